This design comes from an exercise in tuning for small area, a short achievable clock period and few clock cycles per item on the open sky130 flow, not from production work.
RTL that was checked went through simulation tests only; none was proved equivalent to the original.
Order is by start time. A run may have started before the one above it ended, and the first run may already hold edits.
Not every run is shown, and edits may drop behaviour that the tests do not exercise.
Function not checked in runs 1 to 3 and 11: the RTL went through the layout flow alone.

==> flow/design.v <==
`timescale 1ns / 1ps
package spic_pkg;
  localparam int unsigned CFG_INDEX_W = 3;
  localparam logic [CFG_INDEX_W-1:0] CFG_QUERY_LENGTH   = 3'd0;
  localparam logic [CFG_INDEX_W-1:0] CFG_KEY_LENGTH     = 3'd1;
  localparam logic [CFG_INDEX_W-1:0] CFG_EXPECTED_TASKS = 3'd2;
  localparam logic [CFG_INDEX_W-1:0] CFG_ROW_LIMIT      = 3'd3;
  localparam logic [CFG_INDEX_W-1:0] CFG_INTERVAL_LIMIT = 3'd4;
  localparam logic [31:0] RST_QUERY_LENGTH   = 32'd1024;
  localparam logic [31:0] RST_KEY_LENGTH     = 32'd1024;
  localparam logic [31:0] RST_EXPECTED_TASKS = 32'd32;
  localparam logic [15:0] RST_ROW_LIMIT      = 16'd32;
  localparam logic [7:0]  RST_INTERVAL_LIMIT = 8'd16;
  typedef enum logic [1:0] {
    VERDICT_PENDING = 2'd0,
    VERDICT_VALID   = 2'd1,
    VERDICT_INVALID = 2'd2
  } verdict_t;
  typedef struct packed {
    logic [31:0] query_length;
    logic [31:0] key_length;
    logic [31:0] expected_tasks;
    logic [15:0] row_limit;
    logic [7:0]  interval_limit;
  } cfg_t;
  typedef struct packed {
    logic [31:0] task_query_start;
    logic [31:0] task_query_rows;
    logic [31:0] task_interval_total;
    logic [31:0] interval_start;
    logic [31:0] interval_stop;
    logic        plan_end;
  } item_t;
  typedef struct packed {
    verdict_t verdict;
    logic     error_seen;
  } result_t;
endpackage
`timescale 1ns / 1ps
module spic_cfg_regs (
  input  logic                                clk,
  input  logic                                rst_n,
  input  logic                                cfg_we,
  input  logic [spic_pkg::CFG_INDEX_W-1:0]    cfg_index,
  input  logic [31:0]                         cfg_wdata,
  output spic_pkg::cfg_t                      cfg
);
  spic_pkg::cfg_t cfg_r;
  always_ff @(posedge clk) begin
    if (!rst_n) begin
      cfg_r.query_length   <= spic_pkg::RST_QUERY_LENGTH;
      cfg_r.key_length     <= spic_pkg::RST_KEY_LENGTH;
      cfg_r.expected_tasks <= spic_pkg::RST_EXPECTED_TASKS;
      cfg_r.row_limit      <= spic_pkg::RST_ROW_LIMIT;
      cfg_r.interval_limit <= spic_pkg::RST_INTERVAL_LIMIT;
    end else if (cfg_we) begin
      unique case (cfg_index)
        spic_pkg::CFG_QUERY_LENGTH:   cfg_r.query_length   <= cfg_wdata;
        spic_pkg::CFG_KEY_LENGTH:     cfg_r.key_length     <= cfg_wdata;
        spic_pkg::CFG_EXPECTED_TASKS: cfg_r.expected_tasks <= cfg_wdata;
        spic_pkg::CFG_ROW_LIMIT:      cfg_r.row_limit      <= cfg_wdata[15:0];
        spic_pkg::CFG_INTERVAL_LIMIT: cfg_r.interval_limit <= cfg_wdata[7:0];
        default: ;
      endcase
    end
  end
  assign cfg = cfg_r;
endmodule
`timescale 1ns / 1ps
module spic_check_core (
  input  logic              clk,
  input  logic              rst_n,
  input  logic              advance,
  input  spic_pkg::cfg_t    cfg,
  input  spic_pkg::item_t   item,
  output spic_pkg::result_t result
);
  logic [31:0] query_cursor_r, query_cursor_nxt;
  logic [31:0] last_stop_r, last_stop_nxt;
  logic [31:0] intervals_left_r, intervals_left_nxt;
  logic [31:0] tasks_seen_r, tasks_seen_nxt;
  logic        failed_r, failed_nxt;
  logic        first;
  logic [31:0] remaining;
  logic        hdr_bad;
  logic        ivl_bad;
  logic [32:0] cursor_sum;
  logic [32:0] tasks_sum;
  logic [31:0] cursor_upd;
  logic [31:0] tasks_upd;
  logic [31:0] left_open;
  logic [31:0] left_upd;
  logic        failed_upd;
  logic        plan_ok;
  always_comb begin
    first     = (intervals_left_r == 32'd0);
    remaining = (cfg.query_length > query_cursor_r) ?
                (cfg.query_length - query_cursor_r) : 32'd0;
    hdr_bad = first && ((item.task_query_start != query_cursor_r) ||
                        (item.task_query_rows == 32'd0) ||
                        (item.task_query_rows > {16'd0, cfg.row_limit}) ||
                        (item.task_query_rows > remaining) ||
                        (item.task_interval_total == 32'd0) ||
                        (item.task_interval_total > {24'd0, cfg.interval_limit}));
    ivl_bad = (item.interval_start >= item.interval_stop) ||
              (item.interval_stop > cfg.key_length) ||
              (!first && (item.interval_start < last_stop_r));
    cursor_sum = {1'b0, query_cursor_r} + {1'b0, item.task_query_rows};
    tasks_sum  = {1'b0, tasks_seen_r} + 33'd1;
    cursor_upd = !first ? query_cursor_r :
                 (cursor_sum[32] ? 32'hFFFF_FFFF : cursor_sum[31:0]);
    tasks_upd  = !first ? tasks_seen_r :
                 (tasks_sum[32] ? 32'hFFFF_FFFF : tasks_sum[31:0]);
    left_open  = first ? item.task_interval_total : intervals_left_r;
    left_upd   = (left_open != 32'd0) ? (left_open - 32'd1) : 32'd0;
    failed_upd = failed_r | hdr_bad | ivl_bad;
    plan_ok = !failed_upd && (cursor_upd == cfg.query_length) &&
              (tasks_upd == cfg.expected_tasks) && (left_upd == 32'd0);
    if (item.plan_end) begin
      result.verdict     = plan_ok ? spic_pkg::VERDICT_VALID : spic_pkg::VERDICT_INVALID;
      result.error_seen  = !plan_ok;
      query_cursor_nxt   = 32'd0;
      last_stop_nxt      = 32'd0;
      intervals_left_nxt = 32'd0;
      tasks_seen_nxt     = 32'd0;
      failed_nxt         = 1'b0;
    end else begin
      result.verdict     = spic_pkg::VERDICT_PENDING;
      result.error_seen  = failed_upd;
      query_cursor_nxt   = cursor_upd;
      last_stop_nxt      = item.interval_stop;
      intervals_left_nxt = left_upd;
      tasks_seen_nxt     = tasks_upd;
      failed_nxt         = failed_upd;
    end
  end
  always_ff @(posedge clk) begin
    if (!rst_n) begin
      query_cursor_r   <= 32'd0;
      last_stop_r      <= 32'd0;
      intervals_left_r <= 32'd0;
      tasks_seen_r     <= 32'd0;
      failed_r         <= 1'b0;
    end else if (advance) begin
      query_cursor_r   <= query_cursor_nxt;
      last_stop_r      <= last_stop_nxt;
      intervals_left_r <= intervals_left_nxt;
      tasks_seen_r     <= tasks_seen_nxt;
      failed_r         <= failed_nxt;
    end
  end
endmodule
`timescale 1ns / 1ps
module sparse_interval_plan_checker (
  input  logic                             clk,
  input  logic                             rst_n,
  input  logic                             cfg_we,
  input  logic [spic_pkg::CFG_INDEX_W-1:0] cfg_index,
  input  logic [31:0]                      cfg_wdata,
  input  logic                             in_valid,
  output logic                             in_ready,
  input  logic [31:0]                      in_task_query_start,
  input  logic [31:0]                      in_task_query_rows,
  input  logic [31:0]                      in_task_interval_total,
  input  logic [31:0]                      in_interval_start,
  input  logic [31:0]                      in_interval_stop,
  input  logic                             in_plan_end,
  output logic                             out_valid,
  input  logic                             out_ready,
  output logic [1:0]                       out_verdict,
  output logic                             out_error_seen
);
  spic_pkg::cfg_t    cfg;
  spic_pkg::item_t   item_r;
  logic    item_valid_r;
  spic_pkg::result_t res;
  spic_pkg::result_t res_r;
  logic    res_valid_r;
  logic    advance;
  spic_cfg_regs u_cfg_regs (
    .clk       (clk),
    .rst_n     (rst_n),
    .cfg_we    (cfg_we),
    .cfg_index (cfg_index),
    .cfg_wdata (cfg_wdata),
    .cfg       (cfg)
  );
  assign advance  = item_valid_r && (!res_valid_r || out_ready);
  assign in_ready = !item_valid_r || advance;
  always_ff @(posedge clk) begin
    if (!rst_n) begin
      item_valid_r <= 1'b0;
    end else if (in_ready) begin
      item_valid_r <= in_valid;
    end
  end
  always_ff @(posedge clk) begin
    if (in_ready && in_valid) begin
      item_r.task_query_start    <= in_task_query_start;
      item_r.task_query_rows     <= in_task_query_rows;
      item_r.task_interval_total <= in_task_interval_total;
      item_r.interval_start      <= in_interval_start;
      item_r.interval_stop       <= in_interval_stop;
      item_r.plan_end            <= in_plan_end;
    end
  end
  spic_check_core u_check_core (
    .clk     (clk),
    .rst_n   (rst_n),
    .advance (advance),
    .cfg     (cfg),
    .item    (item_r),
    .result  (res)
  );
  always_ff @(posedge clk) begin
    if (!rst_n) begin
      res_valid_r <= 1'b0;
    end else if (advance) begin
      res_valid_r <= 1'b1;
    end else if (out_ready) begin
      res_valid_r <= 1'b0;
    end
  end
  always_ff @(posedge clk) begin
    if (advance) begin
      res_r <= res;
    end
  end
  assign out_valid      = res_valid_r;
  assign out_verdict    = res_r.verdict;
  assign out_error_seen = res_r.error_seen;
endmodule
==> flow/run.sh <==
#!/bin/bash
# synth_recipe.tcl (not shown) runs the flow's synth.tcl, then flattens the netlist and writes it again
# the make line also repeats each setting of config.mk as NAME=value (left out here)
make -C /OpenROAD-flow-scripts/flow DESIGN_CONFIG=/design/flow/config.mk WORK_HOME=/design/flow/orfs CLKGATE_MAP_FILE= SYNTH_SCRIPT=/design/flow/synth_recipe.tcl finish
==> flow/config.mk <==
export PLATFORM = sky130hd
export DESIGN_NAME = sparse_interval_plan_checker
export DESIGN_NICKNAME = sparse_interval_plan_checker
export VERILOG_FILES = /design/flow/design.v
export SDC_FILE = /design/flow/constraint.sdc
export NUM_CORES = 4
export LEC_CHECK = 0
export CAP_MARGIN = 20
export CORE_MARGIN = 2
export CORE_UTILIZATION = 40
export SLEW_MARGIN = 20
==> flow/constraint.sdc <==
create_clock -name core_clock -period 7.0 [get_ports {clk}]
set_input_delay 1.4000 -clock core_clock [delete_from_list [all_inputs] [get_ports {clk}]]
set_output_delay 1.4000 -clock core_clock [all_outputs]
set_load 0.01 [all_outputs]
==> summary.md, run 1 <==
| Metric | Value |
|---|---|
| Max FO, Critical Path | 9 |
| Final setup violation count | 0 |
| CP Data Required Time | 7.35 ns |
| Seq. cell area | 9950 um2 |
| Post-synthesis sequential area ratio | 35.9% |
| Flops & latches, synth | 415 |
| Period utilization | 93.5% |
| Share of cells above drive strength 1 | 7.16% |
| Most common cell in the netlist | nand2_1 |
| RSZ-0062 raised after global routing | no |
| FFs w/ async S/R, synth | 0% |
| Most common cell on crit path | a21oi_2 |
| # IOs | 206 |
| Post-CTS setup buffer count | 0 |
| CP max stage cell | or4_1 |
| Top cell type's share of synthesized area | 18.1% |
| GRT Overall Usage | 28.4% |
| Netlist Area Pre-Place | 27700 um2 |
| Syn Inst Count | 3260 |
| CTS tree | built |
| Via-to-Cell Ratio | 5.97 |
| Vias | 26300 |
| Cell taking the most area after synthesis | dfxtp_1 |
| Die width | 267 um |
| Worst r2r src | u_cfg_regs.cfg_r[88]$_SDFFE_PN0P_ |
| Critical path launch point | u_cfg_regs.cfg_r[88]$_SDFFE_PN0P_ |
| Drt initial violations | 3081 |
| Worst Tran Pin Value | 1.18 ns |
| Skew final | 0.0352 ns |
| Post-DP HPWL | 77500 um |
| Hold path start | u_cfg_regs.cfg_r[19]$_SDFFE_PN0P_ |
| Largest net degree at the start of global routing | 115 |
| WP data arrival | 6.89 ns |
| Routed Antenna Nets | 0 |
| Area of the multi-input gates | 16400 um2 |
| Total gr overflow | 0 |
| Setup TNS | 0 ns |
| Sink Count | 415 |
| Adder-cell area share of the yosys netlist | 9.98% |
| Min Clock Period, post-route | 6.55 ns |
| 1st-pass router iterations | 9 |
| Area contributors post-synth | dfxtp_1 18%, edfxtp_1 18%, ha_1 9.8%, nand2_1 5.8%, a21oi_1 4.4% |
| Synthesis Warnings | 3 |
| Slew HR | 20.4% |
| Hold Path Class | reg -> reg |
| P&R area growth vs syn | 17.9% |
| Die area | 71500 um2 |
| Status | timing/DRC/antenna clean |
| Buf/Inv on CP | 4 |
| Gpl congestion | 1.01 |
| Fmax | 153 MHz |
| Startpoint Class | flip-flop |
| Residual DRC | 0 |
| # H-tree levels | 2 |
| Final hold vios | 0 |
| First-pass GRT wire length | 154000 um |
| Area share of xor/xnor cells in the synthesized design | 4.11% |
| Vias in the first global route | 24700 |
| Avg Cell Area, Syn | 8.51 um2 |
| Crit path largest cell delay | 0.64 ns |
| Clock root buffer | clkbuf_16 |
| Core area | 68600 um2 |
| Crit path max-delay family | compound AO/OA/AOI/OAI gates |
| Post-synth top cells | 429 x nand2_1, 251 x dfxtp_1, 243 x a21oi_1 |
| Syn nets | 3681 |
| WL final | 103000 um |
| Port Buf Inserts | 205 |
| DR WL/cell | 23.4 um |
| EDFF count, synth | 164 |
| Die Y | 267 um |
| Worst skew pair latency | 0.63 ns |
| Largest family of logic cells by synthesized area | compound AO/OA/AOI/OAI gates |
| Final Slew Violations | 0 |
| Max Cap Violations | 0 |
| Cts bufs inserted | 51 |
| # rows | 96 |
| Clk pin slew, worst setup/hold paths | 0.06 ns |
| Compound-cell area share of the yosys netlist | 22.5% |
| Clock Tree Buf Depth | 3 |
| Setup CP Type | reg -> reg |
| Fill count | 6700 |
| Layout Nets | 3855 |
| Initial antenna violation count | 9 |
| Portion of netlist area occupied by mux cells | 0.663% |
| Simple-gate area share of the yosys netlist | 21.7% |
| Top_reg_cell synth | dfxtp_1 |
| Netlist cell types | 100 |
| Initial core utilization | 40.4% |
| Critical path endpoint category | flip-flop |
==> metal layers <==
layer | wire (um) | GRT usage (%)
met2 | 45100 | 44.2
met5 | 86 | 0
met1 | 45300 | 39.5
met4 | 3500 | 9.32
met3 | 9140 | 5.16
==> layout by cell type (no fill, tap or decap), drive strengths merged, types with 76 or more instances in the layout <==
| cell type | count |
|---|---|
| a21boi | 137 |
| nor2 | 156 |
| o21ai | 152 |
| buf | 76 |
| clkdlybuf4s50 | 204 |
| inv | 199 |
| nand2 | 429 |
| ha | 218 |
| nor3 | 130 |
| a21oi | 243 |
| nor2b | 77 |
| dfxtp | 251 |
| nand3 | 83 |
| xnor2 | 88 |
| edfxtp | 164 |
==> tightest hold or removal path, delay by kind of cell (launching register included) <==
family / cells / cell delay, ns
AO/OA/AOI/OAI: 1 / 0.06
flip-flops: 1 / 0.30
AND/OR/NAND/NOR: 1 / 0.05
==> cell type report <==
cell class              instances  area share, %
clock inverters                27           1.10
diodes                          1        0.00765
flip-flops and latches        415           30.4
clock buffers                  68           4.32
repair buffers                280           8.08
well taps                     931           3.56
multi-input cells            2489           50.3
inverters                     197           2.26
==> state kept, by name, summed over array words and instances, names as in the netlist, 3 cells and up <==
| name | flops |
|---|---|
| u_check_core.tasks_seen_r | 32 |
| u_check_core.query_cursor_r | 32 |
| u_cfg_regs.cfg_r | 120 |
| item_r | 161 |
| u_check_core.intervals_left_r | 32 |
| u_check_core.last_stop_r | 32 |
| res_r | 3 |
==> cell families (layout without fill, tap and decap cells) <==
| kind of cell | Yosys count | count (layout) |
|---|---|---|
| other | 0 | 1 |
| adder cells (fa/ha/maj) | 220 | 220 |
| buffers and inverters | 356 | 572 |
| XOR/XNOR | 130 | 130 |
| AND/OR/NAND/NOR | 1197 | 1197 |
| flip-flops | 415 | 415 |
| multiplexers | 18 | 18 |
| AO/OA/AOI/OAI | 924 | 924 |
==> stage by stage <==
step | instances | setup WS (ns) | utilization (%) | cell area, um2 | hold WS, ns
2_1_floorplan | 3260 | 0.933 | - | 27700 | 0.443
3_3_place_gp | 4312 | 0.228 | 45.0 | 30900 | 0.452
3_5_place_dp | 4312 | 0.161 | 45.0 | 30900 | 0.458
4_1_cts | 4407 | 0.128 | 47.6 | 32700 | 0.466
5_1_grt | 4407 | 0.0657 | 47.7 | 32700 | 0.484
6_report | 4408 | 0.452 | 47.7 | 32700 | 0.462
==> worst paths after layout <==
path | to | slack [ns] | cells after the start
worst max register to register | res_r[0]$_DFFE_PP_ | 0.45 | 30
worst min register to register | u_cfg_regs.cfg_r[19]$_SDFFE_PN0P_ | 0.46 | 2
worst max-delay path | res_r[0]$_DFFE_PP_ | 0.45 | 30
worst min-delay path | u_cfg_regs.cfg_r[19]$_SDFFE_PN0P_ | 0.46 | 2
==> timing repair <==
action,in CTS,in global routing
hold buffers,0,0
endpoints found under the setup margin,0,3
resized for setup,0,12
Power of run 1 is not shown: the default activity estimate is doubtful for this run.
==> run 2, diff against run 1 <==
==> flow/design.v (replaced) <==
`timescale 1ns / 1ps
package spic_pkg;
  localparam int unsigned CFG_INDEX_W = 3;
  localparam logic [CFG_INDEX_W-1:0] CFG_QUERY_LENGTH   = 3'd0;
  localparam logic [CFG_INDEX_W-1:0] CFG_KEY_LENGTH     = 3'd1;
  localparam logic [CFG_INDEX_W-1:0] CFG_EXPECTED_TASKS = 3'd2;
  localparam logic [CFG_INDEX_W-1:0] CFG_ROW_LIMIT      = 3'd3;
  localparam logic [CFG_INDEX_W-1:0] CFG_INTERVAL_LIMIT = 3'd4;
  localparam logic [31:0] RST_QUERY_LENGTH   = 32'd1024;
  localparam logic [31:0] RST_KEY_LENGTH     = 32'd1024;
  localparam logic [31:0] RST_EXPECTED_TASKS = 32'd32;
  localparam logic [15:0] RST_ROW_LIMIT      = 16'd32;
  localparam logic [7:0]  RST_INTERVAL_LIMIT = 8'd16;
  typedef struct packed {
    logic [31:0] query_length;
    logic [31:0] key_length;
    logic [31:0] expected_tasks;
    logic [15:0] row_limit;
    logic [7:0]  interval_limit;
  } cfg_t;
endpackage
`timescale 1ns / 1ps
module spic_cfg_regs (
  input  logic                                clk,
  input  logic                                rst_n,
  input  logic                                cfg_we,
  input  logic [spic_pkg::CFG_INDEX_W-1:0]    cfg_index,
  input  logic [31:0]                         cfg_wdata,
  output spic_pkg::cfg_t                      cfg
);
  spic_pkg::cfg_t cfg_r;
  always_ff @(posedge clk) begin
    if (!rst_n) begin
      cfg_r.query_length   <= spic_pkg::RST_QUERY_LENGTH;
      cfg_r.key_length     <= spic_pkg::RST_KEY_LENGTH;
      cfg_r.expected_tasks <= spic_pkg::RST_EXPECTED_TASKS;
      cfg_r.row_limit      <= spic_pkg::RST_ROW_LIMIT;
      cfg_r.interval_limit <= spic_pkg::RST_INTERVAL_LIMIT;
    end else if (cfg_we) begin
      case (cfg_index)
        spic_pkg::CFG_QUERY_LENGTH:   cfg_r.query_length   <= cfg_wdata;
        spic_pkg::CFG_KEY_LENGTH:     cfg_r.key_length     <= cfg_wdata;
        spic_pkg::CFG_EXPECTED_TASKS: cfg_r.expected_tasks <= cfg_wdata;
        spic_pkg::CFG_ROW_LIMIT:      cfg_r.row_limit      <= cfg_wdata[15:0];
        spic_pkg::CFG_INTERVAL_LIMIT: cfg_r.interval_limit <= cfg_wdata[7:0];
        default: ;
      endcase
    end
  end
  assign cfg = cfg_r;
endmodule
`timescale 1ns / 1ps
module spic_check_core (
  input  logic              clk,
  input  logic              rst_n,
  input  logic              advance,
  input  spic_pkg::cfg_t    cfg,
  input  logic [31:0]       qs,
  input  logic [31:0]       qr,
  input  logic [31:0]       it,
  input  logic [31:0]       is,
  input  logic [31:0]       ie,
  input  logic              pe,
  output logic [1:0]        verdict,
  output logic              error_seen
);
  logic [31:0] cursor_r;
  logic [31:0] tasks_r;
  logic [31:0] last_stop_r;
  logic [7:0]  left_r;
  logic        failed_r;
  logic        first;
  logic [32:0] rem;          
  logic        rem_hi_zero;
  logic [31:0] tasks_inc;
  logic        hdr_bad, ivl_bad, failed_upd;
  logic        cur_ok, tasks_ok, left_ok, plan_ok;
  always_comb begin
    first       = (left_r == 8'd0);
    rem         = {1'b0, cfg.query_length} - {1'b0, cursor_r};
    rem_hi_zero = (rem[32:16] == 17'd0);
    tasks_inc   = tasks_r + 32'd1;
    hdr_bad = first && ((qs != cursor_r) ||
                        (qr[31:16] != 16'd0) ||
                        (qr[15:0] == 16'd0) ||
                        (qr[15:0] > cfg.row_limit) ||
                        rem[32] ||
                        (rem_hi_zero && (qr[15:0] > rem[15:0])) ||
                        (it[31:8] != 24'd0) ||
                        (it[7:0] == 8'd0) ||
                        (it[7:0] > cfg.interval_limit));
    ivl_bad = (is >= ie) || (ie > cfg.key_length) ||
              (!first && (is < last_stop_r));
    failed_upd = failed_r | hdr_bad | ivl_bad;
    cur_ok   = first ? (rem_hi_zero && (qr[15:0] == rem[15:0])) : (rem == 33'd0);
    tasks_ok = first ? (tasks_inc == cfg.expected_tasks) : (tasks_r == cfg.expected_tasks);
    left_ok  = first ? (it[31:1] == 31'd0) : (left_r == 8'd1);
    plan_ok  = !failed_upd && cur_ok && tasks_ok && left_ok;
    if (pe) begin
      verdict    = plan_ok ? 2'd1 : 2'd2;
      error_seen = !plan_ok;
    end else begin
      verdict    = 2'd0;
      error_seen = failed_upd;
    end
  end
  always_ff @(posedge clk) begin
    if (advance) begin
      last_stop_r <= ie;
    end
  end
  always_ff @(posedge clk) begin
    if (!rst_n) begin
      cursor_r <= 32'd0;
      tasks_r  <= 32'd0;
      left_r   <= 8'd0;
      failed_r <= 1'b0;
    end else if (advance) begin
      if (pe) begin
        cursor_r <= 32'd0;
        tasks_r  <= 32'd0;
        left_r   <= 8'd0;
        failed_r <= 1'b0;
      end else begin
        if (first) begin
          cursor_r <= cursor_r + {16'd0, qr[15:0]};
          tasks_r  <= tasks_inc;
        end
        left_r   <= (first ? it[7:0] : left_r) - 8'd1;
        failed_r <= failed_upd;
      end
    end
  end
endmodule
`timescale 1ns / 1ps
module sparse_interval_plan_checker (
  input  logic                             clk,
  input  logic                             rst_n,
  input  logic                             cfg_we,
  input  logic [spic_pkg::CFG_INDEX_W-1:0] cfg_index,
  input  logic [31:0]                      cfg_wdata,
  input  logic                             in_valid,
  output logic                             in_ready,
  input  logic [31:0]                      in_task_query_start,
  input  logic [31:0]                      in_task_query_rows,
  input  logic [31:0]                      in_task_interval_total,
  input  logic [31:0]                      in_interval_start,
  input  logic [31:0]                      in_interval_stop,
  input  logic                             in_plan_end,
  output logic                             out_valid,
  input  logic                             out_ready,
  output logic [1:0]                       out_verdict,
  output logic                             out_error_seen
);
  spic_pkg::cfg_t cfg;
  logic           advance;
  logic [1:0]     verdict;
  logic           error_seen;
  logic           res_valid_r;
  logic [1:0]     verdict_r;
  logic           error_seen_r;
  spic_cfg_regs u_cfg_regs (
    .clk       (clk),
    .rst_n     (rst_n),
    .cfg_we    (cfg_we),
    .cfg_index (cfg_index),
    .cfg_wdata (cfg_wdata),
    .cfg       (cfg)
  );
  assign in_ready = !res_valid_r || out_ready;
  assign advance  = in_valid && in_ready;
  spic_check_core u_check_core (
    .clk        (clk),
    .rst_n      (rst_n),
    .advance    (advance),
    .cfg        (cfg),
    .qs         (in_task_query_start),
    .qr         (in_task_query_rows),
    .it         (in_task_interval_total),
    .is         (in_interval_start),
    .ie         (in_interval_stop),
    .pe         (in_plan_end),
    .verdict    (verdict),
    .error_seen (error_seen)
  );
  always_ff @(posedge clk) begin
    if (!rst_n) begin
      res_valid_r <= 1'b0;
    end else if (in_ready) begin
      res_valid_r <= in_valid;
    end
  end
  always_ff @(posedge clk) begin
    if (in_ready) begin
      verdict_r    <= verdict;
      error_seen_r <= error_seen;
    end
  end
  assign out_valid      = res_valid_r;
  assign out_verdict    = verdict_r;
  assign out_error_seen = error_seen_r;
endmodule
==> summary.md, run 2 <==
| Metric | Value |
|---|---|
| Status | timing/DRC/antenna clean |
| Core area | 40700 um2 |
| Clock Tree Buf Depth | 3 |
| GRT Overall Usage | 24.6% |
| Die area | 42900 um2 |
| 1st-pass router iterations | 5 |
| Period utilization | 66.7% |
| P&R area growth vs syn | 20.9% |
| WL final | 54300 um |
| Worst Tran Pin Value | 1.04 ns |
| Area contributors post-synth | dfxtp_1 24%, ha_1 14%, a21oi_1 7.8%, nand2_1 7.7%, edfxtp_1 6.4% |
| Commonest non-fill, non-tap cell in the layout | nand2_1 |
| # H-tree levels | 1 |
| CTS tree | built |
| # rows | 74 |
| Drt initial violations | 1029 |
| Min Clock Period, post-route | 4.67 ns |
| Final setup violation count | 0 |
| Top cell type's share of synthesized area | 23.5% |
| Post-DP HPWL | 42200 um |
| Syn nets | 2501 |
| DP Worst Slack | 1.96 ns |
| Clk pin slew, worst setup/hold paths | 0.06 ns |
| Worst r2r src | u_cfg_regs.cfg_r[88]$_SDFFE_PN0P_ |
| Cts bufs inserted | 27 |
| Ant diodes | 0 |
| Die width | 207 um |
| Total gr overflow | 0 |
| Netlist Area Pre-Place | 16500 um2 |
| Skew final | 0.0248 ns |
| Top_reg_cell synth | dfxtp_1 |
| Hold Path Class | reg -> reg |
| Post-synth top cells | 340 x nand2_1, 258 x a21oi_1, 194 x dfxtp_1 |
| Post-synthesis sequential area ratio | 29.9% |
| EDFF count, synth | 35 |
| Biggest register | u_cfg_regs.cfg_r |
| Final Slew Violations | 0 |
| Die Y | 207 um |
| Fmax | 214 MHz |
| Worst skew pair latency | 0.55 ns |
| Vias in the first global route | 15300 |
| Final hold vios | 0 |
| Most frequent cells in the layout | 339 x nand2_1, 258 x a21oi_1, 205 x clkdlybuf4s50_1 |
| Post-Layout Cell Count | 2821 |
| Initial antenna violation count | 0 |
| Cell taking the most area after synthesis | dfxtp_1 |
| Residual DRC | 0 |
| FFs w/ async S/R, synth | 0% |
| RSZ-0062 raised after global routing | no |
| Netlist cell types | 88 |
| Post-CTS setup buffer count | 0 |
| Syn Inst Count | 2113 |
| Min setup slack post-route | 2.33 ns |
| # IOs | 206 |
| Sink Count | 229 |
| Share of cells above drive strength 1 | 4.41% |
| Vias | 15700 |
| Hold path start | u_cfg_regs.cfg_r[61]$_SDFFE_PN0P_ |
| Gpl congestion | 0.942 |
| Synthesis Warnings | 3 |
| Port Buf Inserts | 205 |
| Placed cells | 2772 |
| Max Cap Violations | 0 |
| Largest net degree at the start of global routing | 91 |
| Avg Cell Area, Syn | 7.81 um2 |
| Clock root buffer | clkbuf_16 |
| Most common cell in the netlist | nand2_1 |
| WP data arrival | 4.95 ns |
| Via-to-Cell Ratio | 5.57 |
| Layout Nets | 2657 |
| Routed Antenna Nets | 0 |
| Hold-fix buffers at CTS | 0 |
| Max FO, Critical Path | 4 |
| Max reg flops | 120 |
| CP Data Required Time | 7.28 ns |
| Setup TNS | 0 ns |
| Critical path launch point | u_cfg_regs.cfg_r[88]$_SDFFE_PN0P_ |
| First-pass GRT wire length | 85000 um |
| Slew HR | 30.3% |
| DR WL/cell | 19.3 um |
| Startpoint Class | flip-flop |
| Initial core utilization | 40.5% |
| Critical path endpoint category | flip-flop |
| Flops & latches, synth | 229 |
| Post-CTS sizing | 0 |
| Setup CP Type | reg -> reg |
run 2: cell types whose count changed in the layout (fill, tap and decap cells not counted), sizes merged, moves of 28 or more:
| cell | previous run | this run |
|---|---|---|
| nor3 | 130 | 50 |
| ha | 218 | 185 |
| o221a | 35 | 1 |
| nand3 | 83 | 43 |
| nand4 | 75 | 46 |
| a21boi | 137 | 5 |
| buf | 76 | 13 |
| o21ai | 152 | 73 |
| nand2 | 429 | 341 |
| edfxtp | 164 | 35 |
| dfxtp | 251 | 194 |
| nor2b | 77 | 13 |
| clkbuf | 68 | 31 |
| or3 | 37 | 9 |
run 2: routing by layer:
layer | vias up | track usage (%) | part of all wire [%]
li1 | 7771 | - | -
met1 | 7434 | 32.7 | 45
met2 | 428 | 42.0 | 47
met3 | 75 | 2.55 | 5.2
met4 | 0 | 7.61 | 2.8
met5 | - | 0 | 0
run 2: logic make-up after synthesis:
logic type / count (synthesis) / synth area share [%]
simple gates: 766 / 22.7
mux: 6 / 0.371
xor+xnor: 126 / 6.69
fa+ha+maj: 187 / 14.3
compound gates: 533 / 19.7
flops: 229 / 29.9
buf+inv: 266 / 6.30
run 2: critical path, cell delays in order, from the launching register on:
cell	delay, ns
dfxtp_1	0.33
inv_1	0.05
ha_1	0.21
fa_1	0.40
nand2b_1	0.18
a21oi_1	0.28
o21ai_0	0.22
a21oi_1	0.22
a31oi_1	0.13
xnor2_1	0.22
inv_1	0.07
ha_1	0.29
and4_1	0.21
nand3_1	0.11
nor3_1	0.26
a311o_2	0.23
and4b_1	0.21
nand4_1	0.09
nor4bb_1	0.27
nand4_1	0.18
a21boi_2	0.23
run 2: worst paths after layout:
check	slack, ns	cells after the start	endpoint
setup / recovery	2.33	20	error_seen_r$_DFFE_PN_
setup reg to reg	2.33	20	error_seen_r$_DFFE_PN_
hold reg to reg	0.46	2	u_cfg_regs.cfg_r[61]$_SDFFE_PN0P_
hold / removal	0.46	2	u_cfg_regs.cfg_r[61]$_SDFFE_PN0P_
run 2: stage by stage:
stage / hold slack, ns / instance area (um2) / utilization (%)
after global placement: 0.443 / 18900 / 46.5
after floorplan: 0.436 / 16500 / -
after CTS: 0.456 / 20000 / 49.0
final: 0.456 / 20000 / 49.0
after detailed placement: 0.447 / 18900 / 46.5
after global routing: 0.479 / 20000 / 49.0
run 2: cell type report:
class                      count  area, um2
timing repair buffer         218       2150
sequential                   229       4930
tap                          532        666
clock inverter                18        236
clock buffer                  31        764
inverter                     175        659
multi-input combinational   1618      10500
fill                        4058      20800
Power of run 2 is not shown: the default activity estimate is doubtful for this run.
==> run 3, diff against run 2 <==
==> flow/design.v (replaced) <==
`timescale 1ns / 1ps
package spic_pkg;
  localparam int unsigned CFG_INDEX_W = 3;
  localparam logic [CFG_INDEX_W-1:0] CFG_QUERY_LENGTH   = 3'd0;
  localparam logic [CFG_INDEX_W-1:0] CFG_KEY_LENGTH     = 3'd1;
  localparam logic [CFG_INDEX_W-1:0] CFG_EXPECTED_TASKS = 3'd2;
  localparam logic [CFG_INDEX_W-1:0] CFG_ROW_LIMIT      = 3'd3;
  localparam logic [CFG_INDEX_W-1:0] CFG_INTERVAL_LIMIT = 3'd4;
  localparam logic [31:0] RST_QUERY_LENGTH   = 32'd1024;
  localparam logic [31:0] RST_KEY_LENGTH     = 32'd1024;
  localparam logic [31:0] RST_EXPECTED_TASKS = 32'd32;
  localparam logic [15:0] RST_ROW_LIMIT      = 16'd32;
  localparam logic [7:0]  RST_INTERVAL_LIMIT = 8'd16;
  typedef struct packed {
    logic [31:0] query_length;
    logic [31:0] key_length;
    logic [31:0] expected_tasks;
    logic [15:0] row_limit;
    logic [7:0]  interval_limit;
  } cfg_t;
endpackage
`timescale 1ns / 1ps
module spic_cfg_regs (
  input  logic                                clk,
  input  logic                                rst_n,
  input  logic                                cfg_we,
  input  logic [spic_pkg::CFG_INDEX_W-1:0]    cfg_index,
  input  logic [31:0]                         cfg_wdata,
  output spic_pkg::cfg_t                      cfg
);
  spic_pkg::cfg_t cfg_r;
  logic [4:0]     en;
  logic [31:0]    wd_ql, wd_kl, wd_et;
  logic [15:0]    wd_rl;
  logic [7:0]     wd_il;
  always_comb begin
    for (int i = 0; i < 5; i++)
      en[i] = !rst_n || (cfg_we && (cfg_index == i[2:0]));
    wd_ql = rst_n ? cfg_wdata        : spic_pkg::RST_QUERY_LENGTH;
    wd_kl = rst_n ? cfg_wdata        : spic_pkg::RST_KEY_LENGTH;
    wd_et = rst_n ? cfg_wdata        : spic_pkg::RST_EXPECTED_TASKS;
    wd_rl = rst_n ? cfg_wdata[15:0]  : spic_pkg::RST_ROW_LIMIT;
    wd_il = rst_n ? cfg_wdata[7:0]   : spic_pkg::RST_INTERVAL_LIMIT;
  end
  always_ff @(posedge clk) begin
    if (en[0]) cfg_r.query_length   <= wd_ql;
    if (en[1]) cfg_r.key_length     <= wd_kl;
    if (en[2]) cfg_r.expected_tasks <= wd_et;
    if (en[3]) cfg_r.row_limit      <= wd_rl;
    if (en[4]) cfg_r.interval_limit <= wd_il;
  end
  assign cfg = cfg_r;
endmodule
`timescale 1ns / 1ps
module spic_check_core (
  input  logic              clk,
  input  logic              rst_n,
  input  spic_pkg::cfg_t    cfg,
  input  logic              acc,       
  input  logic              adv,       
  input  logic [31:0]       qs,
  input  logic [31:0]       qr,
  input  logic [31:0]       it,
  input  logic [31:0]       is,
  input  logic [31:0]       ie,
  input  logic              pe,
  output logic [1:0]        verdict,
  output logic              error_seen
);
  logic        fresh_r;
  logic [32:0] cursor_r;
  logic [31:0] tasks_r;
  logic [7:0]  left_r;
  logic [31:0] last_stop_r;
  logic        bad_r, first_r, pe_r;
  logic        failed_r;
  logic        first;
  logic [31:0] cur_cur, tasks_cur;
  logic [32:0] cursor_nxt;
  logic [31:0] tasks_nxt;
  logic [7:0]  left_nxt;
  logic        hdr_bad, ivl_bad;
  logic        cur_gt, cur_eq;
  logic        failed_upd, plan_ok;
  always_comb begin
    first     = fresh_r || (left_r == 8'd0);
    cur_cur   = fresh_r ? 32'd0 : cursor_r[31:0];
    tasks_cur = fresh_r ? 32'd0 : tasks_r;
    hdr_bad = first && ((qs != cur_cur) ||
                        (qr[31:16] != 16'd0) ||
                        (qr[15:0] == 16'd0) ||
                        (qr[15:0] > cfg.row_limit) ||
                        (it[31:8] != 24'd0) ||
                        (it[7:0] == 8'd0) ||
                        (it[7:0] > cfg.interval_limit));
    ivl_bad = (is >= ie) || (!first && (is < last_stop_r));
    cursor_nxt = {1'b0, cur_cur} + {17'd0, first ? qr[15:0] : 16'd0};
    tasks_nxt  = tasks_cur + {31'd0, first};
    left_nxt   = (first ? it[7:0] : left_r) - 8'd1;
    cur_gt = cursor_r[32] || (cursor_r[31:0] > cfg.query_length);
    cur_eq = !cursor_r[32] && (cursor_r[31:0] == cfg.query_length);
    failed_upd = failed_r || bad_r || (first_r && cur_gt) ||
                 (last_stop_r > cfg.key_length);
    plan_ok    = !failed_upd && cur_eq && (tasks_r == cfg.expected_tasks) &&
                 (left_r == 8'd0);
    if (pe_r) begin
      verdict    = plan_ok ? 2'd1 : 2'd2;
      error_seen = !plan_ok;
    end else begin
      verdict    = 2'd0;
      error_seen = failed_upd;
    end
  end
  always_ff @(posedge clk) begin
    if (acc) begin
      cursor_r    <= cursor_nxt;
      tasks_r     <= tasks_nxt;
      left_r      <= left_nxt;
      last_stop_r <= ie;
      bad_r       <= hdr_bad || ivl_bad;
      first_r     <= first;
      pe_r        <= pe;
    end
  end
  always_ff @(posedge clk) begin
    if (!rst_n) begin
      fresh_r <= 1'b1;
    end else if (acc) begin
      fresh_r <= pe;
    end
  end
  always_ff @(posedge clk) begin
    if (!rst_n) begin
      failed_r <= 1'b0;
    end else if (adv) begin
      failed_r <= !pe_r && failed_upd;
    end
  end
endmodule
`timescale 1ns / 1ps
module sparse_interval_plan_checker (
  input  logic                             clk,
  input  logic                             rst_n,
  input  logic                             cfg_we,
  input  logic [spic_pkg::CFG_INDEX_W-1:0] cfg_index,
  input  logic [31:0]                      cfg_wdata,
  input  logic                             in_valid,
  output logic                             in_ready,
  input  logic [31:0]                      in_task_query_start,
  input  logic [31:0]                      in_task_query_rows,
  input  logic [31:0]                      in_task_interval_total,
  input  logic [31:0]                      in_interval_start,
  input  logic [31:0]                      in_interval_stop,
  input  logic                             in_plan_end,
  output logic                             out_valid,
  input  logic                             out_ready,
  output logic [1:0]                       out_verdict,
  output logic                             out_error_seen
);
  spic_pkg::cfg_t cfg;
  logic           s2_valid_r;
  logic           res_valid_r;
  logic [1:0]     verdict_r;
  logic           error_seen_r;
  logic           res_free, acc, adv;
  logic [1:0]     verdict;
  logic           error_seen;
  spic_cfg_regs u_cfg_regs (
    .clk       (clk),
    .rst_n     (rst_n),
    .cfg_we    (cfg_we),
    .cfg_index (cfg_index),
    .cfg_wdata (cfg_wdata),
    .cfg       (cfg)
  );
  assign res_free = !res_valid_r || out_ready;
  assign in_ready = !s2_valid_r || res_free;
  assign acc      = in_valid && in_ready;
  assign adv      = s2_valid_r && res_free;
  spic_check_core u_check_core (
    .clk        (clk),
    .rst_n      (rst_n),
    .cfg        (cfg),
    .acc        (acc),
    .adv        (adv),
    .qs         (in_task_query_start),
    .qr         (in_task_query_rows),
    .it         (in_task_interval_total),
    .is         (in_interval_start),
    .ie         (in_interval_stop),
    .pe         (in_plan_end),
    .verdict    (verdict),
    .error_seen (error_seen)
  );
  always_ff @(posedge clk) begin
    if (!rst_n) begin
      s2_valid_r  <= 1'b0;
      res_valid_r <= 1'b0;
    end else begin
      if (in_ready) s2_valid_r  <= in_valid;
      if (res_free) res_valid_r <= s2_valid_r;
    end
  end
  always_ff @(posedge clk) begin
    if (adv) begin
      verdict_r    <= verdict;
      error_seen_r <= error_seen;
    end
  end
  assign out_valid      = res_valid_r;
  assign out_verdict    = verdict_r;
  assign out_error_seen = error_seen_r;
endmodule
==> summary.md, run 3 <==
| Metric | Value |
|---|---|
| Status | timing/DRC/antenna clean |
| Max Cap Violations | 0 |
| Cell taking the most area after synthesis | edfxtp_1 |
| Die width | 198 um |
| Min setup slack post-route | 2.74 ns |
| Final Slew Violations | 0 |
| P&R area growth vs syn | 23.0% |
| Most frequent cells in the layout | 231 x edfxtp_1, 204 x clkdlybuf4s50_1, 170 x ha_1 |
| Avg Cell Area, Syn | 10.6 um2 |
| Syn Inst Count | 1419 |
| DR WL/cell | 18.2 um |
| Syn nets | 1791 |
| Final hold vios | 0 |
| Die area | 39200 um2 |
| Final Core Density | 49.6% |
| Share of cells above drive strength 1 | 4.42% |
| Skew final | 0.0113 ns |
| Via-to-Cell Ratio | 5.23 |
| Slew HR | 42.0% |
| Synthesis Warnings | 3 |
| Netlist Area Pre-Place | 15100 um2 |
| Clock Tree Buf Depth | 3 |
| Initial antenna violation count | 4 |
| Met2 Resource Use GR | 32.3% |
| CTS tree | built |
| Post-synth top cells | 231 x edfxtp_1, 170 x ha_1, 163 x inv_1 |
| RSZ-0062 raised after global routing | no |
| Port Buf Inserts | 205 |
| Post-DP Area | 17700 um2 |
| WL final | 39400 um |
| Netlist cell types | 69 |
| # rows | 71 |
| Largest net degree at the start of global routing | 73 |
| 1st-pass router iterations | 5 |
| Die Y | 198 um |
| Largest registers | u_cfg_regs.cfg_r (120), u_check_core.cursor_r (33) |
| EDFF count, synth | 231 |
| Worst Tran Pin Value | 0.870 ns |
| Commonest non-fill, non-tap cell in the layout | edfxtp_1 |
| Clock root buffer | clkbuf_16 |
| Final setup violation count | 0 |
| Period utilization | 60.9% |
| Fmax | 234 MHz |
| CP max stage cell | a221oi_2 |
| Vias in the first global route | 11200 |
| Biggest register | u_cfg_regs.cfg_r |
| Most common cell in the netlist | edfxtp_1 |
| CP cell instances | nor4_1 > a21oi_2 > buf_4 > nor2b_1 > ha_1 > a211oi_1 > o21bai_1 > a21boi_1 > o31ai_2 > a221oi_2 > nor3_1 > o21ba_2 |
| GRT Overall Usage | 20.1% |
| Post-CTS sizing | 0 |
| Setup CP Type | reg -> reg |
| Initial core utilization | 40.3% |
| WP data arrival | 4.56 ns |
| Total gr overflow | 0 |
| Drt initial violations | 735 |
| Setup TNS | 0 ns |
| Critical path endpoint category | flip-flop |
| Worst skew pair latency | 0.54 ns |
| Routed Antenna Nets | 0 |
| Max reg flops | 120 |
| Cts bufs inserted | 26 |
| Top_reg_cell synth | edfxtp_1 |
| Sink Count | 235 |
| # IOs | 206 |
| Vias | 11300 |
| Residual DRC | 0 |
| Cell area after layout | 18500 um2 |
| First-pass GRT wire length | 60500 um |
| Startpoint Class | flip-flop |
| CP Data Required Time | 7.29 ns |
| FFs w/ async S/R, synth | 0% |
| Hold Path Class | reg -> reg |
| GRT met1 Usage | 27.4% |
| Min Clock Period, post-route | 4.26 ns |
| Clk pin slew, worst setup/hold paths | 0.06 ns |
| Gpl congestion | 0.932 |
| Crit path largest cell delay | 0.78 ns |
| DP Worst Slack | 2.39 ns |
| Post-DP HPWL | 31100 um |
| Hold-fix buffers at CTS | 0 |
| Top cell type's share of synthesized area | 46.1% |
| Area contributors post-synth | edfxtp_1 46%, ha_1 14%, inv_1 4.1%, xnor2_1 3.5%, a21oi_1 3.1% |
| Core area | 37400 um2 |
| Layout Nets | 2004 |
| # H-tree levels | 1 |
| Post-CTS setup buffer count | 0 |
| Top Usage Layer GRT | met2 |
| Max FO, Critical Path | 18 |
| M3 GR Usage | 3.54% |
| Post-synthesis sequential area ratio | 46.6% |
| Flops & latches, synth | 235 |
## run 3: worst max-delay path: cells and delay by family (launching register included)
kind / cells / cell delay, ns
buffers and inverters: 1 / 0.31
DFF: 1 / 0.42
AOI/OAI and AO/OA: 7 / 2.09
adders and majority gates: 1 / 0.29
and+or+nand+nor: 3 / 0.91
## run 3: per-stage QoR
step / instances / hold slack, ns
after floorplan: 1419 / 0.448
after global placement: 2114 / 0.489
after detailed placement: 2114 / 0.494
after CTS: 2161 / 0.499
after global routing: 2162 / 0.529
final: 2163 / 0.501
## run 3: routing by layer
layer  up-vias  part of all wire, %  wire [um]
met4         2                  3.3       1290
li1       5605                    -          -
met3        64                  6.9       2720
met2       365                   44      17300
met5         -                0.033         13
met1      5267                   46      18000
## run 3: cell families (layout without fill, tap and decap cells)
group,Yosys count,after routing,synth area share (%)
adder cells (fa/ha/maj),171,171,14.3
other,0,1,0
AND/OR/NAND/NOR,442,442,16.9
buffers and inverters,192,424,5.12
XOR/XNOR,91,91,5.29
AO/OA/AOI/OAI,281,281,11.4
multiplexers,7,7,0.465
flip-flops,235,235,46.6
## run 3: path summary, 6_finish.rpt
kind / startpoint / end / slack, ns / cells past startpoint
hold reg to reg: u_check_core.failed_r$_SDFFE_PN0P_ / u_check_core.failed_r$_SDFFE_PN0P_ / 0.50 / 2
setup / recovery: u_check_core.left_r[4]$_DFFE_PP_ / u_check_core.cursor_r[29]$_DFFE_PP_ / 2.74 / 12
hold / removal: u_check_core.failed_r$_SDFFE_PN0P_ / u_check_core.failed_r$_SDFFE_PN0P_ / 0.50 / 2
setup reg to reg: u_check_core.left_r[4]$_DFFE_PP_ / u_check_core.cursor_r[29]$_DFFE_PP_ / 2.74 / 12
## run 3: layout make-up
class / count / area (um2)
diodes: 1 / 2.50
clock buffers: 30 / 687
clock inverters: 17 / 130
fillers: 3399 / 18900
inverters: 163 / 612
multi-input cells: 992 / 7310
flip-flops and latches: 235 / 7020
well taps: 511 / 639
repair buffers: 214 / 2130
Power of run 3 is not shown: the default activity estimate is doubtful for this run.
==> run 4, diff against run 3 <==
--- a/flow/design.v
+++ b/flow/design.v
@@ -68,5 +68,6 @@
   output logic              error_seen
 );
-  logic        fresh_r;
+  logic        fresh_r;       
+  logic        lz_r;          
   logic [32:0] cursor_r;
   logic [31:0] tasks_r;
@@ -77,14 +78,13 @@
   logic        first;
   logic [31:0] cur_cur, tasks_cur;
-  logic [32:0] cursor_nxt;
-  logic [31:0] tasks_nxt;
-  logic [7:0]  left_nxt;
+  logic [7:0]  left_open;
   logic        hdr_bad, ivl_bad;
   logic        cur_gt, cur_eq;
   logic        failed_upd, plan_ok;
   always_comb begin
-    first     = fresh_r || (left_r == 8'd0);
+    first     = fresh_r || lz_r;
     cur_cur   = fresh_r ? 32'd0 : cursor_r[31:0];
     tasks_cur = fresh_r ? 32'd0 : tasks_r;
+    left_open = first ? it[7:0] : left_r;
     hdr_bad = first && ((qs != cur_cur) ||
                         (qr[31:16] != 16'd0) ||
@@ -95,13 +95,9 @@
                         (it[7:0] > cfg.interval_limit));
     ivl_bad = (is >= ie) || (!first && (is < last_stop_r));
-    cursor_nxt = {1'b0, cur_cur} + {17'd0, first ? qr[15:0] : 16'd0};
-    tasks_nxt  = tasks_cur + {31'd0, first};
-    left_nxt   = (first ? it[7:0] : left_r) - 8'd1;
     cur_gt = cursor_r[32] || (cursor_r[31:0] > cfg.query_length);
     cur_eq = !cursor_r[32] && (cursor_r[31:0] == cfg.query_length);
     failed_upd = failed_r || bad_r || (first_r && cur_gt) ||
                  (last_stop_r > cfg.key_length);
-    plan_ok    = !failed_upd && cur_eq && (tasks_r == cfg.expected_tasks) &&
-                 (left_r == 8'd0);
+    plan_ok    = !failed_upd && cur_eq && (tasks_r == cfg.expected_tasks) && lz_r;
     if (pe_r) begin
       verdict    = plan_ok ? 2'd1 : 2'd2;
@@ -113,8 +109,13 @@
   end
   always_ff @(posedge clk) begin
+    if (acc && first) begin
+      cursor_r <= {1'b0, cur_cur} + {17'd0, qr[15:0]};
+      tasks_r  <= tasks_cur + 32'd1;
+    end
+  end
+  always_ff @(posedge clk) begin
     if (acc) begin
-      cursor_r    <= cursor_nxt;
-      tasks_r     <= tasks_nxt;
-      left_r      <= left_nxt;
+      left_r      <= left_open - 8'd1;
+      lz_r        <= (left_open == 8'd1);
       last_stop_r <= ie;
       bad_r       <= hdr_bad || ivl_bad;
@@ -160,8 +161,7 @@
   spic_pkg::cfg_t cfg;
   logic           s2_valid_r;
-  logic           res_valid_r;
-  logic [1:0]     verdict_r;
-  logic           error_seen_r;
-  logic           res_free, acc, adv;
+  logic           a_valid_r, b_valid_r;    
+  logic [2:0]     a_res_r, b_res_r;        
+  logic           acc, adv, pop;
   logic [1:0]     verdict;
   logic           error_seen;
@@ -174,8 +174,8 @@
     .cfg       (cfg)
   );
-  assign res_free = !res_valid_r || out_ready;
-  assign in_ready = !s2_valid_r || res_free;
+  assign in_ready = !(s2_valid_r && b_valid_r);
   assign acc      = in_valid && in_ready;
-  assign adv      = s2_valid_r && res_free;
+  assign pop      = a_valid_r && out_ready;
+  assign adv      = s2_valid_r && (!b_valid_r || out_ready);
   spic_check_core u_check_core (
     .clk        (clk),
@@ -195,19 +195,24 @@
   always_ff @(posedge clk) begin
     if (!rst_n) begin
-      s2_valid_r  <= 1'b0;
-      res_valid_r <= 1'b0;
+      s2_valid_r <= 1'b0;
+      a_valid_r  <= 1'b0;
+      b_valid_r  <= 1'b0;
     end else begin
-      if (in_ready) s2_valid_r  <= in_valid;
-      if (res_free) res_valid_r <= s2_valid_r;
-    end
-  end
-  always_ff @(posedge clk) begin
-    if (adv) begin
-      verdict_r    <= verdict;
-      error_seen_r <= error_seen;
-    end
-  end
-  assign out_valid      = res_valid_r;
-  assign out_verdict    = verdict_r;
-  assign out_error_seen = error_seen_r;
+      s2_valid_r <= acc || (s2_valid_r && !adv);
+      a_valid_r  <= (a_valid_r && !pop) || b_valid_r || adv;
+      b_valid_r  <= (b_valid_r && !pop) || (adv && a_valid_r && !pop) ||
+                    (adv && b_valid_r);
+    end
+  end
+  always_ff @(posedge clk) begin
+    if (!a_valid_r || pop) begin
+      a_res_r <= b_valid_r ? b_res_r : {verdict, error_seen};
+    end
+    if (adv && (b_valid_r || !pop) && a_valid_r) begin
+      b_res_r <= {verdict, error_seen};
+    end
+  end
+  assign out_valid      = a_valid_r;
+  assign out_verdict    = a_res_r[2:1];
+  assign out_error_seen = a_res_r[0];
 endmodule
==> flow/flow/run.sh (new file) <==
#!/bin/bash
# Layout flow: the standard ORFS flow, with plain buffers (buf_2) on the
# ports in place of the delay-cell buffers buffer_ports picks by default.
set -euo pipefail
export BUFFER_PORTS_ARGS="-buffer_cell sky130_fd_sc_hd__buf_2"
bash standard.sh > standard.log 2>&1
==> flow/standard.sh (new file) <==
#!/bin/bash
# synth_recipe.tcl (not shown) runs the flow's synth.tcl, then flattens the netlist and writes it again
# the make line also repeats each setting of config.mk as NAME=value (left out here)
make -C /OpenROAD-flow-scripts/flow DESIGN_CONFIG=/design/flow/config.mk WORK_HOME=/design/flow/orfs CLKGATE_MAP_FILE= SYNTH_SCRIPT=/design/flow/synth_recipe.tcl "${@:-finish}"
--- a/flow/config.mk
+++ b/flow/config.mk
@@ -9,3 +9,4 @@
 export CORE_MARGIN = 2
 export CORE_UTILIZATION = 40
+export SETUP_SLACK_MARGIN = 4.5
 export SLEW_MARGIN = 20
removed: flow/run.sh
==> summary.md, run 4 <==
| Metric | Value |
|---|---|
| Status | timing/DRC/antenna clean |
| CP Data Required Time | 7.42 ns |
| First-pass GRT wire length | 70200 um |
| Area contributors post-synth | edfxtp_1 46%, ha_1 14%, inv_1 4.6%, xnor2_1 3.1%, and2_1 2.7% |
| Max Cap Violations | 0 |
| DR WL/cell | 20.3 um |
| Hold-fix buffers at CTS | 0 |
| Clock Tree Buf Depth | 3 |
| Ant diodes | 0 |
| Routed Antenna Nets | 0 |
| Most common cell in the netlist | edfxtp_1 |
| Clk pin slew, worst setup/hold paths | 0.06 ns |
| Adder-cell area share of the yosys netlist | 14.0% |
| Simple-gate area share of the yosys netlist | 17.2% |
| RSZ-0062 raised after global routing | yes |
| Cts bufs inserted | 28 |
| Largest net degree at the start of global routing | 77 |
| WP data arrival | 3.50 ns |
| Largest registers | u_cfg_regs.cfg_r (120), u_check_core.cursor_r (33) |
| Die width | 200 um |
| Area share of xor/xnor cells in the synthesized design | 5.14% |
| Reg2Reg Depth | 14 |
| Port Buf Inserts | 205 |
| 1st-pass router iterations | 5 |
| Total gr overflow | 0 |
| Initial core utilization | 40.7% |
| Worst r2r src | u_check_core.fresh_r$_SDFFE_PN1P_ |
| Largest family of logic cells by synthesized area | simple AND/OR/NAND/NOR gates |
| Wl on met1 | 20600 um |
| Gpl congestion | 0.872 |
| # rows | 71 |
| Vias | 12700 |
| Most frequent cells in the layout | 235 x edfxtp_1, 197 x buf_2, 184 x inv_1 |
| Vias in the first global route | 12300 |
| Max reg flops | 120 |
| Share of cells above drive strength 1 | 28.2% |
| Met3 WL | 3670 um |
| # H-tree levels | 1 |
| Cell taking the most area after synthesis | edfxtp_1 |
| Reg2reg setup slack | 3.96 ns |
| Period utilization | 44.0% |
| Final Slew Violations | 0 |
| Worst skew pair latency | 0.56 ns |
| Drt initial violations | 1088 |
| Netlist cell types | 74 |
| Max FO, Critical Path | 4 |
| Die Y | 200 um |
| Max Used Layer | met5 |
| Final hold vios | 0 |
| Worst Tran Pin Value | 1.04 ns |
| Min Clock Period, post-route | 3.08 ns |
| Post-Layout Cell Count | 2328 |
| Worst Hold End | b_valid_r$_SDFF_PN0_ |
| Reg2reg end | u_check_core.cursor_r[23]$_DFFE_PP_ |
| Placed cells | 2168 |
| Post-synth top cells | 235 x edfxtp_1, 189 x inv_1, 170 x ha_1 |
| GRT Overall Usage | 23.2% |
| Syn nets | 1848 |
| Commonest non-fill, non-tap cell in the layout | edfxtp_1 |
| Avg Cell Area, Syn | 10.4 um2 |
| Post-synthesis sequential area ratio | 46.7% |
| FFs w/ async S/R, synth | 0% |
| Critical path endpoint category | flip-flop |
| Slew HR | 30.5% |
| Residual DRC | 0 |
| Hold WS | 0.554 ns |
| CTS tree | built |
| Hold Path Class | reg -> reg |
| Met2 WL post-DR | 21200 um |
| Initial antenna violation count | 2 |
| Biggest register | u_cfg_regs.cfg_r |
| Hold path start | a_valid_r$_SDFF_PN0_ |
| Die area | 39900 um2 |
| Synthesis Warnings | 3 |
| Via-to-Cell Ratio | 5.44 |
| Sink Count | 240 |
| Fmax | 325 MHz |
| EDFF count, synth | 235 |
| Netlist Area Pre-Place | 15300 um2 |
| Hold depth | 3 |
| Startpoint Class | primary input |
| Portion of netlist area occupied by mux cells | 1.18% |
| WL final | 47200 um |
| Final setup violation count | 0 |
| P&R area growth vs syn | 31.0% |
| Flops & latches, synth | 240 |
| Setup CP Type | in -> reg |
| Core area | 37700 um2 |
| Top cell type's share of synthesized area | 46.0% |
| # IOs | 206 |
| Syn Inst Count | 1476 |
| Top_reg_cell synth | edfxtp_1 |
| Layout Nets | 2168 |
| Clock root buffer | clkbuf_16 |
| Skew final | 0.0218 ns |
| Compound-cell area share of the yosys netlist | 10.3% |
| Post-DP HPWL | 34200 um |
| Setup TNS | 0 ns |
## run 4: cells by family (layout without fill, tap and decap cells)
group,after synthesis,in the layout
flip-flops,240,240
multiplexers,17,17
AND/OR/NAND/NOR,487,487
AO/OA/AOI/OAI,248,249
adder cells (fa/ha/maj),171,171
XOR/XNOR,90,90
buffers and inverters,223,563
## run 4: layout make-up
class,count,area [um2]
clock buffers,30,708
clock inverters,21,295
fillers,3385,17600
inverters,190,723
multi-input cells,1014,8390
flip-flops and latches,240,7170
well taps,511,639
repair buffers,322,2150
## run 4: worst max path at each step
stage / slack [ns] / depth (start not counted) / startpoint / end
CTS: 3.84 / 12 / in_task_query_rows[0] / u_check_core.cursor_r[30]$_DFFE_PP_
finish: 3.92 / 11 / in_task_query_rows[1] / u_check_core.cursor_r[23]$_DFFE_PP_
detailed placement: 2.74 / 7 / in_task_query_rows[27] / u_check_core.bad_r$_DFFE_PP_
global placement: 2.75 / 7 / in_task_query_rows[27] / u_check_core.bad_r$_DFFE_PP_
floorplan: 3.52 / 10 / in_task_query_rows[0] / u_check_core.cursor_r[20]$_DFFE_PP_
global route: 3.86 / 11 / in_task_query_rows[1] / u_check_core.cursor_r[23]$_DFFE_PP_
## run 4: metrics by stage
step / util, % / area, um2 / setup WS (ns)
after floorplan: - / 15700 / 3.52
after global placement: 45.9 / 17300 / 2.75
after detailed placement: 45.9 / 17300 / 2.74
after CTS: 51.6 / 19400 / 3.84
after global routing: 53.3 / 20100 / 3.86
final: 53.3 / 20100 / 3.92
## run 4: layer usage
layer	vias to the layer above	global-route usage, %
met5	-	0
met4	4	7.71
met3	80	2.57
met2	513	37.6
met1	6040	32.6
li1	6024	-
## run 4: timing repair
action | in CTS | in global routing
pin swaps | 40 | 46
gates cloned | 3 | 0
setup buffers | 72 | 33
setup endpoints to repair | 49 | 48
resized for setup | 106 | 69
## run 4: critical path, stage by stage
cell and delay, ns:
buf_8 0.10, ha_4 0.24, a21o_1 0.15, nand4_1 0.18
a31oi_4 0.26, nand2_2 0.11, buf_6 0.12, buf_6 0.10
a311o_1 0.31, or4_1 0.43, nand3_1 0.08
Testbench counts for the RTL of run 4, summed over its fixed seeds: cycles 18,664, items 18,648.
Power of run 4 is not shown: the default activity estimate is doubtful for this run.
==> run 5, diff against run 4 <==
--- a/flow/design.v
+++ b/flow/design.v
@@ -13,9 +13,9 @@
   localparam logic [7:0]  RST_INTERVAL_LIMIT = 8'd16;
   typedef struct packed {
-    logic [31:0] query_length;
+    logic [31:0] query_length_n;
     logic [31:0] key_length;
     logic [31:0] expected_tasks;
-    logic [15:0] row_limit;
-    logic [7:0]  interval_limit;
+    logic [15:0] row_limit_n;
+    logic [7:0]  interval_limit_n;
   } cfg_t;
 endpackage
@@ -31,22 +31,22 @@
   spic_pkg::cfg_t cfg_r;
   logic [4:0]     en;
-  logic [31:0]    wd_ql, wd_kl, wd_et;
-  logic [15:0]    wd_rl;
-  logic [7:0]     wd_il;
+  logic [31:0]    wd_ql_n, wd_kl, wd_et;
+  logic [15:0]    wd_rl_n;
+  logic [7:0]     wd_il_n;
   always_comb begin
     for (int i = 0; i < 5; i++)
       en[i] = !rst_n || (cfg_we && (cfg_index == i[2:0]));
-    wd_ql = rst_n ? cfg_wdata        : spic_pkg::RST_QUERY_LENGTH;
-    wd_kl = rst_n ? cfg_wdata        : spic_pkg::RST_KEY_LENGTH;
-    wd_et = rst_n ? cfg_wdata        : spic_pkg::RST_EXPECTED_TASKS;
-    wd_rl = rst_n ? cfg_wdata[15:0]  : spic_pkg::RST_ROW_LIMIT;
-    wd_il = rst_n ? cfg_wdata[7:0]   : spic_pkg::RST_INTERVAL_LIMIT;
-  end
-  always_ff @(posedge clk) begin
-    if (en[0]) cfg_r.query_length   <= wd_ql;
-    if (en[1]) cfg_r.key_length     <= wd_kl;
-    if (en[2]) cfg_r.expected_tasks <= wd_et;
-    if (en[3]) cfg_r.row_limit      <= wd_rl;
-    if (en[4]) cfg_r.interval_limit <= wd_il;
+    wd_ql_n = ~(rst_n ? cfg_wdata       : spic_pkg::RST_QUERY_LENGTH);
+    wd_kl   =   rst_n ? cfg_wdata       : spic_pkg::RST_KEY_LENGTH;
+    wd_et   =   rst_n ? cfg_wdata       : spic_pkg::RST_EXPECTED_TASKS;
+    wd_rl_n = ~(rst_n ? cfg_wdata[15:0] : spic_pkg::RST_ROW_LIMIT);
+    wd_il_n = ~(rst_n ? cfg_wdata[7:0]  : spic_pkg::RST_INTERVAL_LIMIT);
+  end
+  always_ff @(posedge clk) begin
+    if (en[0]) cfg_r.query_length_n   <= wd_ql_n;
+    if (en[1]) cfg_r.key_length       <= wd_kl;
+    if (en[2]) cfg_r.expected_tasks   <= wd_et;
+    if (en[3]) cfg_r.row_limit_n      <= wd_rl_n;
+    if (en[4]) cfg_r.interval_limit_n <= wd_il_n;
   end
   assign cfg = cfg_r;
@@ -68,4 +68,18 @@
   output logic              error_seen
 );
+  function automatic logic [1:0] cmp32(input logic [31:0] a, input logic [31:0] bn);
+    logic [31:0] g, p;
+    g = a & bn;
+    p = a | bn;
+    for (int lvl = 0; lvl < 5; lvl++) begin
+      for (int i = 0; i < 16; i++) begin
+        if (i < (16 >> lvl)) begin
+          g[i] = g[2*i+1] | (p[2*i+1] & g[2*i]);
+          p[i] = p[2*i+1] & p[2*i];
+        end
+      end
+    end
+    cmp32 = {g[0], g[0] | p[0]};
+  endfunction
   logic        fresh_r;       
   logic        lz_r;          
@@ -73,5 +87,5 @@
   logic [31:0] tasks_r;
   logic [7:0]  left_r;
-  logic [31:0] last_stop_r;
+  logic [31:0] last_stop_n_r;
   logic        bad_r, first_r, pe_r;
   logic        failed_r;
@@ -79,4 +93,6 @@
   logic [31:0] cur_cur, tasks_cur;
   logic [7:0]  left_open;
+  logic [31:0] ie_n;
+  logic [1:0]  c_rl, c_il, c_ie, c_ls, c_ql, c_kl;
   logic        hdr_bad, ivl_bad;
   logic        cur_gt, cur_eq;
@@ -87,16 +103,22 @@
     tasks_cur = fresh_r ? 32'd0 : tasks_r;
     left_open = first ? it[7:0] : left_r;
+    ie_n      = ~ie;
+    c_rl = cmp32({16'd0, qr[15:0]}, {16'hFFFF, cfg.row_limit_n});    
+    c_il = cmp32({24'd0, it[7:0]}, {24'hFF_FFFF, cfg.interval_limit_n});
+    c_ie = cmp32(is, ie_n);                                          
+    c_ls = cmp32(is, last_stop_n_r);                                 
     hdr_bad = first && ((qs != cur_cur) ||
                         (qr[31:16] != 16'd0) ||
                         (qr[15:0] == 16'd0) ||
-                        (qr[15:0] > cfg.row_limit) ||
+                        c_rl[1] ||
                         (it[31:8] != 24'd0) ||
                         (it[7:0] == 8'd0) ||
-                        (it[7:0] > cfg.interval_limit));
-    ivl_bad = (is >= ie) || (!first && (is < last_stop_r));
-    cur_gt = cursor_r[32] || (cursor_r[31:0] > cfg.query_length);
-    cur_eq = !cursor_r[32] && (cursor_r[31:0] == cfg.query_length);
-    failed_upd = failed_r || bad_r || (first_r && cur_gt) ||
-                 (last_stop_r > cfg.key_length);
+                        c_il[1]);
+    ivl_bad = c_ie[0] || (!first && !c_ls[0]);
+    c_ql   = cmp32(cursor_r[31:0], cfg.query_length_n);
+    c_kl   = cmp32(cfg.key_length, last_stop_n_r);                   
+    cur_gt = cursor_r[32] || c_ql[1];
+    cur_eq = !cursor_r[32] && c_ql[0] && !c_ql[1];
+    failed_upd = failed_r || bad_r || (first_r && cur_gt) || !c_kl[0];
     plan_ok    = !failed_upd && cur_eq && (tasks_r == cfg.expected_tasks) && lz_r;
     if (pe_r) begin
@@ -116,10 +138,10 @@
   always_ff @(posedge clk) begin
     if (acc) begin
-      left_r      <= left_open - 8'd1;
-      lz_r        <= (left_open == 8'd1);
-      last_stop_r <= ie;
-      bad_r       <= hdr_bad || ivl_bad;
-      first_r     <= first;
-      pe_r        <= pe;
+      left_r        <= left_open - 8'd1;
+      lz_r          <= (left_open == 8'd1);
+      last_stop_n_r <= ie_n;
+      bad_r         <= hdr_bad || ivl_bad;
+      first_r       <= first;
+      pe_r          <= pe;
     end
   end
--- a/flow/config.mk
+++ b/flow/config.mk
@@ -9,4 +9,5 @@
 export CORE_MARGIN = 2
 export CORE_UTILIZATION = 40
+export CTS_BUF_LIST = sky130_fd_sc_hd__clkbuf_8
 export SETUP_SLACK_MARGIN = 4.5
 export SLEW_MARGIN = 20
==> summary.md, run 5 <==
| Metric | Value |
|---|---|
| Die width | 187 um |
| WP data arrival | 3.52 ns |
| Setup TNS | 0 ns |
| Worst Tran Pin Value | 1.04 ns |
| Clk pin slew, worst setup/hold paths | 0.06 ns |
| Post-synth top cells | 235 x edfxtp_1, 123 x inv_1, 120 x nor2_1 |
| # IOs | 206 |
| Critical path endpoint category | flip-flop |
| # rows | 67 |
| Via-to-Cell Ratio | 5.59 |
| Area contributors post-synth | edfxtp_1 52%, xnor2_1 3.8%, inv_1 3.4%, nor2_1 3.3%, xor2_1 2.5% |
| Synthesis Warnings | 3 |
| Status | timing/DRC/antenna clean |
| Crit path largest cell delay | 0.39 ns |
| Largest net degree at the start of global routing | 66 |
| Gpl congestion | 0.914 |
| Biggest register | u_cfg_regs.cfg_r |
| Layout Nets | 1809 |
| CP max stage cell | or3b_4 |
| Skew final | 0.0190 ns |
| Port Buf Inserts | 205 |
| P&R area growth vs syn | 30.9% |
| Post-synthesis sequential area ratio | 53.2% |
| Netlist cell types | 75 |
| DR WL/cell | 19.7 um |
| Most common cell in the netlist | edfxtp_1 |
| Worst skew pair latency | 0.55 ns |
| Cts bufs inserted | 42 |
| RSZ-0062 raised after global routing | yes |
| CP cell instances | buf_2 > ha_4 > and4_4 > or3b_4 > a211oi_4 > o31a_1 > buf_4 > o2111ai_2 > xor2_1 > nor2_1 |
| Die area | 35100 um2 |
| FFs w/ async S/R, synth | 0% |
| Clock Tree Buf Depth | 3 |
| Fill count | 3040 |
| Final Slew Violations | 0 |
| CTS tree | built |
| Commonest non-fill, non-tap cell in the layout | edfxtp_1 |
| Flops & latches, synth | 240 |
| Vias | 11600 |
| Vias in the first global route | 11100 |
| Hold-fix buffers at CTS | 0 |
| Min Clock Period, post-route | 3.21 ns |
| Initial core utilization | 40.3% |
| Final Core Density | 52.8% |
| Max FO, Critical Path | 5 |
| Syn Inst Count | 1275 |
| Slew HR | 30.4% |
| First-pass GRT wire length | 61400 um |
| Netlist Area Pre-Place | 13500 um2 |
| Final setup violation count | 0 |
| Core area | 33400 um2 |
| 1st-pass router iterations | 7 |
| Drt initial violations | 1093 |
| Max reg flops | 120 |
| Share of cells above drive strength 1 | 30.3% |
| Startpoint Class | primary input |
| Top cell type's share of synthesized area | 52.4% |
| Fmax | 311 MHz |
| Routed Antenna Nets | 0 |
| Hold Path Class | reg -> reg |
| Clock root buffer | clkbuf_8 |
| Syn nets | 1496 |
| Post-DP HPWL | 28500 um |
| CP Data Required Time | 7.31 ns |
| Initial antenna violation count | 3 |
| Cell taking the most area after synthesis | edfxtp_1 |
| # H-tree levels | 2 |
| Period utilization | 45.9% |
| Final hold vios | 0 |
| Residual DRC | 0 |
| WL final | 40800 um |
| EDFF count, synth | 235 |
| Reg2reg setup slack | 3.98 ns |
| Largest registers | u_cfg_regs.cfg_r (120), u_check_core.cursor_r (33) |
| Setup CP Type | in -> reg |
| GRT Overall Usage | 22.5% |
| Max Cap Violations | 0 |
| Sink Count | 240 |
| Total gr overflow | 0 |
| Top_reg_cell synth | edfxtp_1 |
| Die Y | 187 um |
| Avg Cell Area, Syn | 10.6 um2 |
| Most frequent cells in the layout | 235 x edfxtp_1, 196 x buf_2, 128 x inv_1 |
-- run 5: cell types whose count changed in the layout (fill, tap and decap cells not counted), moves of 15 or more --
cell       delta
o22ai_1      +32
nand4_1      -28
a31oi_1      +22
nor2_1       +22
nand2b_1     +15
clkbuf_8     +43
o21ai_0      -17
and2_1       -61
clkbuf_16    -26
ha_1        -143
inv_1        -56
-- run 5: layer usage --
layer / up-vias / global-route usage (%) / wire, um
met5: - / 0 / 29
met3: 89 / 3.28 / 2900
met1: 5580 / 31.0 / 17900
li1: 5422 / - / -
met4: 4 / 7.60 / 1140
met2: 492 / 36.4 / 18800
-- run 5: cells by family (layout without fill, tap and decap cells) --
group                    count (synthesis)  after routing  share of synthesized area [%]
other                                    0              1                              0
XOR/XNOR                                97             97                           6.31
multiplexers                             8              8                          0.595
flip-flops                             240            240                           53.2
AO/OA/AOI/OAI                          327            327                           16.6
buffers and inverters                  154            501                           4.30
AND/OR/NAND/NOR                        406            406                           15.4
adder cells (fa/ha/maj)                 43             43                           3.63
-- run 5: area by class of cell --
type / count / area [um2] / share of cell area, %
flip-flops and latches: 240 / 7170 / 40.7
multi-input cells: 881 / 6580 / 37.3
diodes: 1 / 2.50 / 0.0142
clock buffers: 43 / 592 / 3.36
well taps: 448 / 561 / 3.18
repair buffers: 300 / 1970 / 11.2
clock inverters: 35 / 282 / 1.60
inverters: 123 / 465 / 2.64
-- run 5: worst paths after layout --
path                                                          from                                  end  cells after the start
worst max-delay path                        in_task_query_rows[12]  u_check_core.cursor_r[28]$_DFFE_PP_                     10
worst min-delay path            u_check_core.failed_r$_SDFFE_PN0P_   u_check_core.failed_r$_SDFFE_PN0P_                      1
worst max register to register   u_check_core.fresh_r$_SDFFE_PN1P_  u_check_core.cursor_r[28]$_DFFE_PP_                     12
worst min register to register  u_check_core.failed_r$_SDFFE_PN0P_   u_check_core.failed_r$_SDFFE_PN0P_                      1
-- run 5: stage by stage --
step | cell area (um2) | hold WS [ns] | setup slack, ns | instances
final | 17600 | 0.503 | 3.79 | 2071
after global routing | 17600 | 0.538 | 3.73 | 2070
after CTS | 17000 | 0.513 | 3.77 | 2030
after detailed placement | 15300 | 0.499 | 2.89 | 1903
after global placement | 15300 | 0.488 | 3.01 | 1903
after floorplan | 13900 | 0.461 | 3.53 | 1275
-- run 5: timing repair --
action,in CTS,in global routing
setup buffers,47,37
setup endpoints to repair,172,44
hold endpoints to repair,0,0
resized for setup,86,48
pin swaps,45,44
cloned,2,2
-- run 5: worst max-delay path, delay by kind of cell --
kind / cells / cell delay (ns)
AO/OA/AOI/OAI: 3 / 0.65
buffers and inverters: 2 / 0.32
XOR/XNOR: 1 / 0.19
adder cells (fa/ha/maj): 1 / 0.27
AND/OR/NAND/NOR: 3 / 0.68
Testbench counts for the RTL of run 5, summed over its fixed seeds: cycles 18,664, items 18,648.
Power of run 5 is not shown: the default activity estimate is doubtful for this run.
==> run 6, diff against run 5 <==
--- a/flow/config.mk
+++ b/flow/config.mk
@@ -10,4 +10,4 @@
 export CORE_UTILIZATION = 40
 export CTS_BUF_LIST = sky130_fd_sc_hd__clkbuf_8
-export SETUP_SLACK_MARGIN = 4.5
+export SETUP_SLACK_MARGIN = 3.8
 export SLEW_MARGIN = 20
==> summary.md, run 6 <==
| Metric | Value |
|---|---|
| Status | timing/DRC/antenna clean |
| Most common cell in the netlist | edfxtp_1 |
| Portion of netlist area occupied by mux cells | 0.595% |
| Biggest register | u_cfg_regs.cfg_r |
| Gpl congestion | 0.896 |
| Cts bufs inserted | 42 |
| Ant diodes | 0 |
| CP Data Required Time | 7.40 ns |
| 1st-pass router iterations | 5 |
| # H-tree levels | 2 |
| Hold Path Class | reg -> reg |
| Drt initial violations | 873 |
| DP Worst Slack | 2.89 ns |
| Die width | 187 um |
| Initial antenna violation count | 2 |
| RSZ-0062 raised after global routing | yes |
| P&R area growth vs syn | 21.7% |
| Initial core utilization | 40.3% |
| GRT Overall Usage | 21.1% |
| Largest family of logic cells by synthesized area | compound AO/OA/AOI/OAI gates |
| Hold depth | 1 |
| Final hold vios | 0 |
| WL final | 38000 um |
| FFs w/ async S/R, synth | 0% |
| Netlist cell types | 75 |
| Startpoint Class | primary input |
| Netlist Area Pre-Place | 13500 um2 |
| Skew final | 0.0246 ns |
| Setup TNS | 0 ns |
| Port Buf Inserts | 205 |
| Final Slew Violations | 0 |
| Max reg flops | 120 |
| Post-DP Area | 15300 um2 |
| Clock Tree Buf Depth | 3 |
| Core area | 33400 um2 |
| Top_reg_cell synth | edfxtp_1 |
| Clock root buffer | clkbuf_8 |
| Worst Tran Pin Value | 1.06 ns |
| # rows | 67 |
| Reg2reg end | u_check_core.cursor_r[22]$_DFFE_PP_ |
| Slew HR | 29.2% |
| Via-to-Cell Ratio | 5.55 |
| Simple-gate area share of the yosys netlist | 15.4% |
| Min Clock Period, post-route | 3.21 ns |
| Period utilization | 45.9% |
| Hold WS | 0.495 ns |
| Avg Cell Area, Syn | 10.6 um2 |
| Hold-fix buffers at CTS | 0 |
| Worst r2r src | u_check_core.fresh_r$_SDFFE_PN1P_ |
| Min setup slack post-route | 3.79 ns |
| Syn nets | 1496 |
| Worst skew pair latency | 0.56 ns |
| Synthesis Warnings | 3 |
| Reg2reg setup slack | 3.85 ns |
| Area share of xor/xnor cells in the synthesized design | 6.31% |
| Fmax | 312 MHz |
| EDFF count, synth | 235 |
| Final setup violation count | 0 |
| Layout Nets | 1737 |
| Cell taking the most area after synthesis | edfxtp_1 |
| Commonest non-fill, non-tap cell in the layout | edfxtp_1 |
| Post-synth top cells | 235 x edfxtp_1, 123 x inv_1, 120 x nor2_1 |
| First-pass GRT wire length | 58000 um |
| Die Y | 187 um |
| Adder-cell area share of the yosys netlist | 3.63% |
| Hold path start | u_check_core.failed_r$_SDFFE_PN0P_ |
| Clk pin slew, worst setup/hold paths | 0.06 ns |
| DR WL/cell | 19.1 um |
| Vias in the first global route | 10600 |
| Critical path endpoint category | flip-flop |
| Top cell type's share of synthesized area | 52.4% |
| Reg2Reg Depth | 10 |
| Largest net degree at the start of global routing | 66 |
| Compound-cell area share of the yosys netlist | 16.6% |
| Max Cap Violations | 0 |
| Largest registers | u_cfg_regs.cfg_r (120), u_check_core.cursor_r (33) |
| Area contributors post-synth | edfxtp_1 52%, xnor2_1 3.8%, inv_1 3.4%, nor2_1 3.3%, xor2_1 2.5% |
| Sink Count | 240 |
| Total gr overflow | 0 |
| Routed Antenna Nets | 0 |
| Die area | 35100 um2 |
| # IOs | 206 |
| Max FO, Critical Path | 6 |
| Most frequent cells in the layout | 235 x edfxtp_1, 203 x buf_2, 130 x inv_1 |
| Share of cells above drive strength 1 | 23.0% |
| CTS tree | built |
| Setup CP Type | in -> reg |
| Post-DP HPWL | 28400 um |
| Residual DRC | 0 |
| Syn Inst Count | 1275 |
| Worst Hold End | u_check_core.failed_r$_SDFFE_PN0P_ |
| Post-synthesis sequential area ratio | 53.2% |
| WP data arrival | 3.61 ns |
| Cell area after layout | 16400 um2 |
| Vias | 11100 |
| Flops & latches, synth | 240 |
-- run 6: area by class of cell --
type / instances / area [um2]
Multi-Input combinational cell: 881 / 6190
Clock buffer: 42 / 578
Timing Repair Buffer: 228 / 1240
Inverter: 123 / 462
Tap cell: 448 / 561
Clock inverter: 31 / 189
Sequential cell: 240 / 7160
Fill cell: 3097 / 17000
-- run 6: worst max-delay path by stage --
stage               slack (ns)                             endpoint                       from  cells after the start
detailed placement        2.89         u_check_core.bad_r$_DFFE_PP_  in_task_interval_total[7]                      8
floorplan                 3.53  u_check_core.cursor_r[22]$_DFFE_PP_     in_task_query_rows[12]                      8
finish                    3.79  u_check_core.cursor_r[22]$_DFFE_PP_     in_task_query_rows[11]                      9
CTS                       3.80  u_check_core.cursor_r[30]$_DFFE_PP_      in_task_query_rows[0]                     13
global route              3.68  u_check_core.cursor_r[22]$_DFFE_PP_      in_task_query_rows[0]                     12
global placement          2.97         u_check_core.bad_r$_DFFE_PP_  in_task_interval_total[7]                      8
-- run 6: kinds of logic (layout without fill, tap and decap cells) --
logic type                 after synthesis  count (layout)
muxes                                    8               8
and+or+nand+nor                        406             406
buffers and inverters                  154             424
adders and majority gates               43              43
xor gates and xnor gates                97              97
AOI/OAI and AO/OA                      327             327
DFF                                    240             240
-- run 6: worst max-delay path: stages --
cell and delay [ns]:
buf_2 0.16, ha_4 0.31, and4_4 0.22, or3b_4 0.39
a211oi_4 0.20, o31a_1 0.31, o21ai_2 0.13, or4_4 0.43
o21ai_2 0.06
-- run 6: stage by stage --
stage | util [%] | cells
2_1_floorplan | - | 1275
3_3_place_gp | 45.8 | 1906
3_5_place_dp | 45.8 | 1906
4_1_cts | 48.4 | 1983
5_1_grt | 49.1 | 1993
6_report | 49.1 | 1993
-- run 6: repair_timing --
action                     4_1_cts  5_1_grt
resized for setup               12       27
gates cloned                     0        1
pin swaps                        7       25
setup buffers                    4        9
setup endpoints to repair       16       19
-- run 6: metal layers --
layer  GRT usage [%]  share of wire (%)  up-vias
met1            28.6                 44     5309
li1                -                  -     5259
met5               0              0.058        -
met2            33.5                 46      400
met4            7.27                3.0        4
met3            4.80                7.5       93
Power of run 6 is not shown: the default activity estimate is doubtful for this run.
==> run 7, diff against run 6 <==
--- a/flow/design.v
+++ b/flow/design.v
@@ -88,18 +88,16 @@
   logic [7:0]  left_r;
   logic [31:0] last_stop_n_r;
-  logic        bad_r, first_r, pe_r;
+  logic [3:0]  bad_r;
+  logic        first_r, pe_r;
   logic        failed_r;
   logic        first;
-  logic [31:0] cur_cur, tasks_cur;
   logic [7:0]  left_open;
   logic [31:0] ie_n;
   logic [1:0]  c_rl, c_il, c_ie, c_ls, c_ql, c_kl;
-  logic        hdr_bad, ivl_bad;
+  logic [3:0]  bad;
   logic        cur_gt, cur_eq;
   logic        failed_upd, plan_ok;
   always_comb begin
     first     = fresh_r || lz_r;
-    cur_cur   = fresh_r ? 32'd0 : cursor_r[31:0];
-    tasks_cur = fresh_r ? 32'd0 : tasks_r;
     left_open = first ? it[7:0] : left_r;
     ie_n      = ~ie;
@@ -108,17 +106,14 @@
     c_ie = cmp32(is, ie_n);                                          
     c_ls = cmp32(is, last_stop_n_r);                                 
-    hdr_bad = first && ((qs != cur_cur) ||
-                        (qr[31:16] != 16'd0) ||
-                        (qr[15:0] == 16'd0) ||
-                        c_rl[1] ||
-                        (it[31:8] != 24'd0) ||
-                        (it[7:0] == 8'd0) ||
-                        c_il[1]);
-    ivl_bad = c_ie[0] || (!first && !c_ls[0]);
+    bad[0] = first && (fresh_r ? (qs != 32'd0) : (qs != cursor_r[31:0]));
+    bad[1] = first && ((qr[31:16] != 16'd0) || (qr[15:0] == 16'd0) ||
+                       (it[31:8] != 24'd0) || (it[7:0] == 8'd0));
+    bad[2] = first && (c_rl[1] || c_il[1]);
+    bad[3] = c_ie[0] || (!first && !c_ls[0]);
     c_ql   = cmp32(cursor_r[31:0], cfg.query_length_n);
     c_kl   = cmp32(cfg.key_length, last_stop_n_r);                   
     cur_gt = cursor_r[32] || c_ql[1];
     cur_eq = !cursor_r[32] && c_ql[0] && !c_ql[1];
-    failed_upd = failed_r || bad_r || (first_r && cur_gt) || !c_kl[0];
+    failed_upd = failed_r || (bad_r != 4'd0) || (first_r && cur_gt) || !c_kl[0];
     plan_ok    = !failed_upd && cur_eq && (tasks_r == cfg.expected_tasks) && lz_r;
     if (pe_r) begin
@@ -132,6 +127,6 @@
   always_ff @(posedge clk) begin
     if (acc && first) begin
-      cursor_r <= {1'b0, cur_cur} + {17'd0, qr[15:0]};
-      tasks_r  <= tasks_cur + 32'd1;
+      cursor_r <= {1'b0, qs} + {17'd0, qr[15:0]};
+      tasks_r  <= fresh_r ? 32'd1 : tasks_r + 32'd1;
     end
   end
@@ -141,5 +136,5 @@
       lz_r          <= (left_open == 8'd1);
       last_stop_n_r <= ie_n;
-      bad_r         <= hdr_bad || ivl_bad;
+      bad_r         <= bad;
       first_r       <= first;
       pe_r          <= pe;
@@ -186,4 +181,6 @@
   logic [2:0]     a_res_r, b_res_r;        
   logic           acc, adv, pop;
+  logic           s2_valid_nxt, a_valid_nxt, b_valid_nxt;
+  logic           in_ready_r;
   logic [1:0]     verdict;
   logic           error_seen;
@@ -196,5 +193,5 @@
     .cfg       (cfg)
   );
-  assign in_ready = !(s2_valid_r && b_valid_r);
+  assign in_ready = in_ready_r;
   assign acc      = in_valid && in_ready;
   assign pop      = a_valid_r && out_ready;
@@ -215,4 +212,10 @@
     .error_seen (error_seen)
   );
+  always_comb begin
+    s2_valid_nxt = acc || (s2_valid_r && !adv);
+    a_valid_nxt  = (a_valid_r && !pop) || b_valid_r || adv;
+    b_valid_nxt  = (b_valid_r && !pop) || (adv && a_valid_r && !pop) ||
+                   (adv && b_valid_r);
+  end
   always_ff @(posedge clk) begin
     if (!rst_n) begin
@@ -220,9 +223,10 @@
       a_valid_r  <= 1'b0;
       b_valid_r  <= 1'b0;
+      in_ready_r <= 1'b1;
     end else begin
-      s2_valid_r <= acc || (s2_valid_r && !adv);
-      a_valid_r  <= (a_valid_r && !pop) || b_valid_r || adv;
-      b_valid_r  <= (b_valid_r && !pop) || (adv && a_valid_r && !pop) ||
-                    (adv && b_valid_r);
+      s2_valid_r <= s2_valid_nxt;
+      a_valid_r  <= a_valid_nxt;
+      b_valid_r  <= b_valid_nxt;
+      in_ready_r <= !(s2_valid_nxt && b_valid_nxt);
     end
   end
--- a/flow/config.mk
+++ b/flow/config.mk
@@ -10,4 +10,4 @@
 export CORE_UTILIZATION = 40
 export CTS_BUF_LIST = sky130_fd_sc_hd__clkbuf_8
-export SETUP_SLACK_MARGIN = 3.8
+export SETUP_SLACK_MARGIN = 4.2
 export SLEW_MARGIN = 20
==> summary.md, run 7 <==
| Metric | Value |
|---|---|
| Status | timing/DRC/antenna clean |
| WP data arrival | 3.32 ns |
| Skew final | 0.0245 ns |
| First-pass GRT wire length | 56100 um |
| Min Clock Period, post-route | 3.03 ns |
| Largest registers | u_cfg_regs.cfg_r (120), u_check_core.cursor_r (33) |
| Crit path max-delay family | compound AO/OA/AOI/OAI gates |
| Biggest register | u_cfg_regs.cfg_r |
| Area contributors post-synth | edfxtp_1 54%, xor2_1 5.2%, inv_1 3.3%, nor2_1 3.2%, xnor2_1 3.1% |
| Sink Count | 244 |
| Largest net degree at the start of global routing | 66 |
| Hold depth | 2 |
| Drt initial violations | 765 |
| Critical path launch point | in_task_query_start[12] |
| Avg Cell Area, Syn | 10.9 um2 |
| CP Data Required Time | 7.30 ns |
| Flops & latches, synth | 244 |
| Top cell type's share of synthesized area | 54.2% |
| Fill count | 2979 |
| Max reg flops | 120 |
| Commonest non-fill, non-tap cell in the layout | edfxtp_1 |
| Share of cells above drive strength 1 | 24.8% |
| Initial core utilization | 40.6% |
| DR WL/cell | 19.0 um |
| Seq. cell area | 7270 um2 |
| Hold Path Class | reg -> reg |
| Most common cell in the netlist | edfxtp_1 |
| Area of the multi-input gates | 5810 um2 |
| Final setup violation count | 0 |
| Die Y | 186 um |
| Residual DRC | 0 |
| Vias | 10600 |
| Worst Tran Pin Value | 1.01 ns |
| Initial antenna violation count | 2 |
| CP cell instances | buf_2 > ha_1 > a21o_1 > a21oi_1 > a21boi_0 > o31ai_4 > and3_1 > xor2_1 |
| Period utilization | 43.3% |
| RSZ-0062 raised after global routing | yes |
| CP max stage cell | a21boi_0 |
| Via-to-Cell Ratio | 5.43 |
| Vias in the first global route | 10100 |
| Crit path largest cell delay | 0.51 ns |
| Syn nets | 1431 |
| Clock Tree Buf Depth | 3 |
| Max FO, Critical Path | 8 |
| Clock root buffer | clkbuf_8 |
| Cell taking the most area after synthesis | edfxtp_1 |
| Fmax | 330 MHz |
| Most frequent cells in the layout | 238 x edfxtp_1, 193 x buf_2, 118 x inv_1 |
| WL final | 37100 um |
| EDFF count, synth | 238 |
| Buf/Inv on CP | 1 |
| Final Slew Violations | 0 |
| Gpl congestion | 0.930 |
| FFs w/ async S/R, synth | 0% |
| Layout Nets | 1695 |
| 1st-pass router iterations | 5 |
| # H-tree levels | 2 |
| Die area | 34400 um2 |
| Cts bufs inserted | 44 |
| Netlist Area Pre-Place | 13200 um2 |
| GRT Overall Usage | 21.5% |
| Post-DP Area | 14900 um2 |
| Setup CP Type | in -> reg |
| Hold-fix buffers at CTS | 0 |
| Reg2Reg Depth | 8 |
| Post-DP HPWL | 27700 um |
| Hold WS | 0.468 ns |
| Post-synthesis sequential area ratio | 55.1% |
| Crit path capture | u_check_core.cursor_r[31]$_DFFE_PP_ |
| WP depth | 8 |
| Reg2reg end | a_res_r[0]$_DFFE_PN_ |
| Core area | 32500 um2 |
| Total gr overflow | 0 |
| CTS tree | built |
| P&R area growth vs syn | 23.5% |
| Worst skew pair latency | 0.56 ns |
| Synthesis Warnings | 3 |
| Startpoint Class | primary input |
| # rows | 66 |
| Worst r2r src | u_check_core.tasks_r[2]$_SDFFCE_PP0P_ |
| Clk pin slew, worst setup/hold paths | 0.06 ns |
| Final hold vios | 0 |
| Final Core Density | 50.2% |
| Post-synth top cells | 238 x edfxtp_1, 115 x inv_1, 111 x nor2_1 |
| Netlist cell types | 62 |
| # IOs | 206 |
| Cell area after layout | 16300 um2 |
| Syn Inst Count | 1210 |
| Port Buf Inserts | 205 |
| Routed Antenna Nets | 0 |
| Die width | 186 um |
| Slew HR | 32.1% |
| Setup TNS | 0 ns |
| Top_reg_cell synth | edfxtp_1 |
| Max Cap Violations | 0 |
| Critical path endpoint category | flip-flop |
| Reg2reg setup slack | 4.37 ns |
## run 7: how the worst min path moves through the flow
| stage | from | endpoint | slack, ns |
|---|---|---|---|
| floorplan | u_check_core.failed_r$_SDFFE_PN0P_ | u_check_core.failed_r$_SDFFE_PN0P_ | 0.43 |
| global placement | u_check_core.failed_r$_SDFFE_PN0P_ | u_check_core.failed_r$_SDFFE_PN0P_ | 0.45 |
| detailed placement | u_check_core.failed_r$_SDFFE_PN0P_ | u_check_core.failed_r$_SDFFE_PN0P_ | 0.46 |
| CTS | u_check_core.failed_r$_SDFFE_PN0P_ | u_check_core.failed_r$_SDFFE_PN0P_ | 0.48 |
| global route | u_check_core.failed_r$_SDFFE_PN0P_ | u_check_core.failed_r$_SDFFE_PN0P_ | 0.51 |
| finish | u_check_core.failed_r$_SDFFE_PN0P_ | u_check_core.failed_r$_SDFFE_PN0P_ | 0.47 |
## run 7: routing by layer
metal / vias to the layer above / GRT usage [%] / part of all wire [%]
met3: 79 / 3.48 / 5.9
met1: 5046 / 28.4 / 42
met4: 0 / 7.84 / 3.3
met5: - / 0 / 0
met2: 383 / 35.8 / 48
li1: 5081 / - / -
## run 7: timing repair
action	4_1_cts	5_1_grt
resized for setup	39	34
endpoints found under the setup margin	24	35
pin swaps	39	41
hold endpoints to repair	0	0
setup buffers	10	14
## run 7: cell families after synthesis
kind of cell,after synthesis,share of synthesized area (%)
multiplexers,8,0.608
adder cells (fa/ha/maj),43,3.70
buffers and inverters,131,3.80
XOR/XNOR,125,8.31
flip-flops,244,55.1
AND/OR/NAND/NOR,387,14.7
AO/OA/AOI/OAI,272,13.7
## run 7: worst reg2reg max path, cell delays in order (launching register included)
cell and delay [ns]:
edfxtp_1 0.46, xor2_1 0.21, or4_1 0.55, nor4b_2 0.27, nand4_1 0.16, nor4_1 0.23
and3_2 0.28, o21a_1 0.14, a2bb2oi_1 0.06
## run 7: area by class of cell
cell class	instances	area share (%)
multi-input cells	835	35.7
clock buffers	50	4.23
diodes	2	0.0307
repair buffers	234	8.42
inverters	115	2.67
flip-flops and latches	244	44.7
clock inverters	28	0.930
well taps	442	3.40
## run 7: metrics by stage
stage,std cells,worst slack (ns)
after floorplan,1210,3.65
after global placement,1845,3.29
after CTS,1933,4.02
after global routing,1949,3.92
final,1950,3.97
after detailed placement,1845,3.25
Testbench counts for the RTL of run 7, summed over its fixed seeds: cycles 18,664, items 18,648.
Power of run 7 is not shown: the default activity estimate is doubtful for this run.
==> run 8, diff against run 7 <==
==> flow/flow/run.sh (replaced) <==
#!/bin/bash
# Layout flow: the standard ORFS flow, with the smallest plain buffer
# (buf_1) on the ports in place of the delay-cell buffers buffer_ports picks
# by default; the resizer upsizes the ones on critical paths.
set -euo pipefail
export BUFFER_PORTS_ARGS="-buffer_cell sky130_fd_sc_hd__buf_1"
bash standard.sh > standard.log 2>&1
--- a/flow/config.mk
+++ b/flow/config.mk
@@ -9,5 +9,7 @@
 export CORE_MARGIN = 2
 export CORE_UTILIZATION = 40
-export CTS_BUF_LIST = sky130_fd_sc_hd__clkbuf_8
+export CTS_BUF_LIST = sky130_fd_sc_hd__clkbuf_4
+export CTS_CLUSTER_DIAMETER = 40
+export CTS_CLUSTER_SIZE = 10
 export SETUP_SLACK_MARGIN = 4.2
 export SLEW_MARGIN = 20
==> summary.md, run 8 <==
| Metric | Value |
|---|---|
| Status | timing/DRC/antenna clean |
| DR WL/cell | 18.8 um |
| Share of cells above drive strength 1 | 12.1% |
| Period utilization | 41.9% |
| Hold Path Class | reg -> reg |
| # rows | 66 |
| Flops & latches, synth | 244 |
| Area contributors post-synth | edfxtp_1 54%, xor2_1 5.2%, inv_1 3.3%, nor2_1 3.2%, xnor2_1 3.1% |
| Skew final | 0.0333 ns |
| Max Cap Violations | 0 |
| Worst skew pair latency | 0.67 ns |
| Worst Tran Pin Value | 1.03 ns |
| Top cell type's share of synthesized area | 54.2% |
| Netlist cell types | 62 |
| Largest net degree at the start of global routing | 66 |
| Wl on met1 | 16000 um |
| Hold-fix buffers at CTS | 0 |
| # H-tree levels | 2 |
| Via-to-Cell Ratio | 5.37 |
| Residual DRC | 0 |
| Syn nets | 1431 |
| P&R area growth vs syn | 18.5% |
| Avg Cell Area, Syn | 10.9 um2 |
| Top_reg_cell synth | edfxtp_1 |
| Core area | 32500 um2 |
| WL final | 36300 um |
| Sink Count | 244 |
| Gpl congestion | 0.905 |
| Largest registers | u_cfg_regs.cfg_r (120), u_check_core.cursor_r (33) |
| Most common cell in the netlist | edfxtp_1 |
| Max Used Layer | met4 |
| Most frequent cells in the layout | 238 x edfxtp_1, 191 x buf_1, 113 x inv_1 |
| Cts bufs inserted | 39 |
| Fill count | 3035 |
| Post-synth top cells | 238 x edfxtp_1, 115 x inv_1, 111 x nor2_1 |
| Clk pin slew, worst setup/hold paths | 0.10 ns |
| Die area | 34400 um2 |
| Final setup violation count | 0 |
| Setup TNS | 0 ns |
| Initial antenna violation count | 2 |
| Slew HR | 30.9% |
| Met2 WL post-DR | 17900 um |
| Routed Antenna Nets | 0 |
| Total gr overflow | 0 |
| CTS tree | built |
| Initial core utilization | 40.6% |
| Drt initial violations | 697 |
| Clock Tree Buf Depth | 3 |
| First-pass GRT wire length | 54800 um |
| Die width | 186 um |
| Layout Nets | 1686 |
| Post-synthesis sequential area ratio | 55.1% |
| Syn Inst Count | 1210 |
| Clock root buffer | clkbuf_4 |
| Die Y | 186 um |
| Port Buf Inserts | 205 |
| Post-DP HPWL | 27300 um |
| Biggest register | u_cfg_regs.cfg_r |
| EDFF count, synth | 238 |
| Max FO, Critical Path | 8 |
| CP Data Required Time | 7.40 ns |
| WP data arrival | 3.34 ns |
| RSZ-0062 raised after global routing | yes |
| Cell taking the most area after synthesis | edfxtp_1 |
| Setup CP Type | in -> reg |
| GRT Overall Usage | 21.0% |
| Commonest non-fill, non-tap cell in the layout | edfxtp_1 |
| Startpoint Class | primary input |
| # IOs | 206 |
| Final hold vios | 0 |
| 1st-pass router iterations | 5 |
| Vias in the first global route | 9728 |
| Critical path endpoint category | flip-flop |
| FFs w/ async S/R, synth | 0% |
| Met3 WL | 1610 um |
| Vias | 10400 |
| Fmax | 341 MHz |
| Netlist Area Pre-Place | 13200 um2 |
| Min Clock Period, post-route | 2.93 ns |
| Synthesis Warnings | 3 |
| Max reg flops | 120 |
| Final Slew Violations | 0 |
## run 8: cell counts after synthesis
Identical to the previous run, type by type.
## run 8: worst paths after layout
path / from / end / slack (ns) / cells past startpoint
worst max-delay path: in_task_query_rows[0] / u_check_core.cursor_r[20]$_DFFE_PP_ / 4.07 / 12
worst min-delay path: u_check_core.failed_r$_SDFFE_PN0P_ / u_check_core.failed_r$_SDFFE_PN0P_ / 0.49 / 2
worst max register to register: u_check_core.tasks_r[2]$_SDFFCE_PP0P_ / a_res_r[0]$_DFFE_PN_ / 4.28 / 8
worst min register to register: u_check_core.failed_r$_SDFFE_PN0P_ / u_check_core.failed_r$_SDFFE_PN0P_ / 0.49 / 2
## run 8: cells by family (layout without fill, tap and decap cells)
| logic type | Yosys count | in the layout | share of synthesized area [%] |
|---|---|---|---|
| buf+inv | 131 | 413 | 3.80 |
| mux | 8 | 8 | 0.608 |
| simple gates | 387 | 387 | 14.7 |
| fa+ha+maj | 43 | 43 | 3.70 |
| xor+xnor | 125 | 125 | 8.31 |
| compound gates | 272 | 272 | 13.7 |
| flops | 244 | 244 | 55.1 |
| other cells | 0 | 1 | 0 |
## run 8: timing repair
| action | in CTS | in global routing |
|---|---|---|
| setup buffers | 10 | 8 |
| pin swaps | 29 | 37 |
| resized for setup | 30 | 41 |
| setup endpoints to repair | 22 | 38 |
| gates cloned | 0 | 0 |
## run 8: stage by stage
| stage | setup WS, ns | cell area [um2] | hold WS [ns] | instances | util (%) |
|---|---|---|---|---|---|
| after CTS | 4.14 | 15400 | 0.490 | 1925 | 47.4 |
| final | 4.07 | 15600 | 0.489 | 1935 | 48.1 |
| after global routing | 4.03 | 15600 | 0.539 | 1935 | 48.1 |
| after global placement | 3.17 | 14700 | 0.447 | 1847 | 45.2 |
| after detailed placement | 3.11 | 14700 | 0.460 | 1847 | 45.2 |
| after floorplan | 3.65 | 13400 | 0.432 | 1210 | - |
## run 8: cell type report
| type | instances | area [um2] | share of cell area (%) |
|---|---|---|---|
| clock buffer | 43 | 323 | 2.07 |
| inverter | 115 | 435 | 2.79 |
| multi-input combinational | 835 | 5770 | 37.0 |
| antenna | 1 | 2.50 | 0.0160 |
| sequential | 244 | 7270 | 46.5 |
| tap | 442 | 553 | 3.54 |
| clock inverter | 25 | 215 | 1.38 |
| timing repair buffer | 230 | 1050 | 6.74 |
## run 8: layer usage
layer	vias to the layer above	global-route usage (%)
li1	5052	-
met1	5031	27.9
met2	260	36.1
met3	56	3.37
met4	0	4.85
met5	-	0
## run 8: worst max-delay path: stages
cell	delay [ns]
buf_8	0.08
ha_4	0.12
inv_2	0.03
fa_2	0.34
nor2b_2	0.13
o21a_1	0.17
o21ai_2	0.08
a21o_1	0.20
a211oi_2	0.23
o21a_4	0.23
o211ai_1	0.12
xnor2_1	0.18
Power of run 8 is not shown: the default activity estimate is doubtful for this run.
==> run 9, diff against run 8 <==
--- a/flow/config.mk
+++ b/flow/config.mk
@@ -12,4 +12,4 @@
 export CTS_CLUSTER_DIAMETER = 40
 export CTS_CLUSTER_SIZE = 10
-export SETUP_SLACK_MARGIN = 4.2
+export SETUP_SLACK_MARGIN = 4.4
 export SLEW_MARGIN = 20
==> summary.md, run 9 <==
| Metric | Value |
|---|---|
| Status | timing/DRC/antenna clean |
| WP data arrival | 3.34 ns |
| Die width | 186 um |
| Die Y | 186 um |
| Vias | 10600 |
| Die area | 34400 um2 |
| Final hold vios | 0 |
| Sink Count | 244 |
| Top Usage Layer GRT | met2 |
| Clk pin slew, worst setup/hold paths | 0.10 ns |
| Drt initial violations | 767 |
| Initial antenna violation count | 1 |
| Max Cap Violations | 0 |
| Hold-fix buffers at CTS | 0 |
| CP Data Required Time | 7.40 ns |
| Port Buf Inserts | 205 |
| Commonest non-fill, non-tap cell in the layout | edfxtp_1 |
| Most frequent cells in the layout | 238 x edfxtp_1, 185 x buf_1, 113 x inv_1 |
| Clock Tree Buf Depth | 3 |
| First-pass GRT wire length | 55800 um |
| Biggest register | u_cfg_regs.cfg_r |
| Avg Cell Area, Syn | 10.9 um2 |
| Residual DRC | 0 |
| Netlist Area Pre-Place | 13200 um2 |
| Initial core utilization | 40.6% |
| Largest registers | u_cfg_regs.cfg_r (120), u_check_core.cursor_r (33) |
| Min setup slack post-route | 4.06 ns |
| FFs w/ async S/R, synth | 0% |
| Post-DP HPWL | 27400 um |
| Max reg flops | 120 |
| Fmax | 340 MHz |
| Clock root buffer | clkbuf_4 |
| GRT met1 Usage | 28.7% |
| EDFF count, synth | 238 |
| GRT Overall Usage | 21.3% |
| Top_reg_cell synth | edfxtp_1 |
| Syn Inst Count | 1210 |
| Min Clock Period, post-route | 2.94 ns |
| Share of cells above drive strength 1 | 16.5% |
| Setup TNS | 0 ns |
| Critical path endpoint category | flip-flop |
| Netlist cell types | 62 |
| Synthesis Warnings | 3 |
| CTS tree | built |
| Met2 Resource Use GR | 36.0% |
| Area contributors post-synth | edfxtp_1 54%, xor2_1 5.2%, inv_1 3.3%, nor2_1 3.2%, xnor2_1 3.1% |
| Cts bufs inserted | 42 |
| Most common cell in the netlist | edfxtp_1 |
| Hold WS | 0.475 ns |
| Core area | 32500 um2 |
| 1st-pass router iterations | 6 |
| Period utilization | 42.0% |
| Worst Tran Pin Value | 1.06 ns |
| DP Worst Slack | 3.08 ns |
| Largest net degree at the start of global routing | 49 |
| Startpoint Class | primary input |
| Cell taking the most area after synthesis | edfxtp_1 |
| # IOs | 206 |
| Post-synth top cells | 238 x edfxtp_1, 115 x inv_1, 111 x nor2_1 |
| Final Slew Violations | 0 |
| M3 GR Usage | 3.05% |
| P&R area growth vs syn | 22.8% |
| DR WL/cell | 18.7 um |
| WL final | 37000 um |
| Max FO, Critical Path | 8 |
| Worst skew pair latency | 0.66 ns |
| Total gr overflow | 0 |
| Via-to-Cell Ratio | 5.36 |
| RSZ-0062 raised after global routing | yes |
| Final Core Density | 49.9% |
| Skew final | 0.0288 ns |
| # H-tree levels | 2 |
| Layout Nets | 1721 |
| Vias in the first global route | 10000 |
| Slew HR | 29.4% |
| Top cell type's share of synthesized area | 54.2% |
| # rows | 66 |
| Routed Antenna Nets | 0 |
| Post-synthesis sequential area ratio | 55.1% |
| Hold Path Class | reg -> reg |
| Gpl congestion | 0.871 |
| Syn nets | 1431 |
| Final setup violation count | 0 |
| Flops & latches, synth | 244 |
| Setup CP Type | in -> reg |
-- run 9: stage by stage --
step                      cell area, um2  cells
final                              16200   1973
after floorplan                    13500   1210
after global placement             14700   1846
after CTS                          15800   1947
after global routing               16200   1973
after detailed placement           14700   1846
-- run 9: cells by family after synthesis --
family          Yosys count  share of synthesized area [%]
mux                       8                          0.608
xor+xnor                125                           8.31
simple gates            387                           14.7
compound gates          272                           13.7
flops                   244                           55.1
fa+ha+maj                43                           3.70
buf+inv                 131                           3.80
-- run 9: worst paths after layout --
path                                         startpoint                                  end  slack (ns)  cells after the start
setup / recovery                  in_task_query_rows[0]  u_check_core.cursor_r[24]$_DFFE_PP_        4.06                     12
hold / removal       u_check_core.failed_r$_SDFFE_PN0P_   u_check_core.failed_r$_SDFFE_PN0P_        0.47                      2
setup reg to reg  u_check_core.tasks_r[2]$_SDFFCE_PP0P_                 a_res_r[0]$_DFFE_PN_        4.44                      8
hold reg to reg      u_check_core.failed_r$_SDFFE_PN0P_   u_check_core.failed_r$_SDFFE_PN0P_        0.47                      2
-- run 9: final cells by class --
type | count | area, um2
Fill cell | 2997 | 16300
Clock buffer | 45 | 338
Antenna cell | 1 | 2.50
Sequential cell | 244 | 7270
Multi-Input combinational cell | 836 | 5940
Timing Repair Buffer | 261 | 1320
Clock inverter | 29 | 332
Inverter | 115 | 435
Tap cell | 442 | 553
-- run 9: timing repair --
item / CTS / global route
gates cloned: 1 / 0
endpoints found under the hold margin: 0 / 0
setup buffers: 26 / 24
gates resized for setup: 55 / 39
setup endpoints to repair: 79 / 41
pin swaps: 33 / 36
-- run 9: layer usage --
layer | vias up | part of all wire, %
met2 | 326 | 49
met1 | 5053 | 44
met5 | - | 0
li1 | 5131 | -
met3 | 73 | 5.1
met4 | 0 | 2.5
-- run 9: critical path, cell delays in order --
cell and delay (ns):
buf_8 0.08, ha_4 0.13, inv_2 0.04, fa_2 0.34
nor2b_1 0.13, o21a_1 0.18, o21ai_2 0.08, a21o_1 0.21
a211oi_2 0.20, o21a_2 0.26, o211ai_1 0.12, xnor2_1 0.17
Power of run 9 is not shown: the default activity estimate is doubtful for this run.
==> run 10, diff against run 9 <==
--- a/flow/config.mk
+++ b/flow/config.mk
@@ -12,4 +12,4 @@
 export CTS_CLUSTER_DIAMETER = 40
 export CTS_CLUSTER_SIZE = 10
-export SETUP_SLACK_MARGIN = 4.4
+export SETUP_SLACK_MARGIN = 4.0
 export SLEW_MARGIN = 20
==> summary.md, run 10 <==
| Metric | Value |
|---|---|
| Status | timing/DRC/antenna clean |
| Top_reg_cell synth | edfxtp_1 |
| 1st-pass router iterations | 5 |
| Die Y | 186 um |
| Synthesis Warnings | 3 |
| Post-synthesis sequential area ratio | 55.1% |
| Vias in the first global route | 9878 |
| EDFF count, synth | 238 |
| Die width | 186 um |
| Avg Cell Area, Syn | 10.9 um2 |
| Cts bufs inserted | 41 |
| Core area | 32500 um2 |
| # IOs | 206 |
| Layout Nets | 1676 |
| Total gr overflow | 0 |
| Die area | 34400 um2 |
| Max FO, Critical Path | 8 |
| Worst skew pair latency | 0.68 ns |
| Area contributors post-synth | edfxtp_1 54%, xor2_1 5.2%, inv_1 3.3%, nor2_1 3.2%, xnor2_1 3.1% |
| Final setup violation count | 0 |
| Gpl congestion | 0.870 |
| Critical path endpoint category | flip-flop |
| Hold-fix buffers at CTS | 0 |
| Most frequent cells in the layout | 238 x edfxtp_1, 199 x buf_1, 111 x inv_1 |
| Cell taking the most area after synthesis | edfxtp_1 |
| Placed cells | 1849 |
| First-pass GRT wire length | 54500 um |
| Setup TNS | 0 ns |
| Syn nets | 1431 |
| Share of cells above drive strength 1 | 9.10% |
| Initial antenna violation count | 1 |
| Most common cell in the netlist | edfxtp_1 |
| Post-DP HPWL | 27300 um |
| Biggest register | u_cfg_regs.cfg_r |
| Residual DRC | 0 |
| Seq. cell area | 7270 um2 |
| Final Core Density | 47.5% |
| Via-to-Cell Ratio | 5.41 |
| Skew final | 0.0685 ns |
| Fill count | 3061 |
| Worst Tran Pin Value | 0.979 ns |
| Vias | 10400 |
| Initial core utilization | 40.6% |
| Netlist cell types | 62 |
| Commonest non-fill, non-tap cell in the layout | edfxtp_1 |
| Hold Path Class | reg -> reg |
| Post-Layout Cell Count | 1927 |
| Top cell type's share of synthesized area | 54.2% |
| Final Slew Violations | 0 |
| Min Clock Period, post-route | 3.04 ns |
| Netlist Area Pre-Place | 13200 um2 |
| Flops & latches, synth | 244 |
| Sink Count | 244 |
| Largest net degree at the start of global routing | 66 |
| Max reg flops | 120 |
| Drt initial violations | 762 |
| Startpoint Class | primary input |
| Fmax | 329 MHz |
| DR WL/cell | 18.7 um |
| FFs w/ async S/R, synth | 0% |
| Period utilization | 43.4% |
| WL final | 36100 um |
| Final hold vios | 0 |
| WP data arrival | 3.42 ns |
| Clock Tree Buf Depth | 3 |
| Clock root buffer | clkbuf_4 |
| Syn Inst Count | 1210 |
| Port Buf Inserts | 205 |
| CTS tree | built |
| Slew HR | 34.7% |
| # rows | 66 |
| Area of the multi-input gates | 5580 um2 |
| RSZ-0062 raised after global routing | yes |
| Clk pin slew, worst setup/hold paths | 0.11 ns |
| Largest registers | u_cfg_regs.cfg_r (120), u_check_core.cursor_r (33) |
| P&R area growth vs syn | 16.8% |
| Setup CP Type | in -> reg |
| Routed Antenna Nets | 0 |
| GRT Overall Usage | 20.8% |
| Post-synth top cells | 238 x edfxtp_1, 115 x inv_1, 111 x nor2_1 |
| CP Data Required Time | 7.38 ns |
| Max Cap Violations | 0 |
| # H-tree levels | 2 |
[run 10: cell count changes in the layout (fill, tap and decap cells not counted), moves of 6 or more]
cell / before / now
a21oi_1: 58 / 64
a21oi_2: 8 / 2
buf_1: 185 / 199
buf_2: 7 / 0
buf_4: 52 / 13
maj3_1: 11 / 18
maj3_2: 12 / 5
nor2_1: 104 / 110
nor3_1: 14 / 20
nor3_2: 6 / 0
[run 10: routing by layer]
layer	GRT usage, %	share of wire (%)	vias up	routed length, um
li1	-	-	5043	-
met4	5.61	2.0	0	730
met5	0	0	-	0
met3	3.01	5.3	52	1930
met2	35.9	49	331	17800
met1	27.4	43	5004	15700
[run 10: area by class of cell]
class | instances | area share, %
Sequential cell | 244 | 47.2
Timing Repair Buffer | 218 | 5.87
Clock buffer | 47 | 2.29
Multi-Input combinational cell | 835 | 36.2
Inverter | 115 | 2.81
Clock inverter | 25 | 2.03
Antenna cell | 1 | 0.0162
Tap cell | 442 | 3.59
[run 10: metrics by stage]
step                worst slack (ns)  hold WS (ns)  cell area [um2]
floorplan                       3.65         0.432            13300
global placement                3.04         0.453            14600
detailed placement              3.08         0.470            14600
CTS                             4.00         0.485            15300
global route                    3.94         0.500            15400
finish                          3.96         0.480            15400
[run 10: path summary, 6_finish.rpt]
path	from	to	slack (ns)	depth (start not counted)
setup / recovery	in_task_query_rows[0]	u_check_core.cursor_r[24]$_DFFE_PP_	3.96	12
hold / removal	u_check_core.failed_r$_SDFFE_PN0P_	u_check_core.failed_r$_SDFFE_PN0P_	0.48	2
setup reg to reg	u_check_core.cursor_r[6]$_DFFE_PP_	a_res_r[0]$_DFFE_PN_	4.20	8
hold reg to reg	u_check_core.failed_r$_SDFFE_PN0P_	u_check_core.failed_r$_SDFFE_PN0P_	0.48	2
[run 10: kinds of logic after synthesis]
kind of cell	synth area share [%]
xor+xnor	8.31
fa+ha+maj	3.70
flops	55.1
buf+inv	3.80
compound gates	13.7
mux	0.608
simple gates	14.7
[run 10: critical path: stages]
cell and delay [ns]:
buf_8 0.08, ha_4 0.14, inv_2 0.04, fa_2 0.35
nor2b_2 0.11, o21a_1 0.16, o21ai_2 0.08, a21o_1 0.22
a211oi_2 0.25, o21a_2 0.26, o211ai_1 0.14, xnor2_1 0.18
[run 10: what timing repair did]
action / 4_1_cts / 5_1_grt
resized for setup: 8 / 18
setup endpoints to repair: 20 / 18
pin swaps: 6 / 15
setup buffers: 1 / 4
Power of run 10 is not shown: the default activity estimate is doubtful for this run.
==> run 11, diff against run 10 <==
--- a/flow/design.v
+++ b/flow/design.v
@@ -81,4 +81,15 @@
     end
     cmp32 = {g[0], g[0] | p[0]};
+  endfunction
+  function automatic logic [31:0] inc32(input logic [31:0] x);
+    logic [8:0]  bc;       
+    logic [31:0] k;        
+    bc[0] = 1'b1;
+    for (int b = 0; b < 8; b++) begin
+      k[4*b] = bc[b];
+      for (int i = 1; i < 4; i++) k[4*b+i] = k[4*b+i-1] & x[4*b+i-1];
+      bc[b+1] = bc[b] & (&x[4*b +: 4]);
+    end
+    inc32 = x ^ k;
   endfunction
   logic        fresh_r;       
@@ -128,5 +139,5 @@
     if (acc && first) begin
       cursor_r <= {1'b0, qs} + {17'd0, qr[15:0]};
-      tasks_r  <= fresh_r ? 32'd1 : tasks_r + 32'd1;
+      tasks_r  <= fresh_r ? 32'd1 : inc32(tasks_r);
     end
   end
--- a/flow/config.mk
+++ b/flow/config.mk
@@ -12,4 +12,4 @@
 export CTS_CLUSTER_DIAMETER = 40
 export CTS_CLUSTER_SIZE = 10
-export SETUP_SLACK_MARGIN = 4.0
+export SETUP_SLACK_MARGIN = 4.2
 export SLEW_MARGIN = 20
==> summary.md, run 11 <==
| Metric | Value |
|---|---|
| Netlist Area Pre-Place | 13100 um2 |
| Met2 WL post-DR | 17100 um |
| Via-to-Cell Ratio | 5.40 |
| DP Worst Slack | 3.05 ns |
| GRT Overall Usage | 21.0% |
| Min Clock Period, post-route | 3.00 ns |
| Setup TNS | 0 ns |
| Residual DRC | 0 |
| Hold Path Class | reg -> reg |
| Final Slew Violations | 0 |
| Final Core Density | 48.6% |
| Sink Count | 244 |
| # H-tree levels | 2 |
| Commonest non-fill, non-tap cell in the layout | edfxtp_1 |
| Syn Inst Count | 1191 |
| Vias in the first global route | 9931 |
| 1st-pass router iterations | 7 |
| Core area | 32400 um2 |
| Slew HR | 31.8% |
| Port Buf Inserts | 205 |
| Max reg flops | 120 |
| Cts bufs inserted | 41 |
| Met3 WL | 2610 um |
| Hold-fix buffers at CTS | 0 |
| Area contributors post-synth | edfxtp_1 55%, xor2_1 4.3%, ha_1 3.9%, inv_1 3.5%, xnor2_1 2.7% |
| Critical path endpoint category | flip-flop |
| Fmax | 333 MHz |
| Top_reg_cell synth | edfxtp_1 |
| Final hold vios | 0 |
| CP Data Required Time | 7.38 ns |
| # IOs | 206 |
| DR WL/cell | 18.8 um |
| FFs w/ async S/R, synth | 0% |
| Total gr overflow | 0 |
| Min setup slack post-route | 4.00 ns |
| Most common cell on crit path | o21ai_2 |
| Most frequent cells in the layout | 238 x edfxtp_1, 183 x buf_1, 121 x inv_1 |
| Post-synthesis sequential area ratio | 55.6% |
| Die area | 34100 um2 |
| Share of cells above drive strength 1 | 13.0% |
| Skew final | 0.0652 ns |
| Period utilization | 42.9% |
| Post-synth top cells | 238 x edfxtp_1, 123 x inv_1, 89 x nand2_1, 89 x nor2_1, 64 x xor2_1 |
| Max Used Layer | met5 |
| Flops & latches, synth | 244 |
| CP cell instances | buf_8 > ha_4 > inv_2 > fa_2 > nor2b_2 > o21ai_2 > a21boi_2 > o2111a_1 > nor3_2 > o41a_1 > buf_6 > o21ai_2 > xor2_1 |
| Vias | 10400 |
| RSZ-0062 raised after global routing | yes |
| # rows | 66 |
| Setup CP Type | in -> reg |
| Wl on met1 | 15800 um |
| Avg Cell Area, Syn | 11.0 um2 |
| Crit path largest cell delay | 0.35 ns |
| Startpoint Class | primary input |
| EDFF count, synth | 238 |
| Biggest register | u_cfg_regs.cfg_r |
| CTS tree | built |
| Max FO, Critical Path | 8 |
| Cell taking the most area after synthesis | edfxtp_1 |
| Worst Tran Pin Value | 1.02 ns |
| CP max stage cell | fa_2 |
| WP data arrival | 3.38 ns |
| Largest registers | u_cfg_regs.cfg_r (120), u_check_core.cursor_r (33) |
| Top cell type's share of synthesized area | 54.7% |
| Syn nets | 1434 |
| Gpl congestion | 0.858 |
| Die Y | 185 um |
| Initial antenna violation count | 4 |
| Die width | 185 um |
| WL final | 36300 um |
| Clock Tree Buf Depth | 3 |
| Initial core utilization | 40.3% |
| Netlist cell types | 67 |
| Largest net degree at the start of global routing | 66 |
| First-pass GRT wire length | 54200 um |
| Clk pin slew, worst setup/hold paths | 0.11 ns |
| Max Cap Violations | 0 |
| Worst skew pair latency | 0.69 ns |
| Layout Nets | 1697 |
| Drt initial violations | 753 |
| P&R area growth vs syn | 20.5% |
| Clock root buffer | clkbuf_4 |
| Most common cell in the netlist | edfxtp_1 |
| Status | timing/DRC/antenna clean |
| Routed Antenna Nets | 0 |
| Synthesis Warnings | 3 |
| Post-DP HPWL | 26800 um |
| Final setup violation count | 0 |
==> run 11: changes by cell type in the layout (fill, tap and decap cells not counted), moves of 10 or more <==
cell / delta
buf_4: +13
buf_1: -16
and3_1: -17
xor2_1: -14
buf_2: +10
ha_1: +18
nor2_1: -23
nor2b_1: +15
a21oi_1: -10
nor3_1: +11
inv_1: +10
nand2_1: +13
==> run 11: metrics by stage <==
stage | hold WS, ns | area, um2 | std cells
after floorplan | 0.441 | 13200 | 1191
after global placement | 0.459 | 14500 | 1830
after global routing | 0.513 | 15700 | 1928
after detailed placement | 0.468 | 14500 | 1830
final | 0.480 | 15700 | 1929
after CTS | 0.486 | 15500 | 1918
==> run 11: kinds of logic after synthesis <==
logic type               after synthesis  synth area share (%)
AO/OA/AOI/OAI                        262                  12.9
XOR/XNOR                             105                  7.04
adder cells (fa/ha/maj)               60                  5.51
buffers and inverters                137                  3.97
flip-flops                           244                  55.6
multiplexers                           8                 0.613
AND/OR/NAND/NOR                      375                  14.3
==> run 11: area by class of cell <==
type | instances | area, um2
fillers | 3037 | 16600
well taps | 442 | 553
multi-input cells | 810 | 5690
diodes | 3 | 7.51
repair buffers | 234 | 1080
flip-flops and latches | 244 | 7270
clock buffers | 46 | 345
inverters | 123 | 465
clock inverters | 27 | 320
==> run 11: critical path, delay by kind of cell <==
family | cells | cell delay, ns
simple gates | 2 | 0.19
buf+inv | 3 | 0.27
compound gates | 5 | 0.95
fa+ha+maj | 2 | 0.47
xor+xnor | 1 | 0.08
==> run 11: timing repair <==
item / 4_1_cts / 5_1_grt
gates resized for setup: 52 / 25
setup endpoints to repair: 25 / 26
pin swaps: 28 / 10
setup buffers: 15 / 7
==> run 11: worst paths after layout <==
path              slack (ns)  cells after the start                                  end                           startpoint
hold / removal          0.48                      2   u_check_core.failed_r$_SDFFE_PN0P_   u_check_core.failed_r$_SDFFE_PN0P_
setup / recovery        4.00                     13  u_check_core.cursor_r[20]$_DFFE_PP_               in_task_query_start[0]
hold reg to reg         0.48                      2   u_check_core.failed_r$_SDFFE_PN0P_   u_check_core.failed_r$_SDFFE_PN0P_
setup reg to reg        4.22                      8                 a_res_r[2]$_DFFE_PN_  u_check_core.cursor_r[19]$_DFFE_PP_
==> run 11: routing by layer <==
layer  up-vias  global-route usage (%)
li1       4973                       -
met3        69                    3.66
met2       383                    34.7
met4         4                    5.81
met1      4983                    28.4
met5         -                       0
Power of run 11 is not shown: the default activity estimate is doubtful for this run.

-- static timing again, ports no longer ideal --
No port has a modelled driver above. Below, the same layouts with a new extraction and two added sets of constraints.
Step 1 (the two cells are an assumption about what drives the block):
set clk [get_ports {clk}]
set_driving_cell -lib_cell sky130_fd_sc_hd__clkbuf_16 $clk
set_driving_cell -lib_cell sky130_fd_sc_hd__buf_2 [delete_from_list [all_inputs] $clk]
Step 2 also shifts input and output timing later by t, the mid clock arrival at the registers, as if the neighbouring blocks saw the same clock.
a / b / c = ideal ports / drivers / drivers and shift; a / b = the first two.
run | t, ns | setup WS [ns] | worst slew at a driven data input, ns
run 1 | 0.672 | 0.452 / 0.452 / 0.452 | 0.08
run 2 | 0.598 | 2.331 / 2.331 / 2.017 | 0.11
run 3 | 0.586 | 2.735 / 2.735 / 2.350 | 0.08
run 4 | 0.599 | 3.920 / 3.929 / 3.330 | 0.09
run 5 | 0.594 | 3.786 / 3.788 / 3.194 | 0.06
run 6 | 0.590 | 3.790 / 3.794 / 3.204 | 0.07
run 7 | 0.593 | 3.972 / 3.971 / 3.378 | 0.07
run 8 | 0.697 | 4.066 / 4.060 / 3.363 | 0.07
run 9 | 0.700 | 4.058 / 4.049 / 3.350 | 0.07
run 10 | 0.689 | 3.961 / 3.951 / 3.262 | 0.06
run 11 | 0.704 | 3.997 / 3.983 / 3.279 | 0.08
After both steps every run listed still meets setup and hold. The setup slack of run 11, which loses most, moves by -0.014 ns with the drivers and by -0.718 ns with both steps.
